This is an optimization exercise on Yosys and OpenROAD, whose aim is a short achievable clock period and few clock cycles, not a production implementation.
RTL that was checked went through simulation tests only; none was proved equivalent to the original.
Runs are listed by start time; runs that overlapped did not see each other's results, and the first one shown may already differ from the original design.
Some runs may be left out. An edit can pass the tests and still lose a function that they never use.
Only the layout flow was run in runs 6 and 12; the RTL was not checked for function there.
No driver is modelled on the clock port, so clocking that relies on it looks cheaper here than on a real chip.

[config.mk]
export PLATFORM = sky130hd
export DESIGN_NAME = dcache_top
export DESIGN_NICKNAME = dcache_top
export VERILOG_FILES = /design/flow/design.v
export SDC_FILE = /design/flow/constraint.sdc
export NUM_CORES = 4
export LEC_CHECK = 0
export CAP_MARGIN = 20
export CORE_MARGIN = 2
export CORE_UTILIZATION = 40
export SLEW_MARGIN = 20
[constraint.sdc]
create_clock -name core_clock -period 7.2 [get_ports {CLK}]
set_input_delay 1.4400 -clock core_clock [delete_from_list [all_inputs] [get_ports {CLK}]]
set_output_delay 1.4400 -clock core_clock [all_outputs]
set_load 0.01 [all_outputs]
[design.v]
package dcache_pkg;
  typedef logic [32-1:0]  word_t;
  typedef logic [26-1:0]   tag_t;
  typedef logic [3-1:0] index_t;
  typedef logic                       way_t;
  typedef logic                       blk_t;
  typedef struct packed {
    logic           valid;
    logic           dirty;
    tag_t           tag;
    word_t [1:0]    data;
  } dcache_frame_t;
  typedef struct packed {
    logic  ren;
    logic  wen;
    word_t addr;
    word_t store;
  } cpu_req_t;
  typedef struct packed {
    logic  ren;
    logic  wen;
    word_t addr;
    word_t store;
  } mem_req_t;
  typedef struct packed {
    logic   en;
    way_t   way;
    index_t index;
    blk_t   wsel;
    word_t  wdata;
    logic   set_valid;
    logic   set_dirty;
    logic   clr_dirty;
    tag_t   tag;
    logic   lru_we;
    way_t   lru;
  } frame_upd_t;
  typedef enum logic [3:0] {
    idle,
    wb0,
    wb1,
    fetch0,
    fetch1,
    flush_scan,
    flush0,
    flush1,
    halted
  } cache_state_t;
endpackage
`timescale 1ns/1ns
module dcache_frames (
  input  logic                      CLK,
  input  logic                      nRST,
  input  dcache_pkg::index_t        cpu_index,
  input  dcache_pkg::index_t        flush_index,
  input  dcache_pkg::frame_upd_t    upd,
  output dcache_pkg::dcache_frame_t cpu_frame0,
  output dcache_pkg::dcache_frame_t cpu_frame1,
  output dcache_pkg::way_t          cpu_lru,
  output dcache_pkg::dcache_frame_t flush_frame0,
  output dcache_pkg::dcache_frame_t flush_frame1
);
  localparam int FRAME_W = 2 + 26 + 2*32;
  logic [2*8*FRAME_W-1:0] frames;
  logic [8-1:0] lru_bits;
  genvar g;
  generate
    for (g = 0; g < 2*8; g++)
    begin : g_frame
      logic sel;
      assign sel = ({upd.way, upd.index} == g);
      logic                  valid_q;
      logic                  dirty_q;
      dcache_pkg::tag_t      tag_q;
      dcache_pkg::word_t     data0_q;
      dcache_pkg::word_t     data1_q;
      always_ff @(posedge CLK or negedge nRST)
      begin
        if (!nRST)
        begin
          valid_q <= 1'b0;
          dirty_q <= 1'b0;
          tag_q   <= '0;
          data0_q <= '0;
          data1_q <= '0;
        end
        else if (sel)
        begin
          if (upd.en && !upd.wsel)
          begin
            data0_q <= upd.wdata;
          end
          if (upd.en && upd.wsel)
          begin
            data1_q <= upd.wdata;
          end
          if (upd.set_valid)
          begin
            valid_q <= 1'b1;
            tag_q   <= upd.tag;
          end
          if (upd.set_dirty)
          begin
            dirty_q <= 1'b1;
          end
          else if (upd.clr_dirty)
          begin
            dirty_q <= 1'b0;
          end
        end
      end
      assign frames[g*FRAME_W +: FRAME_W] = {valid_q, dirty_q, tag_q, data1_q, data0_q};
    end
  endgenerate
  always_ff @(posedge CLK or negedge nRST)
  begin
    if (!nRST)
    begin
      lru_bits <= '0;
    end
    else if (upd.lru_we)
    begin
      lru_bits[upd.index] <= upd.lru;
    end
  end
  assign cpu_frame0 = frames[{1'b0, cpu_index}*FRAME_W +: FRAME_W];
  assign cpu_frame1 = frames[{1'b1, cpu_index}*FRAME_W +: FRAME_W];
  assign cpu_lru    = lru_bits[cpu_index];
  assign flush_frame0 = frames[{1'b0, flush_index}*FRAME_W +: FRAME_W];
  assign flush_frame1 = frames[{1'b1, flush_index}*FRAME_W +: FRAME_W];
endmodule
`timescale 1ns/1ns
module dcache_lookup (
  input  dcache_pkg::cpu_req_t      req,
  input  dcache_pkg::dcache_frame_t frame0,
  input  dcache_pkg::dcache_frame_t frame1,
  input  dcache_pkg::way_t          lru,
  output logic                      hit,
  output dcache_pkg::way_t          hit_way,
  output dcache_pkg::way_t          victim_way,
  output logic                      victim_dirty,
  output dcache_pkg::word_t         load
);
  dcache_pkg::tag_t req_tag;
  dcache_pkg::blk_t req_blk;
  logic             hit0;
  logic             hit1;
  assign req_tag = req.addr[32-1 -: 26];
  assign req_blk = req.addr[2];
  assign hit0 = frame0.valid && (frame0.tag == req_tag);
  assign hit1 = frame1.valid && (frame1.tag == req_tag);
  assign hit     = hit0 | hit1;
  assign hit_way = hit1;
  always_comb
  begin
    if (hit1)
    begin
      load = frame1.data[req_blk];
    end
    else
    begin
      load = frame0.data[req_blk];
    end
  end
  assign victim_way   = lru;
  assign victim_dirty = lru ? frame1.dirty : frame0.dirty;
endmodule
`timescale 1ns/1ns
module dcache_ctrl (
  input  logic                      CLK,
  input  logic                      nRST,
  input  dcache_pkg::cpu_req_t      req,
  input  logic                      halt,
  input  logic                      hit,
  input  dcache_pkg::way_t          hit_way,
  input  dcache_pkg::way_t          victim_way,
  input  logic                      victim_dirty,
  input  dcache_pkg::dcache_frame_t cpu_frame0,
  input  dcache_pkg::dcache_frame_t cpu_frame1,
  input  dcache_pkg::dcache_frame_t flush_frame0,
  input  dcache_pkg::dcache_frame_t flush_frame1,
  input  dcache_pkg::word_t         mem_load,
  input  logic                      dwait,
  output dcache_pkg::frame_upd_t    upd,
  output dcache_pkg::index_t        flush_index,
  output dcache_pkg::mem_req_t      mem,
  output logic                      dhit,
  output logic                      flushed
);
  dcache_pkg::cache_state_t  state;
  dcache_pkg::cache_state_t  next_state;
  dcache_pkg::way_t          fill_way;
  dcache_pkg::way_t          next_fill_way;
  dcache_pkg::way_t          flush_way;
  dcache_pkg::way_t          next_flush_way;
  dcache_pkg::index_t        next_flush_index;
  dcache_pkg::tag_t          req_tag;
  dcache_pkg::index_t        req_index;
  dcache_pkg::blk_t          req_blk;
  dcache_pkg::dcache_frame_t victim_frame;
  dcache_pkg::dcache_frame_t flush_frame;
  logic                      access;
  assign req_tag   = req.addr[32-1 -: 26];
  assign req_index = req.addr[2+1 +: 3];
  assign req_blk   = req.addr[2];
  assign access    = req.ren | req.wen;
  assign victim_frame = fill_way ? cpu_frame1 : cpu_frame0;
  assign flush_frame  = flush_way ? flush_frame1 : flush_frame0;
  always_ff @(posedge CLK or negedge nRST)
  begin
    if (!nRST)
    begin
      state       <= dcache_pkg::idle;
      fill_way    <= '0;
      flush_way   <= '0;
      flush_index <= '0;
    end
    else
    begin
      state       <= next_state;
      fill_way    <= next_fill_way;
      flush_way   <= next_flush_way;
      flush_index <= next_flush_index;
    end
  end
  always_comb
  begin
    next_state       = state;
    next_fill_way    = fill_way;
    next_flush_way   = flush_way;
    next_flush_index = flush_index;
    upd              = '0;
    mem              = '0;
    dhit             = 1'b0;
    case (state)
      dcache_pkg::idle:
      begin
        if (halt)
        begin
          next_state       = dcache_pkg::flush_scan;
          next_flush_index = '0;
        end
        else if (access && hit)
        begin
          dhit       = 1'b1;
          upd.way    = hit_way;
          upd.index  = req_index;
          upd.lru_we = 1'b1;
          upd.lru    = ~hit_way;
          if (req.wen)
          begin
            upd.en        = 1'b1;
            upd.wsel      = req_blk;
            upd.wdata     = req.store;
            upd.set_valid = 1'b1;
            upd.set_dirty = 1'b1;
            upd.tag       = req_tag;
          end
        end
        else if (access)
        begin
          next_fill_way = victim_way;
          next_state    = victim_dirty ? dcache_pkg::wb0 : dcache_pkg::fetch0;
        end
      end
      dcache_pkg::wb0,
      dcache_pkg::wb1:
      begin
        mem.wen   = 1'b1;
        mem.addr  = {victim_frame.tag, req_index, state == dcache_pkg::wb1,
                     {2{1'b0}}};
        mem.store = victim_frame.data[state == dcache_pkg::wb1];
        if (!dwait)
        begin
          next_state = (state == dcache_pkg::wb0) ? dcache_pkg::wb1 : dcache_pkg::fetch0;
        end
      end
      dcache_pkg::fetch0,
      dcache_pkg::fetch1:
      begin
        mem.ren   = 1'b1;
        mem.addr  = {req_tag, req_index, state == dcache_pkg::fetch1,
                     {2{1'b0}}};
        upd.way   = fill_way;
        upd.index = req_index;
        upd.wsel  = (state == dcache_pkg::fetch1);
        upd.wdata = mem_load;
        upd.tag   = req_tag;
        if (!dwait)
        begin
          upd.en = 1'b1;
          if (state == dcache_pkg::fetch1)
          begin
            upd.set_valid = 1'b1;
            upd.clr_dirty = 1'b1;
            next_state    = dcache_pkg::idle;
          end
          else
          begin
            next_state = dcache_pkg::fetch1;
          end
        end
      end
      dcache_pkg::flush_scan:
      begin
        if (flush_frame0.dirty)
        begin
          next_flush_way = 1'b0;
          next_state     = dcache_pkg::flush0;
        end
        else if (flush_frame1.dirty)
        begin
          next_flush_way = 1'b1;
          next_state     = dcache_pkg::flush0;
        end
        else if (flush_index == dcache_pkg::index_t'(8 - 1))
        begin
          next_state = dcache_pkg::halted;
        end
        else
        begin
          next_flush_index = flush_index + 1'b1;
        end
      end
      dcache_pkg::flush0,
      dcache_pkg::flush1:
      begin
        mem.wen   = 1'b1;
        mem.addr  = {flush_frame.tag, flush_index, state == dcache_pkg::flush1,
                     {2{1'b0}}};
        mem.store = flush_frame.data[state == dcache_pkg::flush1];
        upd.way   = flush_way;
        upd.index = flush_index;
        if (!dwait)
        begin
          if (state == dcache_pkg::flush1)
          begin
            upd.clr_dirty = 1'b1;
            next_state    = dcache_pkg::flush_scan;
          end
          else
          begin
            next_state = dcache_pkg::flush1;
          end
        end
      end
      dcache_pkg::halted:
      begin
        next_state = dcache_pkg::halted;
      end
      default:
      begin
        next_state = dcache_pkg::idle;
      end
    endcase
  end
  assign flushed = (state == dcache_pkg::halted);
endmodule
`timescale 1ns/1ns
module dcache_top (
  input  logic                      CLK,
  input  logic                      nRST,
  input  logic                      cpu_ren,
  input  logic                      cpu_wen,
  input  logic [32-1:0] cpu_addr,
  input  logic [32-1:0] cpu_store,
  input  logic                      halt,
  output logic                      dhit,
  output logic [32-1:0] dload,
  output logic                      flushed,
  output logic                      mem_ren,
  output logic                      mem_wen,
  output logic [32-1:0] mem_addr,
  output logic [32-1:0] mem_store,
  input  logic [32-1:0] mem_load,
  input  logic                      dwait
);
  dcache_pkg::cpu_req_t      cpu_req;
  dcache_pkg::mem_req_t      mem;
  assign cpu_req.ren   = cpu_ren;
  assign cpu_req.wen   = cpu_wen;
  assign cpu_req.addr  = cpu_addr;
  assign cpu_req.store = cpu_store;
  assign mem_ren       = mem.ren;
  assign mem_wen       = mem.wen;
  assign mem_addr      = mem.addr;
  assign mem_store     = mem.store;
  dcache_pkg::frame_upd_t    upd;
  dcache_pkg::index_t        flush_index;
  dcache_pkg::dcache_frame_t cpu_frame0;
  dcache_pkg::dcache_frame_t cpu_frame1;
  dcache_pkg::dcache_frame_t flush_frame0;
  dcache_pkg::dcache_frame_t flush_frame1;
  dcache_pkg::way_t          cpu_lru;
  logic                      hit;
  dcache_pkg::way_t          hit_way;
  dcache_pkg::way_t          victim_way;
  logic                      victim_dirty;
  dcache_frames u_frames (
    .CLK          (CLK),
    .nRST         (nRST),
    .cpu_index    (cpu_req.addr[2+1 +: 3]),
    .flush_index  (flush_index),
    .upd          (upd),
    .cpu_frame0   (cpu_frame0),
    .cpu_frame1   (cpu_frame1),
    .cpu_lru      (cpu_lru),
    .flush_frame0 (flush_frame0),
    .flush_frame1 (flush_frame1)
  );
  dcache_lookup u_lookup (
    .req          (cpu_req),
    .frame0       (cpu_frame0),
    .frame1       (cpu_frame1),
    .lru          (cpu_lru),
    .hit          (hit),
    .hit_way      (hit_way),
    .victim_way   (victim_way),
    .victim_dirty (victim_dirty),
    .load         (dload)
  );
  dcache_ctrl u_ctrl (
    .CLK          (CLK),
    .nRST         (nRST),
    .req          (cpu_req),
    .halt         (halt),
    .hit          (hit),
    .hit_way      (hit_way),
    .victim_way   (victim_way),
    .victim_dirty (victim_dirty),
    .cpu_frame0   (cpu_frame0),
    .cpu_frame1   (cpu_frame1),
    .flush_frame0 (flush_frame0),
    .flush_frame1 (flush_frame1),
    .mem_load     (mem_load),
    .dwait        (dwait),
    .upd          (upd),
    .flush_index  (flush_index),
    .mem          (mem),
    .dhit         (dhit),
    .flushed      (flushed)
  );
endmodule
[run.sh]
#!/bin/bash
# synth_recipe.tcl (not shown) runs the flow's synth.tcl, then flattens the netlist and writes it again
# the make line also repeats each setting of config.mk as NAME=value (left out here)
make -C /OpenROAD-flow-scripts/flow DESIGN_CONFIG=/design/flow/config.mk WORK_HOME=/design/flow/orfs CLKGATE_MAP_FILE= SYNTH_SCRIPT=/design/flow/synth_recipe.tcl finish
==> results.yml, run 1 <==
synthesis:
  synth_area_mm2: 0.0828
  synth_edf_count: 0
  ys_seq_area_share_pct: 45.0
  yosys.area.top_type: "dfrtp_1"
  syn_avg_cell_area_um2: 14.5
  ys.flop_type: "dfrtp_1"
  syn-instance-count: 5714
  ys_types: 68
  netlist.area_leader.share_pct: 45.0
  synth_area_leaders: "dfrtp_1 (45%), mux4_2 (21%), mux2_2 (19%)"
  yosys_warnings: 3
  ys_ff_latch: 1489
  synthArstFlopShare_pct: 100
layout:
  nNetsFinal: 5881
  final_util_pct: 45.9
  drive_gt1_share_pct: 47.0
  area_delta_synth_final_pct: 14.3
floorplan:
  start_util_pct: 40.1
  die_w_um: 459
  core_area_mm2: 0.206
  die_h_um: 459
  rows: 167
  dieArea_mm2: 0.211
  io_pins: 202
setup_path:
  cp_max_fo: 38
  rr_endpoint: "u_frames.g_frame[2].data0_q[0]"
  max_stage_delay_ps: 640
  worstRegToRegCells: 14
  startpoint_type: "input port"
  cp_top_family: "buffers and inverters"
  cp_slowest_cell: "mux4_2"
  critPathBufInv: 4
  r2r-start: "u_frames.g_frame[8].tag_q[18]"
  path_cells: "buf_8, buf_4, mux2i_1, mux4_2, xor2_1, o2111ai_1, nor4_1, nand4_1, buf_12, mux4_2, clkdlybuf4s50_1"
  crit_top_cell: "mux4_2"
  rrSetupSlack_ps: 2040
  critical_path_arrival_ps: 5550
  crit_path_end_kind: "output pin"
  path_class: "in2out"
  cp.required_ps: 5760
clocking:
  cts_buffers: 167
  cts-root-buf: "clkbuf_16"
  postCtsHoldBufs: 0
  clock-sinks: 1489
  cts_tree: "built"
  cts_resized: 0
  clock_latency_ps: 820
  cts_max_level: 4
  clk_pin_slew_worst_paths_ps: 60
  cts_buffer_depth: 3
  cts_setup_buffers: 0
grt:
  first_global_vias: 56300
  met2_usage_pct: 40.4
  grt_use_met1_pct: 34.8
  grt_usage_pct: 25.2
  use_met3_pct: 4.54
  grt_max_degree: 171
  grt_pass1_wl_mm: 393
  top_usage_layer: "met2"
  grt.overflow.total: 0
  grt_antenna_before_repair: 5
route:
  drt_wl_total_mm: 266
  drc: 0
  vias: 54600
  viasPerCell: 6.34
  drt_iter0_markers: 5159
  routedWlPerCell_um: 30.9
  postRouteAntennaNets: 0
  dr.pass1.iters: 8
timing:
  tightest_slew_ps: 1170
  rsz0062_at_grt: "no"
  max_freq_mhz: 143
  fin_crit_sh_pct: 97.1
  fin_setup_tns_ps: 0
  finalHoldViolCount: 0
  period_needed_ps: 6990
  slew_headroom_pct: 22.3
  drv_slew: 0
  setup_viol_count_final: 0
  finalClockSkew_ps: 39.6
min_path:
  holdPathEnd: "u_frames.g_frame[8].valid_q"
  min_path_cells: 1
  min_from: "u_frames.g_frame[8].valid_q"
  hp-class: "reg2reg"
placed_design:
  gp_congestion: 0.851
  io_buffer_count: 197
  hpwl_mm: 154
status:
  status: "complete, no violations"
job:
  cap_violations: 0
[state kept, by name, summed over array words and instances (netlist names)]
register and cells:
u_frames.g_frame.data0_q 512, u_frames.g_frame.valid_q 16, u_frames.g_frame.tag_q 416, u_ctrl.flush_index 3
u_frames.g_frame.dirty_q 16, u_frames.g_frame.data1_q 512, u_frames.lru_bits 8, u_ctrl.flush_way 1
u_ctrl.state 4, u_ctrl.fill_way 1
[layout by cell type, fill, tap and decap left out, types with 23 or more instances in the layout]
cell                n
nor2b_1            30
mux4_2            775
nand2_1           374
mux2_2           1374
nor3_1             32
a311o_1            32
nor2_1             69
clkbuf_1           37
inv_1              47
o21ai_0            77
clkbuf_16         173
mux2i_1           180
clkbuf_8           35
a211oi_1           33
mux2_1            163
clkinv_2           27
a21oi_1            37
buf_4             200
buf_12             77
clkdlybuf4s50_1   192
a22o_1             39
nand4_1            23
dfrtp_1          1484
o22ai_1            72
[metal layers]
layer  part of all wire [%]  vias to the layer above
li1                       -                    22100
met1                     42                    29700
met2                     47                     2215
met3                    7.1                      504
met4                    3.4                        4
met5                 0.0083                        -
[through the flow]
| stage | cell area (um2) | cells | hold WS (ps) | setup WS (ps) |
|---|---|---|---|---|
| finish | 94700 | 8610 | 468 | 207 |
| global route | 94700 | 8610 | 480 | 12.3 |
| CTS | 94700 | 8609 | 465 | 208 |
| detailed placement | 89100 | 8310 | 450 | 254 |
| global placement | 89100 | 8310 | 445 | 240 |
| floorplan | 82800 | 5715 | 429 | 928 |
[synth_stat cells, types with 37 or more instances]
library cell  count
mux2i_1         180
a22o_1           39
o22ai_1          73
mux4_2          775
o21ai_0          80
mux2_1          163
clkbuf_1        362
inv_1            47
a21oi_1          37
nor2_1           72
nand2_1         376
dfrtp_1        1489
buf_2            77
mux2_2         1374
buf_1           110
[worst max-delay path by stage]
stage / startpoint / to / slack, ps / cells after the start
2_1_floorplan: cpu_addr[4] / u_frames.g_frame[13].tag_q[12] / 930 / 19
3_3_place_gp: cpu_addr[4] / dload[30] / 240 / 11
3_5_place_dp: cpu_addr[4] / dhit / 250 / 13
4_1_cts: cpu_addr[4] / dload[30] / 210 / 11
5_1_grt: cpu_addr[4] / dload[30] / 10 / 11
6_report: cpu_addr[4] / dload[30] / 210 / 11
[kinds of logic (layout without fill, tap and decap cells)]
family	after synthesis	after routing	share of synthesized area (%)
compound gates	393	393	3.33
xor+xnor	25	25	0.264
fa+ha+maj	4	4	0.0604
buf+inv	635	825	3.17
flops	1489	1489	45.0
mux	2492	2492	44.1
other cells	1	3	0.00453
simple gates	675	675	4.06
[cell type report]
type	instances	area, um2
flip-flops and latches	1489	37300
multi-input cells	3591	43100
clock buffers	245	4950
diodes	1	2.50
well taps	2704	3380
inverters	52	210
clock inverters	54	708
fillers	18200	112000
repair buffers	474	5040
Testbench counts, summed over its fixed seeds: cycles 60,295.
Power of run 1 is not shown: the default activity estimate is doubtful for this run.
==> run 2, diff against run 1 <==
==> design.v (replaced) <==
package dcache_pkg;
  typedef logic [32-1:0]  word_t;
  typedef logic [26-1:0]   tag_t;
  typedef logic [3-1:0] index_t;
endpackage
`timescale 1ns/1ns
module dcache_top (
  input  logic                      CLK,
  input  logic                      nRST,
  input  logic                      cpu_ren,
  input  logic                      cpu_wen,
  input  logic [32-1:0] cpu_addr,
  input  logic [32-1:0] cpu_store,
  input  logic                      halt,
  output logic                      dhit,
  output logic [32-1:0] dload,
  output logic                      flushed,
  output logic                      mem_ren,
  output logic                      mem_wen,
  output logic [32-1:0] mem_addr,
  output logic [32-1:0] mem_store,
  input  logic [32-1:0] mem_load,
  input  logic                      dwait
);
  localparam int WW = 32;
  localparam int TW = 26;
  localparam int IW = 3;
  localparam int NS = 8;
  localparam int NF = 2 * NS;
  logic [TW-1:0] req_tag;
  logic [IW-1:0] req_idx;
  logic          req_blk;
  logic          access;
  assign req_tag = cpu_addr[WW-1 -: TW];
  assign req_idx = cpu_addr[2+1 +: IW];
  assign req_blk = cpu_addr[2];
  assign access  = cpu_ren | cpu_wen;
  logic st_idle, st_wb0, st_wb1, st_f0, st_f1, st_fl0, st_fl1, st_done;
  logic nx_idle, nx_wb0, nx_wb1, nx_f0, nx_f1, nx_fl0, nx_fl1, nx_done;
  logic                  vway_q;    
  logic [WW-1:2]         ma_q;      
  logic [WW-1:0]         ms_q;      
  logic [WW-1:0]         fw_q;      
  logic [NF-1:0]         fl_sel;    
  logic [NF-1:0]         valid_q;
  logic [NF-1:0]         dirty_q;
  logic [NF-1:0][TW-1:0] tag_q;
  logic [NF-1:0][WW-1:0] data0_q;
  logic [NF-1:0][WW-1:0] data1_q;
  logic [NS-1:0]         lru_q;
  logic [NF-1:0] match;
  logic [NS-1:0] idx_dec;
  logic          hit0, hit1, hit;
  always_comb
  begin
    for (int f = 0; f < NF; f++)
      match[f] = valid_q[f] && (tag_q[f] == req_tag);
    for (int s = 0; s < NS; s++)
      idx_dec[s] = (req_idx == IW'(s));
  end
  assign hit0 = match[{1'b0, req_idx}];
  assign hit1 = match[{1'b1, req_idx}];
  assign hit  = hit0 | hit1;
  logic [WW-1:0] d0w0, d0w1, d1w0, d1w1, hd0, hd1;
  assign d0w0 = data0_q[{1'b0, req_idx}];
  assign d0w1 = data1_q[{1'b0, req_idx}];
  assign d1w0 = data0_q[{1'b1, req_idx}];
  assign d1w1 = data1_q[{1'b1, req_idx}];
  assign hd0  = req_blk ? d0w1 : d0w0;
  assign hd1  = req_blk ? d1w1 : d1w0;
  logic          vway;
  logic          vdirty;
  logic [TW-1:0] vtag;
  logic [WW-1:0] vdata0, vdata1;
  assign vway   = lru_q[req_idx];
  assign vdirty = dirty_q[{vway, req_idx}];
  assign vtag   = tag_q[{vway, req_idx}];
  assign vdata0 = data0_q[{vway, req_idx}];
  assign vdata1 = data1_q[{vway, req_idx}];
  logic [WW-1:0] rdata1;
  assign rdata1 = data1_q[{vway_q, req_idx}];
  logic go;
  logic hit_ok;
  logic miss;
  logic store_hit;
  logic install;
  assign go        = st_idle & ~halt & access;
  assign hit_ok    = go & hit;
  assign miss      = go & ~hit;
  assign store_hit = st_idle & ~halt & cpu_wen & hit;
  assign install   = st_f1 & ~dwait;
  logic [NF-1:0] fl_cand;
  logic [NF-1:0] fl_first;
  logic          fl_any;
  logic [IW-1:0] fl_set;
  logic          fl_way;
  logic          fl_more;
  assign fl_cand = st_fl1 ? (dirty_q & ~fl_sel) : dirty_q;
  assign fl_more = |(dirty_q & ~fl_sel);
  always_comb
  begin
    fl_first = '0;
    fl_any   = 1'b0;
    fl_set   = '0;
    fl_way   = 1'b0;
    for (int p = 0; p < NF; p++)
    begin
      if (!fl_any && fl_cand[(p % 2) * NS + p / 2])
      begin
        fl_any = 1'b1;
        fl_first[(p % 2) * NS + p / 2] = 1'b1;
        fl_set = IW'(p / 2);
        fl_way = 1'(p % 2);
      end
    end
  end
  logic [TW-1:0] fl_tag;
  logic [WW-1:0] fl_data0;
  logic [WW-1:0] fl_data1;
  assign fl_tag   = tag_q[{fl_way, fl_set}];
  assign fl_data0 = data0_q[{fl_way, fl_set}];
  always_comb
  begin
    fl_data1 = '0;
    for (int f = 0; f < NF; f++)
      fl_data1 = fl_data1 | (fl_sel[f] ? data1_q[f] : '0);
  end
  always_comb
  begin
    nx_idle = st_idle;
    nx_wb0  = 1'b0;
    nx_wb1  = 1'b0;
    nx_f0   = 1'b0;
    nx_f1   = 1'b0;
    nx_fl0  = 1'b0;
    nx_fl1  = 1'b0;
    nx_done = st_done;
    if (st_idle)
    begin
      if (halt)
      begin
        nx_idle = 1'b0;
        nx_fl0  = fl_any;
        nx_done = ~fl_any;
      end
      else if (miss)
      begin
        nx_idle = 1'b0;
        nx_wb0  = vdirty & dwait;
        nx_wb1  = vdirty & ~dwait;
        nx_f0   = ~vdirty & dwait;
        nx_f1   = ~vdirty & ~dwait;
      end
    end
    if (st_wb0)
    begin
      nx_wb0 = dwait;
      nx_wb1 = ~dwait;
    end
    if (st_wb1)
    begin
      nx_wb1 = dwait;
      nx_f0  = ~dwait;
    end
    if (st_f0)
    begin
      nx_f0 = dwait;
      nx_f1 = ~dwait;
    end
    if (st_f1)
    begin
      nx_f1   = dwait;
      nx_idle = ~dwait;
    end
    if (st_fl0)
    begin
      nx_fl0 = dwait;
      nx_fl1 = ~dwait;
    end
    if (st_fl1)
    begin
      nx_fl1  = dwait;
      nx_fl0  = ~dwait & fl_any;
      nx_done = ~dwait & ~fl_any;
    end
  end
  always_ff @(posedge CLK or negedge nRST)
  begin
    if (!nRST)
    begin
      st_idle <= 1'b1;
      st_wb0  <= 1'b0;
      st_wb1  <= 1'b0;
      st_f0   <= 1'b0;
      st_f1   <= 1'b0;
      st_fl0  <= 1'b0;
      st_fl1  <= 1'b0;
      st_done <= 1'b0;
    end
    else
    begin
      st_idle <= nx_idle;
      st_wb0  <= nx_wb0;
      st_wb1  <= nx_wb1;
      st_f0   <= nx_f0;
      st_f1   <= nx_f1;
      st_fl0  <= nx_fl0;
      st_fl1  <= nx_fl1;
      st_done <= nx_done;
    end
  end
  always_ff @(posedge CLK or negedge nRST)
  begin
    if (!nRST)
    begin
      vway_q <= 1'b0;
      ma_q   <= '0;
      ms_q   <= '0;
      fw_q   <= '0;
      fl_sel <= '0;
    end
    else
    begin
      if (st_idle)
      begin
        if (halt)
        begin
          ma_q   <= {fl_tag, fl_set, 1'b0};
          ms_q   <= fl_data0;
          fl_sel <= fl_first;
        end
        else
        begin
          vway_q <= vway;
          if (vdirty)
          begin
            ma_q <= {vtag, req_idx, ~dwait};
            ms_q <= dwait ? vdata0 : vdata1;
          end
          else
          begin
            ma_q <= {req_tag, req_idx, ~dwait};
          end
          if (!dwait)
            fw_q <= mem_load;
        end
      end
      if (st_wb0 && !dwait)
      begin
        ma_q[2] <= 1'b1;
        ms_q                     <= rdata1;
      end
      if (st_wb1 && !dwait)
        ma_q <= {req_tag, req_idx, 1'b0};
      if (st_f0 && !dwait)
      begin
        ma_q[2] <= 1'b1;
        fw_q                     <= mem_load;
      end
      if (st_fl0 && !dwait)
      begin
        ma_q[2] <= 1'b1;
        ms_q                     <= fl_data1;
      end
      if (st_fl1 && !dwait)
      begin
        ma_q   <= {fl_tag, fl_set, 1'b0};
        ms_q   <= fl_data0;
        fl_sel <= fl_first;
      end
    end
  end
  logic [WW-1:0] wd0, wd1;
  assign wd0 = (st_idle | (cpu_wen & ~req_blk)) ? cpu_store : fw_q;
  assign wd1 = (st_idle | (cpu_wen &  req_blk)) ? cpu_store : mem_load;
  genvar g;
  generate
    for (g = 0; g < NF; g++)
    begin : g_frame
      localparam logic GW = 1'(g / NS);
      localparam int   GS = g % NS;
      logic sh;
      logic fill;
      assign sh   = store_hit & idx_dec[GS] & match[g];
      assign fill = install & idx_dec[GS] & (vway_q == GW);
      always_ff @(posedge CLK or negedge nRST)
      begin
        if (!nRST)
        begin
          valid_q[g] <= 1'b0;
          dirty_q[g] <= 1'b0;
          tag_q[g]   <= '0;
          data0_q[g] <= '0;
          data1_q[g] <= '0;
        end
        else
        begin
          if ((sh & ~req_blk) | fill)
            data0_q[g] <= wd0;
          if ((sh & req_blk) | fill)
            data1_q[g] <= wd1;
          if (fill)
          begin
            valid_q[g] <= 1'b1;
            tag_q[g]   <= req_tag;
          end
          if (sh)
            dirty_q[g] <= 1'b1;
          else if (fill)
            dirty_q[g] <= cpu_wen;
          else if (st_fl1 & ~dwait & fl_sel[g])
            dirty_q[g] <= 1'b0;
        end
      end
    end
  endgenerate
  always_ff @(posedge CLK or negedge nRST)
  begin
    if (!nRST)
    begin
      lru_q <= '0;
    end
    else
    begin
      for (int s = 0; s < NS; s++)
      begin
        if (hit_ok && idx_dec[s])
          lru_q[s] <= hit0;
        else if (install && idx_dec[s])
          lru_q[s] <= ~vway_q;
      end
    end
  end
  assign dhit      = hit_ok | install;
  assign dload     = hit1 ? hd1 : (st_f1 ? (req_blk ? mem_load : fw_q) : hd0);
  assign flushed   = st_done | (st_fl1 & ~dwait & ~fl_more);
  assign mem_wen   = (miss & vdirty) | st_wb0 | st_wb1 | st_fl0 | st_fl1;
  assign mem_ren   = (miss & ~vdirty) | st_f0 | st_f1;
  assign mem_addr  = st_idle ? {vdirty ? vtag : req_tag, req_idx, 1'b0, 2'b00}
                             : {ma_q, 2'b00};
  assign mem_store = st_idle ? vdata0 : ms_q;
endmodule
--- a/config.mk
+++ b/config.mk
@@ -6,6 +6,8 @@
 export NUM_CORES = 4
 export LEC_CHECK = 0
+export ABC_CLOCK_PERIOD_IN_PS = 1500
 export CAP_MARGIN = 20
 export CORE_MARGIN = 2
 export CORE_UTILIZATION = 40
+export SETUP_SLACK_MARGIN = 3.0
 export SLEW_MARGIN = 20
==> results.yml, run 2 <==
status:
  status: "complete, no violations"
placed_design:
  io_buffer_count: 197
  gp_congestion: 1.00
  place_ws_ps: 454
  hpwl_mm: 245
setup_path:
  path_class: "in2out"
  critical_path_arrival_ps: 4340
  startpoint_type: "input port"
  cp.required_ps: 5760
  crit_path_end_kind: "output pin"
  cp_max_fo: 8
clocking:
  cts_buffers: 180
  cts_buffer_depth: 3
  cts_tree: "built"
  clock-sinks: 1599
  clock_latency_ps: 900
  cts_max_level: 4
  cts-root-buf: "clkbuf_16"
  clk_pin_slew_worst_paths_ps: 60
floorplan:
  io_pins: 202
  start_util_pct: 40.3
  die_h_um: 480
  dieArea_mm2: 0.231
  core_area_mm2: 0.225
  die_w_um: 480
  rows: 174
route:
  postRouteAntennaNets: 0
  drt_wl_total_mm: 412
  vias: 80100
  viasPerCell: 6.61
  routedWlPerCell_um: 34.0
  drt_iter0_markers: 12000
  drc: 0
  dr.pass1.iters: 9
timing:
  max_freq_mhz: 173
  finalHoldViolCount: 0
  drv_slew: 0
  finalClockSkew_ps: 56.7
  slew_headroom_pct: 18.4
  tightest_slew_ps: 1220
  period_needed_ps: 5780
  fin_crit_sh_pct: 80.3
  fin_setup_tns_ps: 0
  setup_viol_count_final: 0
  setup_ws_ps: 1420
  rsz0062_at_grt: "yes"
synthesis:
  yosys.area.top_type: "dfrtp_1"
  synth_area_leaders: "dfrtp_1 (44%), mux4_2 (15%), a21oi_1 (6.3%)"
  synth_comb_area_leader: "multiplexers"
  synth_edf_count: 0
  ys_seq_area_share_pct: 44.1
  ys.flop_type: "dfrtp_1"
  ys_ff_latch: 1599
  muxShareOfSynthArea_pct: 21.9
  synthTopCellsByCount: "dfrtp_1 (1598), nor2_1 (1184), a21oi_1 (1138)"
  syn-instance-count: 8743
  synth_compound_area_share_pct: 13.2
  yosys_warnings: 1
  yosys.area_share.simple_pct: 12.2
  netlist.area_leader.share_pct: 44.1
  synthArstFlopShare_pct: 100
  ys_types: 90
  synth_most_common_cell: "dfrtp_1"
  syn_avg_cell_area_um2: 10.4
  synth_area_mm2: 0.0908
  synthAdderAreaFrac_pct: 0
  synth_xor_area_share_pct: 4.01
layout:
  drive_gt1_share_pct: 26.0
  final_common_cell: "dfrtp_1"
  most-common-layout-cells: "dfrtp_1 (1578), nor2_1 (1156), a21oi_1 (1084), nand2_1 (1010), mux4_2 (619)"
  reg.largest.list: "data0_q (512), data1_q (512), tag_q (416)"
  final_util_pct: 48.7
  nNetsFinal: 9052
  area_delta_synth_final_pct: 20.8
job:
  cap_violations: 0
grt:
  grt_antenna_before_repair: 20
  grt_pass1_wl_mm: 576
  first_global_vias: 76600
  grt_usage_pct: 34.9
  grt_max_degree: 194
  grt.overflow.total: 0
min_path:
  hp-class: "reg2reg"
run 2: cell types whose count changed in the layout (fill, tap and decap cells not counted), sizes merged, moves of 123 or more:
| cell | delta |
|---|---|
| a21oi | +1104 |
| a221oi | +174 |
| buf | +459 |
| clkdlybuf4s50 | -124 |
| mux2 | -1259 |
| mux4 | -156 |
| nand2 | +662 |
| nand4 | +137 |
| nor2 | +1113 |
| o21ai | +123 |
| xnor2 | +314 |
run 2: path summary, 6_finish.rpt:
kind                        startpoint           to  slack, ps  depth (start not counted)
max                        cpu_addr[7]     dload[3]       1420                         13
min                         valid_q[2]   valid_q[2]        470                          1
max reg2reg                  fl_sel[2]     ms_q[24]       2920                         12
min reg2reg                 valid_q[2]   valid_q[2]        470                          1
max in group asynchronous         nRST  data1_q[70]       4920                          3
min in group asynchronous         nRST    tag_q[76]        510                          1
run 2: cell type report:
cell class / count / area, um2
fill: 20100 / 115000
clock buffer: 257 / 5240
multi-input combinational: 6226 / 49300
tap: 2992 / 3740
timing repair buffer: 844 / 9910
clock inverter: 73 / 978
inverter: 99 / 384
sequential: 1599 / 40000
antenna: 21 / 52.6
run 2: kinds of logic after synthesis:
logic type             after synthesis
AO/OA/AOI/OAI                     1978
XOR/XNOR                           416
buffers and inverters              922
flip-flops                        1599
multiplexers                      1175
other                                1
AND/OR/NAND/NOR                   2652
run 2: worst max-delay path, stage by stage:
cell     delay [ps]
buf_12          110
buf_16          160
xnor2_4         220
nand4_1         120
or4_4           550
or4b_4          510
a21oi_4         230
nor4b_4         120
buf_6           200
buf_12          150
buf_16          160
mux2i_4         190
buf_6           160
run 2: metal layers:
layer	up-vias	part of all wire, %	track usage, %	wire (um)
met5	-	0.064	0.373	263
met4	18	7.1	20.3	29300
met3	1448	14	12.4	57600
met2	6023	42	50.0	174000
met1	40400	37	45.4	151000
li1	32200	-	-	-
run 2: what timing repair did:
| item | in CTS | in global routing |
|---|---|---|
| hold buffers | 0 | 0 |
| pin swaps | 60 | 52 |
| gates cloned | 39 | 10 |
| setup buffers | 155 | 97 |
| gates resized for setup | 680 | 257 |
| endpoints found under the setup margin | 375 | 184 |
run 2: stage by stage:
step	hold slack, ps	instance area (um2)	instances
3_5_place_dp	452	97300	11500
4_1_cts	470	108000	12000
5_1_grt	494	110000	12100
6_report	469	110000	12100
2_1_floorplan	434	92400	8744
3_3_place_gp	450	97200	11500
Testbench counts for the RTL of run 2, summed over its fixed seeds: cycles 41,841.
Power of run 2 is not shown: the default activity estimate is doubtful for this run.
==> run 3, diff against run 2 <==
==> flow/run.sh (new file) <==
#!/bin/bash
# Standard layout, with the slow 4-input OR/NOR cells kept out of synthesis and repair so the
# tag-compare trees map to faster NAND/NOR2-3 structures. Everything else is standard.sh.
set -euo pipefail
WORK=$(pwd)
DU=""
for c in or4 or4b or4bb nor4 nor4b nor4bb; do
  for s in 1 2 4; do
    DU="$DU sky130_fd_sc_hd__${c}_$s"
  done
done
{
  echo "include $WORK/config.mk"
  echo "export DONT_USE_CELLS += $DU"
} > "$WORK/own_config.mk"
sed "s#DESIGN_CONFIG=[^ ]*#DESIGN_CONFIG=$WORK/own_config.mk#" standard.sh > own_standard.sh
bash own_standard.sh > "$WORK/own_flow_make.log" 2>&1
==> standard.sh (new file) <==
#!/bin/bash
# synth_recipe.tcl (not shown) runs the flow's synth.tcl, then flattens the netlist and writes it again
# the make line also repeats each setting of config.mk as NAME=value (left out here)
make -C /OpenROAD-flow-scripts/flow DESIGN_CONFIG=/design/flow/config.mk WORK_HOME=/design/flow/orfs CLKGATE_MAP_FILE= SYNTH_SCRIPT=/design/flow/synth_recipe.tcl "${@:-finish}"
removed: run.sh
==> results.yml, run 3 <==
layout:
  fill_cells: 19600
  drive_gt1_share_pct: 27.7
  area_delta_synth_final_pct: 24.4
  multi_input_area_mm2: 0.0504
  final_util_pct: 50.0
  final_common_cell: "dfrtp_1"
  reg.largest.list: "data0_q (512), data1_q (512), tag_q (416)"
  area.sequential_mm2: 0.0401
  nNetsFinal: 9155
  most-common-layout-cells: "dfrtp_1 (1577), nor2_1 (1158), a21oi_1 (1093), nand2_1 (966), mux4_2 (627)"
placed_design:
  gp_congestion: 0.989
  place_ws_ps: 628
  io_buffer_count: 197
  hpwl_mm: 245
timing:
  setup_viol_count_final: 0
  setup_ws_ps: 1610
  period_needed_ps: 5590
  fin_setup_tns_ps: 0
  rsz0062_at_grt: "yes"
  drv_slew: 0
  slew_headroom_pct: 16.4
  tightest_slew_ps: 1250
  whs_ps: 466
  fin_crit_sh_pct: 77.7
  finalClockSkew_ps: 64.1
  max_freq_mhz: 179
  finalHoldViolCount: 0
clocking:
  clock_latency_ps: 890
  cts_max_level: 4
  clk_pin_slew_worst_paths_ps: 60
  postCtsHoldBufs: 0
  cts-root-buf: "clkbuf_16"
  cts_buffers: 181
  cts_buffer_depth: 3
  clock-sinks: 1599
  cts_tree: "built"
synthesis:
  synth_edf_count: 0
  synth_area_leaders: "dfrtp_1 (44%), mux4_2 (16%), a21oi_1 (6.5%)"
  yosys_warnings: 1
  yosys.area.top_type: "dfrtp_1"
  synth_most_common_cell: "dfrtp_1"
  synthArstFlopShare_pct: 100
  ys_types: 70
  netlist.area_leader.share_pct: 44.3
  syn_avg_cell_area_um2: 10.2
  synth_area_mm2: 0.0903
  synthTopCellsByCount: "dfrtp_1 (1598), nor2_1 (1265), a21oi_1 (1177)"
  syn-instance-count: 8815
  ys.flop_type: "dfrtp_1"
  ys_seq_area_share_pct: 44.3
  ys_ff_latch: 1599
grt:
  grt_max_degree: 184
  use_met3_pct: 11.4
  grt_usage_pct: 35.5
  first_global_vias: 77700
  grt.overflow.total: 0
  grt_antenna_before_repair: 30
  met2_usage_pct: 51.3
  grt_use_met1_pct: 43.8
  top_usage_layer: "met2"
  grt_pass1_wl_mm: 585
setup_path:
  rrSetupSlack_ps: 2500
  critical_path_arrival_ps: 4150
  cp.required_ps: 5760
  worstRegToRegCells: 36
  r2r-start: "tag_q[192]"
  startpoint_type: "input port"
  path_class: "in2out"
  rr_endpoint: "data0_q[242]"
  cp_max_fo: 9
  crit_path_end_kind: "output pin"
job:
  cap_violations: 0
status:
  status: "complete, no violations"
route:
  drt_wl_total_mm: 418
  vias: 80800
  dr.pass1.iters: 7
  drc: 0
  routedWlPerCell_um: 34.3
  viasPerCell: 6.62
  drt_iter0_markers: 12700
  postRouteAntennaNets: 0
floorplan:
  start_util_pct: 40.2
  rows: 174
  core_area_mm2: 0.224
  io_pins: 202
  die_w_um: 479
  dieArea_mm2: 0.229
  die_h_um: 479
min_path:
  hp-class: "in2async"
-- run 3: changes by cell type in the layout (fill, tap and decap cells not counted), sizes merged, moves of 36 or more --
cell,delta
xnor2,+90
xor2,-90
nor2,+79
nand3,+72
a22oi,+65
mux2i,-61
a221oi,-56
nand2,-52
nand4,+47
nor4,-46
mux2,+38
a21oi,+37
buf,+36
-- run 3: worst max path at each step --
stage,startpoint,end,slack (ps)
detailed placement,cpu_addr[12],dhit,630
global route,cpu_addr[26],dhit,1640
CTS,cpu_addr[5],mem_addr[10],1780
floorplan,cpu_addr[4],dload[29],2350
global placement,cpu_addr[15],dload[23],630
finish,cpu_addr[26],dhit,1610
-- run 3: critical path, cell delays in order --
cell,delay [ps]
buf_8,130
buf_12,160
buf_12,160
xnor2_4,140
nand4_1,330
nor2_2,250
nand3_1,100
mux4_2,590
mux2_4,350
a21oi_4,180
nor2_4,120
inv_2,100
buf_6,100
-- run 3: kinds of logic after synthesis --
group	count (synthesis)	share of synthesized area, %
and+or+nand+nor	2724	12.4
muxes	1160	22.0
AOI/OAI and AO/OA	1992	13.1
other	1	0.00416
xor gates and xnor gates	416	4.04
buffers and inverters	923	4.10
DFF	1599	44.3
-- run 3: final cells by class --
class / count / area share, %
multi-input cells: 6297 / 44.8
flip-flops and latches: 1599 / 35.7
repair buffers: 880 / 10.1
clock buffers: 247 / 4.61
well taps: 2992 / 3.33
clock inverters: 79 / 1.09
inverters: 94 / 0.314
diodes: 12 / 0.0267
-- run 3: metrics by stage --
step / std cells / cell area (um2)
after floorplan: 8816 / 91900
after global placement: 11500 / 96600
after detailed placement: 11500 / 96600
after CTS: 12100 / 110000
after global routing: 12200 / 112000
final: 12200 / 112000
-- run 3: timing repair --
action | in CTS | in global routing
resized for setup | 1099 | 341
endpoints found under the setup margin | 712 | 457
gates cloned | 68 | 10
pin swaps | 80 | 92
setup buffers | 197 | 89
-- run 3: per-layer routing --
| metal | vias up | part of all wire, % |
|---|---|---|
| met5 | - | 0.092 |
| met4 | 40 | 9.7 |
| met3 | 1724 | 13 |
| met2 | 6283 | 43 |
| met1 | 40400 | 35 |
| li1 | 32400 | - |
Power of run 3 is not shown: the default activity estimate is doubtful for this run.
==> run 4, diff against run 3 <==
--- a/flow/run.sh
+++ b/flow/run.sh
@@ -5,5 +5,5 @@
 WORK=$(pwd)
 DU=""
-for c in or4 or4b or4bb nor4 nor4b nor4bb; do
+for c in or4 or4b or4bb nor4 nor4b nor4bb or3 or3b nor3 nor3b and4 and4b and4bb mux4; do
   for s in 1 2 4; do
     DU="$DU sky130_fd_sc_hd__${c}_$s"
==> results.yml, run 4 <==
layout:
  nNetsFinal: 10900
  area_delta_synth_final_pct: 21.1
  final_area_mm2: 0.115
  reg.largest.list: "data0_q (512), data1_q (512), tag_q (416)"
  multi_input_area_mm2: 0.0541
  drive_gt1_share_pct: 17.9
  most-common-layout-cells: "dfrtp_1 (1580), nand2_1 (1313), a21oi_1 (1286), nor2_1 (1252), mux2i_1 (1066)"
  fill_cells: 21600
  area.sequential_mm2: 0.0401
  final_common_cell: "dfrtp_1"
floorplan:
  core_area_mm2: 0.236
  die_w_um: 492
  rows: 178
  dieArea_mm2: 0.242
  start_util_pct: 40.3
  io_pins: 202
  die_h_um: 492
synthesis:
  yosys.area.top_type: "dfrtp_1"
  ys_types: 79
  synth_area_leaders: "dfrtp_1 (42%), mux2i_1 (12%), a21oi_1 (7.0%)"
  yosys_warnings: 1
  netlist.area_leader.share_pct: 42.1
  yosys.area_share.simple_pct: 15.9
  synth_edf_count: 0
  synth_xor_area_share_pct: 3.65
  syn_avg_cell_area_um2: 8.89
  syn-instance-count: 10700
  muxShareOfSynthArea_pct: 16.8
  ys_ff_latch: 1599
  synthAdderAreaFrac_pct: 0
  ys_seq_area_share_pct: 42.1
  synth_most_common_cell: "dfrtp_1"
  synthArstFlopShare_pct: 100
  synthTopCellsByCount: "dfrtp_1 (1598), nand2_1 (1343), a21oi_1 (1338)"
  synth_compound_area_share_pct: 17.0
  ys.flop_type: "dfrtp_1"
  synth_comb_area_leader: "compound AO/OA/AOI/OAI gates"
  synth_area_mm2: 0.0951
grt:
  grt.overflow.total: 0
  grt_max_degree: 158
  grt_pass1_wl_mm: 625
  grt_antenna_before_repair: 26
  grt_usage_pct: 35.3
  first_global_vias: 85400
setup_path:
  critPathBufInv: 3
  cp_max_fo: 13
  cp.required_ps: 5760
  startpoint_type: "input port"
  crit_path_end_kind: "output pin"
  path_cells: "buf_8, buf_4, xnor2_1, nand4_1, nor2_1, nand4_1, nor2_2, a2111oi_4, o21bai_4, or2_4, o211ai_1, buf_2"
  cp_slowest_cell: "a2111oi_4"
  critical_path_arrival_ps: 4320
  cp_top_family: "compound AO/OA/AOI/OAI gates"
  max_stage_delay_ps: 510
  crit_top_cell: "nand4_1"
  path_class: "in2out"
route:
  drc: 0
  routedWlPerCell_um: 31.8
  viasPerCell: 6.46
  dr.pass1.iters: 8
  postRouteAntennaNets: 0
  drt_wl_total_mm: 447
  vias: 90900
  drt_iter0_markers: 12400
timing:
  drv_slew: 0
  rsz0062_at_grt: "yes"
  finalClockSkew_ps: 60.4
  max_freq_mhz: 174
  slew_headroom_pct: 19.7
  period_needed_ps: 5760
  whs_ps: 472
  finalHoldViolCount: 0
  setup_ws_ps: 1440
  tightest_slew_ps: 1200
  fin_setup_tns_ps: 0
  setup_viol_count_final: 0
  fin_crit_sh_pct: 79.9
placed_design:
  placed_area_mm2: 0.101
  hpwl_mm: 260
  gp_congestion: 1.01
  place_ws_ps: 457
  io_buffer_count: 197
job:
  cap_violations: 0
clocking:
  cts_buffer_depth: 3
  clock_latency_ps: 900
  cts_buffers: 184
  cts-root-buf: "clkbuf_16"
  cts_tree: "built"
  cts_max_level: 4
  clk_pin_slew_worst_paths_ps: 60
  clock-sinks: 1599
status:
  status: "complete, no violations"
min_path:
  hp-class: "reg2reg"
run 4: cell count changes after synthesis, sizes merged, moves of 59 or more:
| cell | change |
|---|---|
| mux2i | +944 |
| mux4 | -627 |
| nand2 | +357 |
| a211oi | +282 |
| nor2b | +196 |
| nand3 | +176 |
| a21oi | +161 |
| buf | +135 |
| xnor2 | -110 |
| xor2 | +90 |
| mux2 | +68 |
| a31oi | +59 |
run 4: routing by layer:
metal	track usage, %	wire length [um]	vias to the layer above
li1	-	-	38000
met1	46.0	170000	45000
met2	51.9	189000	6401
met3	10.9	56900	1531
met4	19.9	30400	28
met5	0.317	284	-
run 4: cell type report:
type / count / share of cell area (%)
clock buffer: 268 / 4.63
tap: 3150 / 3.42
clock inverter: 72 / 0.844
inverter: 80 / 0.282
timing repair buffer: 851 / 9.03
sequential: 1599 / 34.8
multi-input combinational: 8033 / 47.0
antenna: 17 / 0.0369
run 4: worst reg2reg max path, delay by kind of cell (launching register included):
| kind | cells | cell delay, ps |
|---|---|---|
| flops | 1 | 500 |
| buf+inv | 3 | 850 |
| simple gates | 3 | 580 |
| compound gates | 6 | 2210 |
run 4: kinds of logic after synthesis:
family          Yosys count
buf+inv                1068
other cells               1
xor+xnor                396
flops                  1599
simple gates           3496
mux                    1545
compound gates         2586
run 4: worst paths after layout:
kind / to / slack [ps] / depth (start not counted) / start
min reg2reg: valid_q[2] / 470 / 1 / valid_q[2]
min in group asynchronous: ma_q[17] / 560 / 1 / nRST
max: mem_ren / 1440 / 12 / cpu_addr[24]
min: valid_q[2] / 470 / 1 / valid_q[2]
max reg2reg: ma_q[25] / 3010 / 12 / st_fl1
max in group asynchronous: data0_q[435] / 4880 / 3 / nRST
run 4: stage by stage:
stage | instances | util, %
2_1_floorplan | 10700 | -
3_3_place_gp | 13400 | 42.9
3_5_place_dp | 13400 | 42.9
4_1_cts | 14000 | 48.3
5_1_grt | 14100 | 48.8
6_report | 14100 | 48.8
run 4: what timing repair did:
action,in CTS,in global routing
hold buffers,0,0
gates cloned,54,5
setup endpoints to repair,775,251
setup buffers,200,58
pin swaps,74,34
resized for setup,1082,126
Power of run 4 is not shown: the default activity estimate is doubtful for this run.
==> run 5, diff against run 4 <==
--- a/design.v
+++ b/design.v
@@ -59,6 +59,6 @@
       idx_dec[s] = (req_idx == IW'(s));
   end
-  assign hit0 = match[{1'b0, req_idx}];
-  assign hit1 = match[{1'b1, req_idx}];
+  assign hit0 = |(match[NS-1:0] & idx_dec);
+  assign hit1 = |(match[NF-1:NS] & idx_dec);
   assign hit  = hit0 | hit1;
   logic [WW-1:0] d0w0, d0w1, d1w0, d1w1, hd0, hd1;
==> results.yml, run 5 <==
route:
  viasPerCell: 6.35
  postRouteAntennaNets: 0
  routedWlPerCell_um: 29.8
  drt_wl_total_mm: 421
  vias: 89700
  drc: 0
  drt_iter0_markers: 12100
  dr.pass1.iters: 9
clocking:
  cts_buffer_depth: 3
  cts_buffers: 178
  clk_pin_slew_worst_paths_ps: 60
  clock-sinks: 1599
  cts_tree: "built"
  clock_latency_ps: 870
  cts_max_level: 4
  cts-root-buf: "clkbuf_16"
timing:
  fin_crit_sh_pct: 78.7
  period_needed_ps: 5670
  drv_slew: 0
  tightest_slew_ps: 1130
  slew_headroom_pct: 24.8
  setup_ws_ps: 1530
  fin_setup_tns_ps: 0
  setup_viol_count_final: 0
  max_freq_mhz: 176
  finalHoldViolCount: 0
  finalClockSkew_ps: 62.0
  rsz0062_at_grt: "yes"
placed_design:
  hpwl_mm: 256
  gp_congestion: 0.974
  io_buffer_count: 197
  place_ws_ps: 587
setup_path:
  path_class: "in2out"
  r2r-start: "lru_q[6]"
  worstRegToRegCells: 32
  rr_endpoint: "ma_q[22]"
  critPathLaunch: "cpu_addr[29]"
  crit_path_end_kind: "output pin"
  critical_path_arrival_ps: 4230
  startpoint_type: "input port"
  rrSetupSlack_ps: 2160
  cp_max_fo: 10
  cp.required_ps: 5760
floorplan:
  start_util_pct: 40.3
  core_area_mm2: 0.236
  die_h_um: 492
  dieArea_mm2: 0.242
  die_w_um: 492
  rows: 178
  io_pins: 202
status:
  status: "complete, no violations"
grt:
  grt_antenna_before_repair: 14
  grt.overflow.total: 0
  grt_usage_pct: 33.3
  grt_pass1_wl_mm: 597
  first_global_vias: 84700
  grt_max_degree: 182
layout:
  fill_cells: 21500
  most-common-layout-cells: "dfrtp_1 (1580), nand2_1 (1469), a21oi_1 (1322), nor2_1 (1233), mux2i_1 (819)"
  nNetsFinal: 10900
  reg.largest.list: "data0_q (512), data1_q (512), tag_q (416)"
  area_delta_synth_final_pct: 21.2
  final_common_cell: "dfrtp_1"
  final_util_pct: 48.9
  drive_gt1_share_pct: 19.7
synthesis:
  ys_seq_area_share_pct: 42.1
  ys.flop_type: "dfrtp_1"
  synth_edf_count: 0
  yosys.area.top_type: "dfrtp_1"
  yosys_warnings: 1
  synthTopCellsByCount: "dfrtp_1 (1598), nand2_1 (1495), a21oi_1 (1410)"
  ys_types: 81
  synth_most_common_cell: "dfrtp_1"
  synth_area_mm2: 0.0951
  netlist.area_leader.share_pct: 42.1
  syn_avg_cell_area_um2: 8.85
  ys_ff_latch: 1599
  syn-instance-count: 10700
  synth_area_leaders: "dfrtp_1 (42%), mux2i_1 (9.5%), a21oi_1 (7.4%)"
  synthArstFlopShare_pct: 100
min_path:
  min_from: "valid_q[8]"
  hp-class: "reg2reg"
  holdPathEnd: "valid_q[8]"
  min_path_cells: 1
job:
  cap_violations: 0
[run 5: what timing repair did]
action | CTS | global route
hold buffers | 0 | 0
setup buffers | 218 | 96
cloned | 61 | 6
pin swaps | 112 | 80
resized for setup | 1023 | 218
endpoints found under the setup margin | 524 | 191
[run 5: logic make-up (layout without fill, tap and decap cells)]
| family | after synthesis | count (layout) | synth area share, % |
|---|---|---|---|
| and+or+nand+nor | 3483 | 3486 | 15.5 |
| AOI/OAI and AO/OA | 2830 | 2836 | 18.8 |
| DFF | 1599 | 1599 | 42.1 |
| muxes | 1373 | 1373 | 15.1 |
| buffers and inverters | 1078 | 1278 | 5.05 |
| xor gates and xnor gates | 384 | 384 | 3.54 |
| other | 1 | 9 | 0.00394 |
[run 5: per-stage QoR]
stage                     hold WS [ps]  cells  area [um2]
final                              470  14100      115000
after global routing               486  14100      115000
after detailed placement           452  13400      101000
after floorplan                    434  10700       97100
after global placement             449  13400      101000
after CTS                          470  14000      113000
[run 5: worst max-delay path, cell delays in order]
cell	delay (ps)
buf_4	250
xor2_1	300
a2111oi_4	90
and3b_2	240
nand4_1	110
buf_6	170
nand4_1	240
nor2_4	390
buf_12	200
buf_6	110
buf_6	90
mux2i_4	340
buf_2	200
[run 5: area by class of cell]
| type | count | area, um2 | share of cell area, % |
|---|---|---|---|
| Inverter | 52 | 200 | 0.174 |
| Clock buffer | 255 | 5160 | 4.48 |
| Multi-Input combinational cell | 8081 | 54200 | 47.1 |
| Antenna cell | 7 | 17.5 | 0.0152 |
| Timing Repair Buffer | 903 | 10800 | 9.38 |
| Sequential cell | 1599 | 40100 | 34.8 |
| Tap cell | 3150 | 3940 | 3.42 |
| Clock inverter | 68 | 823 | 0.715 |
[run 5: worst max-delay path by stage]
| stage | cells past startpoint | endpoint |
|---|---|---|
| floorplan | 10 | mem_wen |
| global placement | 11 | mem_wen |
| detailed placement | 10 | mem_wen |
| CTS | 15 | dload[18] |
| global route | 34 | ma_q[22] |
| finish | 13 | dload[9] |
[run 5: layer usage]
metal / vias to the layer above / track usage, % / share of wire [%]
met5: - / 0 / 0.014
li1: 38100 / - / -
met2: 5942 / 49.4 / 43
met4: 8 / 28.5 / 10
met3: 1603 / 6.87 / 11
met1: 44000 / 41.4 / 36
Testbench counts for the RTL of run 5, summed over its fixed seeds: cycles 41,841.
Power of run 5 is not shown: the default activity estimate is doubtful for this run.
==> run 6, diff against run 5 <==
--- a/design.v
+++ b/design.v
@@ -59,12 +59,15 @@
       idx_dec[s] = (req_idx == IW'(s));
   end
-  assign hit0 = |(match[NS-1:0] & idx_dec);
-  assign hit1 = |(match[NF-1:NS] & idx_dec);
+  assign hit0 = match[{1'b0, req_idx}];
+  assign hit1 = match[{1'b1, req_idx}];
   assign hit  = hit0 | hit1;
   logic [WW-1:0] d0w0, d0w1, d1w0, d1w1, hd0, hd1;
+  logic [TW-1:0] t0, t1;
   assign d0w0 = data0_q[{1'b0, req_idx}];
   assign d0w1 = data1_q[{1'b0, req_idx}];
   assign d1w0 = data0_q[{1'b1, req_idx}];
   assign d1w1 = data1_q[{1'b1, req_idx}];
+  assign t0   = tag_q[{1'b0, req_idx}];
+  assign t1   = tag_q[{1'b1, req_idx}];
   assign hd0  = req_blk ? d0w1 : d0w0;
   assign hd1  = req_blk ? d1w1 : d1w0;
@@ -74,10 +77,10 @@
   logic [WW-1:0] vdata0, vdata1;
   assign vway   = lru_q[req_idx];
-  assign vdirty = dirty_q[{vway, req_idx}];
-  assign vtag   = tag_q[{vway, req_idx}];
-  assign vdata0 = data0_q[{vway, req_idx}];
-  assign vdata1 = data1_q[{vway, req_idx}];
+  assign vdirty = vway ? dirty_q[{1'b1, req_idx}] : dirty_q[{1'b0, req_idx}];
+  assign vtag   = vway ? t1 : t0;
+  assign vdata0 = vway ? d1w0 : d0w0;
+  assign vdata1 = vway ? d1w1 : d0w1;
   logic [WW-1:0] rdata1;
-  assign rdata1 = data1_q[{vway_q, req_idx}];
+  assign rdata1 = data1_q[{vway_q, ma_q[2+1 +: IW]}];
   logic go;
   logic hit_ok;
@@ -303,5 +306,5 @@
           begin
             valid_q[g] <= 1'b1;
-            tag_q[g]   <= req_tag;
+            tag_q[g]   <= ma_q[WW-1 -: TW];
           end
           if (sh)
--- a/flow/run.sh
+++ b/flow/run.sh
@@ -5,5 +5,5 @@
 WORK=$(pwd)
 DU=""
-for c in or4 or4b or4bb nor4 nor4b nor4bb or3 or3b nor3 nor3b and4 and4b and4bb mux4; do
+for c in or4 or4b or4bb nor4 nor4b nor4bb; do
   for s in 1 2 4; do
     DU="$DU sky130_fd_sc_hd__${c}_$s"
==> results.yml, run 6 <==
status:
  status: "complete, no violations"
layout:
  final_common_cell: "dfrtp_1"
  area_delta_synth_final_pct: 26.2
  drive_gt1_share_pct: 27.3
  final_area_mm2: 0.120
  nNetsFinal: 10400
  most-common-layout-cells: "dfrtp_1 (1577), nand2_1 (1395), a21oi_1 (1143), nor2_1 (1126), mux4_2 (573)"
  reg.largest.list: "data0_q (512), data1_q (512), tag_q (416)"
  fill_cells: 21000
synthesis:
  ys.flop_type: "dfrtp_1"
  ys_types: 75
  synth_area_leaders: "dfrtp_1 (42%), mux4_2 (14%), a21oi_1 (6.6%)"
  synth_most_common_cell: "dfrtp_1"
  syn_avg_cell_area_um2: 9.68
  synth_edf_count: 0
  yosys.area.top_type: "dfrtp_1"
  ys_seq_area_share_pct: 42.0
  syn-instance-count: 9848
  ys_ff_latch: 1599
  netlist.area_leader.share_pct: 41.9
  synthTopCellsByCount: "dfrtp_1 (1598), nand2_1 (1412), nor2_1 (1306)"
  synthArstFlopShare_pct: 100
  synth_area_mm2: 0.0953
  yosys_warnings: 1
route:
  drt_wl_total_mm: 501
  postRouteAntennaNets: 0
  vias: 92000
  drc: 0
  dr.pass1.iters: 8
  viasPerCell: 6.76
  routedWlPerCell_um: 36.7
  drt_iter0_markers: 15400
min_path:
  hp-class: "in2async"
setup_path:
  cp.required_ps: 5760
  critical_path_arrival_ps: 4250
  cp_top_family: "simple AND/OR/NAND/NOR gates"
  path_class: "in2out"
  max_stage_delay_ps: 480
  path_cells: "buf_8, buf_12, xnor2_2, nand4_1, nor3_4, and4b_1, a211o_1, nand4_1, buf_6, buf_12, buf_16, a21oi_4, buf_6"
  cp_slowest_cell: "nand4_1"
  startpoint_type: "input port"
  critPathLaunch: "cpu_addr[12]"
  cp_max_fo: 7
  critPathBufInv: 6
  crit_path_end_kind: "output pin"
  r2r-start: "tag_q[241]"
timing:
  setup_viol_count_final: 0
  max_freq_mhz: 176
  fin_setup_tns_ps: 0
  drv_slew: 0
  rsz0062_at_grt: "yes"
  finalClockSkew_ps: 84.7
  period_needed_ps: 5690
  fin_crit_sh_pct: 79.0
  slew_headroom_pct: 16.9
  finalHoldViolCount: 0
  tightest_slew_ps: 1240
grt:
  grt_usage_pct: 40.0
  use_met3_pct: 19.8
  grt_pass1_wl_mm: 685
  grt_max_degree: 180
  grt_use_met1_pct: 51.6
  grt_antenna_before_repair: 44
  top_usage_layer: "met2"
  first_global_vias: 85800
  met2_usage_pct: 53.1
  grt.overflow.total: 0
clocking:
  cts_tree: "built"
  clock-sinks: 1599
  cts_max_level: 4
  cts_buffers: 186
  clk_pin_slew_worst_paths_ps: 60
  cts-root-buf: "clkbuf_16"
  cts_buffer_depth: 3
  clock_latency_ps: 920
placed_design:
  io_buffer_count: 197
  hpwl_mm: 301
  gp_congestion: 1.05
  placed_area_mm2: 0.102
floorplan:
  die_h_um: 492
  dieArea_mm2: 0.242
  io_pins: 202
  start_util_pct: 40.2
  die_w_um: 492
  rows: 179
  core_area_mm2: 0.237
job:
  cap_violations: 0
[run 6: cell count changes after synthesis, sizes merged, moves of 67 or more]
cell,delta
a211oi,-274
a21oi,-156
a22oi,+133
mux2,-270
mux2i,-518
mux4,+573
nand2,-83
nand4,+119
nor2b,-192
o22ai,+67
xnor2,+123
xor2,-91
[run 6: stage by stage]
step,hold WS (ps),worst slack [ps],util (%),instances
6_report,466,1510,50.7,13600
5_1_grt,465,1570,50.6,13600
4_1_cts,448,1730,49.5,13500
3_5_place_dp,453,43.5,43.1,12700
3_3_place_gp,451,99.2,43.1,12700
2_1_floorplan,439,2300,-,9849
[run 6: kinds of logic after synthesis]
| family | share of synthesized area [%] |
|---|---|
| and+or+nand+nor | 14.3 |
| AOI/OAI and AO/OA | 15.1 |
| DFF | 42.0 |
| muxes | 19.9 |
| buffers and inverters | 4.90 |
| xor gates and xnor gates | 3.82 |
| other | 0.00393 |
[run 6: timing repair]
item                                     CTS  global route
resized for setup                       1391           369
pin swaps                                136            90
endpoints found under the setup margin   986           566
endpoints found under the hold margin      0             0
cloned                                    78             5
hold buffers                               0             0
setup buffers                            305           119
[run 6: path summary, 6_finish.rpt]
kind                            slack (ps)      endpoint  depth (start not counted)
max in group asynchronous             4860  data1_q[463]                          4
worst min register to register         470   valid_q[15]                          1
min in group core_clock                470   valid_q[15]                          1
worst max-delay path                  1510     dload[21]                         13
worst min-delay path                   470      ma_q[25]                          1
worst max register to register        1880  data1_q[301]                         41
[run 6: cell type report]
cell class                      instances  area [um2]  share of cell area, %
Multi-Input combinational cell       7208       55200                   45.9
Sequential cell                      1599       40100                   33.3
Timing Repair Buffer                 1170       14000                   11.7
Clock buffer                          265        5360                   4.46
Tap cell                             3167        3960                   3.29
Clock inverter                         78        1190                  0.989
Inverter                              104         410                  0.341
Antenna cell                           29        72.6                 0.0603
Timing Repair inverter                  2        17.5                 0.0146
[run 6: per-layer routing]
metal | vias to the layer above | wire length, um
met5 | - | 568
met4 | 35 | 36900
met3 | 1791 | 84100
met2 | 7792 | 199000
met1 | 46000 | 180000
li1 | 36400 | -
Power of run 6 is not shown: the default activity estimate is doubtful for this run.
==> run 7, diff against run 6 <==
--- a/design.v
+++ b/design.v
@@ -63,11 +63,8 @@
   assign hit  = hit0 | hit1;
   logic [WW-1:0] d0w0, d0w1, d1w0, d1w1, hd0, hd1;
-  logic [TW-1:0] t0, t1;
   assign d0w0 = data0_q[{1'b0, req_idx}];
   assign d0w1 = data1_q[{1'b0, req_idx}];
   assign d1w0 = data0_q[{1'b1, req_idx}];
   assign d1w1 = data1_q[{1'b1, req_idx}];
-  assign t0   = tag_q[{1'b0, req_idx}];
-  assign t1   = tag_q[{1'b1, req_idx}];
   assign hd0  = req_blk ? d0w1 : d0w0;
   assign hd1  = req_blk ? d1w1 : d1w0;
@@ -77,10 +74,10 @@
   logic [WW-1:0] vdata0, vdata1;
   assign vway   = lru_q[req_idx];
-  assign vdirty = vway ? dirty_q[{1'b1, req_idx}] : dirty_q[{1'b0, req_idx}];
-  assign vtag   = vway ? t1 : t0;
-  assign vdata0 = vway ? d1w0 : d0w0;
-  assign vdata1 = vway ? d1w1 : d0w1;
+  assign vdirty = dirty_q[{vway, req_idx}];
+  assign vtag   = tag_q[{vway, req_idx}];
+  assign vdata0 = data0_q[{vway, req_idx}];
+  assign vdata1 = data1_q[{vway, req_idx}];
   logic [WW-1:0] rdata1;
-  assign rdata1 = data1_q[{vway_q, ma_q[2+1 +: IW]}];
+  assign rdata1 = data1_q[{vway_q, req_idx}];
   logic go;
   logic hit_ok;
@@ -306,5 +303,5 @@
           begin
             valid_q[g] <= 1'b1;
-            tag_q[g]   <= ma_q[WW-1 -: TW];
+            tag_q[g]   <= req_tag;
           end
           if (sh)
--- a/flow/run.sh
+++ b/flow/run.sh
@@ -1,5 +1,6 @@
 #!/bin/bash
 # Standard layout, with the slow 4-input OR/NOR cells kept out of synthesis and repair so the
-# tag-compare trees map to faster NAND/NOR2-3 structures. Everything else is standard.sh.
+# tag-compare trees map to faster NAND/NOR2-3 structures, and two more timing repair rounds after
+# clock tree synthesis. Everything else is standard.sh.
 set -euo pipefail
 WORK=$(pwd)
@@ -13,4 +14,5 @@
   echo "include $WORK/config.mk"
   echo "export DONT_USE_CELLS += $DU"
+  echo "export POST_CTS_TCL = $WORK/flow/post_cts.tcl"
 } > "$WORK/own_config.mk"
 sed "s#DESIGN_CONFIG=[^ ]*#DESIGN_CONFIG=$WORK/own_config.mk#" standard.sh > own_standard.sh
==> flow/post_cts.tcl (new file) <==
# extra timing repair rounds after the standard post-CTS repair, then legalise again
repair_timing_helper
repair_timing_helper
set result [catch { detailed_placement } msg]
if { $result != 0 } {
  error "Detailed placement failed after extra repair: $msg"
}
check_placement -verbose
==> results.yml, run 7 <==
setup_path:
  worstRegToRegCells: 37
  cp.required_ps: 5760
  rr_endpoint: "data0_q[252]"
  path_class: "in2out"
  cp_max_fo: 21
  rrSetupSlack_ps: 2410
  critical_path_arrival_ps: 4250
  startpoint_type: "input port"
  r2r-start: "tag_q[192]"
  crit_path_end_kind: "output pin"
route:
  drt_iter0_markers: 12700
  met3_length_mm: 55.7
  drt_wl_total_mm: 421
  met2_length_mm: 179
  vias: 81100
  top_layer_used: "met5"
  dr.pass1.iters: 8
  routedWlPerCell_um: 34.4
  drc: 0
  viasPerCell: 6.63
  m1WireLength_mm: 145
  postRouteAntennaNets: 0
job:
  cap_violations: 0
clocking:
  clock-sinks: 1599
  clock_latency_ps: 890
  cts_tree: "built"
  clk_pin_slew_worst_paths_ps: 60
timing:
  max_freq_mhz: 176
  fin_crit_sh_pct: 79.0
  tightest_slew_ps: 1200
  finalHoldViolCount: 0
  drv_slew: 0
  setup_viol_count_final: 0
  slew_headroom_pct: 19.6
  period_needed_ps: 5690
  fin_setup_tns_ps: 0
  rsz0062_at_grt: "yes"
  finalClockSkew_ps: 59.7
layout:
  most-common-layout-cells: "dfrtp_1 (1577), nor2_1 (1155), a21oi_1 (1087), nand2_1 (966), mux4_2 (627)"
  nNetsFinal: 9199
  area_delta_synth_final_pct: 25.4
  final_common_cell: "dfrtp_1"
  drive_gt1_share_pct: 28.3
  reg.largest.list: "data0_q (512), data1_q (512), tag_q (416)"
synthesis:
  synthArstFlopShare_pct: 100
  ys_seq_area_share_pct: 44.3
  syn_avg_cell_area_um2: 10.2
  synthAdderAreaFrac_pct: 0
  synth_comb_area_leader: "multiplexers"
  ys.flop_type: "dfrtp_1"
  synth_area_mm2: 0.0903
  yosys.area.top_type: "dfrtp_1"
  netlist.area_leader.share_pct: 44.3
  synthTopCellsByCount: "dfrtp_1 (1598), nor2_1 (1265), a21oi_1 (1177)"
  ys_types: 70
  syn-instance-count: 8815
  synth_most_common_cell: "dfrtp_1"
  synth_xor_area_share_pct: 4.04
  synth_edf_count: 0
  synth_area_leaders: "dfrtp_1 (44%), mux4_2 (16%), a21oi_1 (6.5%)"
  yosys_warnings: 1
  synth_compound_area_share_pct: 13.1
  ys_ff_latch: 1599
  yosys.area_share.simple_pct: 12.4
  muxShareOfSynthArea_pct: 22.0
placed_design:
  gp_congestion: 0.989
  hpwl_mm: 245
  io_buffer_count: 197
floorplan:
  core_area_mm2: 0.224
  dieArea_mm2: 0.229
  start_util_pct: 40.2
  die_w_um: 479
  die_h_um: 479
  io_pins: 202
  rows: 174
grt:
  grt.overflow.total: 0
  grt_pass1_wl_mm: 593
  grt_antenna_before_repair: 23
  grt_max_degree: 184
  grt_usage_pct: 36.0
  first_global_vias: 78800
min_path:
  hp-class: "in2async"
status:
  status: "complete, no violations"
## run 7: logic make-up (layout without fill, tap and decap cells)
| kind of cell | Yosys count | count (layout) |
|---|---|---|
| compound gates | 1992 | 1995 |
| xor+xnor | 416 | 416 |
| buf+inv | 923 | 1343 |
| flops | 1599 | 1599 |
| mux | 1160 | 1160 |
| other cells | 1 | 15 |
| simple gates | 2724 | 2725 |
## run 7: how the worst max path moves through the flow
stage                     cells after the start   endpoint          from  slack (ps)
after floorplan                              10  dload[29]   cpu_addr[4]        2350
after global placement                       11  dload[23]  cpu_addr[15]         630
after detailed placement                     12       dhit  cpu_addr[12]         630
after global routing                         13       dhit  cpu_addr[27]        1550
final                                        12       dhit  cpu_addr[24]        1510
## run 7: layout make-up
type	instances	area, um2
tap	2992	3740
clock inverter	79	1230
clock buffer	247	5180
inverter	94	353
timing repair buffer	923	12000
fill	19500	111000
multi-input combinational	6298	50600
sequential	1599	40100
antenna	13	32.5
## run 7: metrics by stage
step | util [%] | setup slack (ps) | instance area (um2) | instances | hold slack [ps]
2_1_floorplan | - | 2350 | 91900 | 8816 | 434
3_3_place_gp | 43.0 | 627 | 96600 | 11500 | 449
6_report | 50.4 | 1510 | 113000 | 12200 | 448
3_5_place_dp | 43.0 | 628 | 96600 | 11500 | 452
5_1_grt | 50.4 | 1550 | 113000 | 12200 | 488
## run 7: layer usage
metal  vias to the layer above  global-route usage [%]
met3                      1808                    12.0
li1                      32500                       -
met1                     40300                    44.3
met2                      6528                    52.0
met5                         -                       0
met4                        22                    28.3
## run 7: critical path, cell delays in order
cell,delay [ps]
buf_8,200
buf_12,230
xnor2_1,170
nand4_1,260
nor2_2,250
nand3_2,140
mux4_2,660
mux2_4,370
a21oi_4,150
nor2_4,120
inv_2,100
buf_6,100
Testbench counts for the RTL of run 7, summed over its fixed seeds: cycles 41,841.
Power of run 7 is not shown: the default activity estimate is doubtful for this run.
==> run 8, diff against run 7 <==
==> flow/run.sh (replaced) <==
#!/bin/bash
# Standard layout, with the slow 4-input OR/NOR cells kept out of synthesis and repair so the
# tag-compare trees map to faster NAND/NOR2-3 structures. Everything else is standard.sh.
set -euo pipefail
WORK=$(pwd)
DU=""
for c in or4 or4b or4bb nor4 nor4b nor4bb; do
  for s in 1 2 4; do
    DU="$DU sky130_fd_sc_hd__${c}_$s"
  done
done
{
  echo "include $WORK/config.mk"
  echo "export DONT_USE_CELLS += $DU"
} > "$WORK/own_config.mk"
sed "s#DESIGN_CONFIG=[^ ]*#DESIGN_CONFIG=$WORK/own_config.mk#" standard.sh > own_standard.sh
bash own_standard.sh > "$WORK/own_flow_make.log" 2>&1
--- a/config.mk
+++ b/config.mk
@@ -10,4 +10,4 @@
 export CORE_MARGIN = 2
 export CORE_UTILIZATION = 40
-export SETUP_SLACK_MARGIN = 3.0
+export SETUP_SLACK_MARGIN = 2.0
 export SLEW_MARGIN = 20
removed: flow/post_cts.tcl
==> results.yml, run 8 <==
setup_path:
  crit_top_cell: "buf_6"
  startpoint_type: "input port"
  max_stage_delay_ps: 530
  cp_max_fo: 8
  cp.depth: 14
  crit_path_end_kind: "output pin"
  cp_slowest_cell: "mux4_2"
  rrSetupSlack_ps: 2100
  cp.required_ps: 5760
  critical_path_arrival_ps: 4020
  r2r-start: "fl_sel[0]"
  critPathLaunch: "cpu_addr[7]"
  critPathBufInv: 6
  crit_end: "mem_wen"
  cp_top_family: "multiplexers"
  rr_endpoint: "ma_q[25]"
  path_cells: "buf_8, buf_12, buf_12, xnor2_2, nand4_1, nor3_4, nand3_1, mux4_2, mux2_4, nand3_2, buf_6, o21ai_2, buf_6, buf_6"
  worstRegToRegCells: 10
  path_class: "in2out"
synthesis:
  synthArstFlopShare_pct: 100
  ys_seq_area_share_pct: 44.3
  syn-instance-count: 8815
  yosys_warnings: 1
  synth_most_common_cell: "dfrtp_1"
  ys.flop_type: "dfrtp_1"
  synth_area_leaders: "dfrtp_1 (44%), mux4_2 (16%), a21oi_1 (6.5%)"
  synth_area_mm2: 0.0903
  synth_edf_count: 0
  netlist.area_leader.share_pct: 44.3
  synthTopCellsByCount: "dfrtp_1 (1598), nor2_1 (1265), a21oi_1 (1177)"
  ys_ff_latch: 1599
  yosys.area.top_type: "dfrtp_1"
  syn_avg_cell_area_um2: 10.2
  ys_types: 70
layout:
  final_common_cell: "dfrtp_1"
  area_delta_synth_final_pct: 20.6
  nNetsFinal: 9033
  final_util_pct: 48.5
  most-common-layout-cells: "dfrtp_1 (1580), nor2_1 (1237), a21oi_1 (1140), nand2_1 (972), mux4_2 (627)"
  drive_gt1_share_pct: 25.4
  reg.largest.list: "data0_q (512), data1_q (512), tag_q (416)"
timing:
  finalHoldViolCount: 0
  fin_setup_tns_ps: 0
  fin_crit_sh_pct: 75.8
  tightest_slew_ps: 1210
  max_freq_mhz: 183
  period_needed_ps: 5460
  rsz0062_at_grt: "yes"
  setup_viol_count_final: 0
  drv_slew: 0
  slew_headroom_pct: 18.8
  finalClockSkew_ps: 79.8
route:
  viasPerCell: 6.49
  routedWlPerCell_um: 32.5
  vias: 78500
  drt_iter0_markers: 11300
  drc: 0
  dr.pass1.iters: 6
  postRouteAntennaNets: 0
  drt_wl_total_mm: 393
placed_design:
  io_buffer_count: 197
  hpwl_mm: 247
  gp_congestion: 1.01
grt:
  grt_usage_pct: 33.1
  grt.overflow.total: 0
  grt_max_degree: 147
  grt_pass1_wl_mm: 551
  first_global_vias: 73600
  grt_antenna_before_repair: 26
clocking:
  clock-sinks: 1599
  cts-root-buf: "clkbuf_16"
  clk_pin_slew_worst_paths_ps: 60
  cts_max_level: 4
  cts_buffers: 180
  cts_tree: "built"
  clock_latency_ps: 900
  cts_buffer_depth: 3
floorplan:
  die_h_um: 479
  dieArea_mm2: 0.229
  start_util_pct: 40.2
  core_area_mm2: 0.224
  rows: 174
  die_w_um: 479
  io_pins: 202
status:
  status: "complete, no violations"
min_path:
  hp-class: "reg2reg"
  min_from: "valid_q[6]"
job:
  cap_violations: 0
-- run 8: worst min path at each step --
stage,slack [ps],end,depth (start not counted)
2_1_floorplan,430,valid_q[0],1
3_3_place_gp,450,valid_q[3],1
3_5_place_dp,450,valid_q[6],1
4_1_cts,470,valid_q[6],1
5_1_grt,490,valid_q[7],1
6_report,470,valid_q[6],1
-- run 8: timing repair --
action,in CTS,in global routing
setup buffers,96,79
setup endpoints to repair,93,96
pin swaps,36,61
gates resized for setup,686,324
gates cloned,27,15
hold buffers,0,0
-- run 8: kinds of logic (layout without fill, tap and decap cells) --
logic type	after synthesis	after routing	synth area share, %
flops	1599	1599	44.3
simple gates	2724	2725	12.4
xor+xnor	416	416	4.04
compound gates	1992	1992	13.1
other cells	1	13	0.00416
buf+inv	923	1192	4.10
mux	1160	1160	22.0
-- run 8: area by class of cell --
| cell class | count | area, um2 |
|---|---|---|
| Antenna cell | 11 | 27.5 |
| Clock buffer | 254 | 5290 |
| Clock inverter | 83 | 1090 |
| Fill cell | 19900 | 116000 |
| Inverter | 94 | 355 |
| Multi-Input combinational cell | 6295 | 49600 |
| Sequential cell | 1599 | 40000 |
| Tap cell | 2992 | 3740 |
| Timing Repair Buffer | 761 | 8710 |
-- run 8: per-stage QoR --
step	setup WS (ps)	cells	hold WS [ps]	instance area [um2]
final	1740	12100	471	109000
after detailed placement	781	11500	452	96200
after CTS	1740	12000	470	106000
after global placement	790	11500	450	96200
after global routing	1680	12100	492	109000
after floorplan	2000	8816	434	90300
-- run 8: metal layers --
layer | GRT usage (%) | wire (um) | vias to the layer above
met2 | 45.5 | 163000 | 5586
met1 | 44.8 | 148000 | 39800
met5 | 0 | 69 | -
met3 | 13.5 | 58800 | 997
met4 | 16.8 | 23800 | 8
li1 | - | - | 32100
-- run 8: worst reg2reg max path, stage by stage, from the launching register on --
cell and delay, ps:
dfrtp_2 580, a21boi_0 410, nor2_1 210, nand4_2 300, o31a_1 590, and3_4 660
buf_4 440, mux4_2 540, a22o_1 320, a221oi_1 710, o22ai_1 170
Power of run 8 is not shown: the default activity estimate is doubtful for this run.
==> run 9, diff against run 8 <==
--- a/flow/run.sh
+++ b/flow/run.sh
@@ -5,5 +5,5 @@
 WORK=$(pwd)
 DU=""
-for c in or4 or4b or4bb nor4 nor4b nor4bb; do
+for c in or4 or4b or4bb nor4 nor4b nor4bb mux4; do
   for s in 1 2 4; do
     DU="$DU sky130_fd_sc_hd__${c}_$s"
==> results.yml, run 9 <==
status:
  status: "complete, no violations"
floorplan:
  io_pins: 202
  core_area_mm2: 0.235
  die_w_um: 490
  rows: 178
  dieArea_mm2: 0.240
  die_h_um: 490
  start_util_pct: 40.2
min_path:
  holdPathEnd: "valid_q[7]"
  min_from: "valid_q[7]"
  min_path_cells: 1
  hp-class: "reg2reg"
timing:
  setup_viol_count_final: 0
  rsz0062_at_grt: "yes"
  fin_setup_tns_ps: 0
  period_needed_ps: 5580
  fin_crit_sh_pct: 77.4
  max_freq_mhz: 179
  tightest_slew_ps: 1220
  drv_slew: 0
  finalClockSkew_ps: 63.9
  finalHoldViolCount: 0
  slew_headroom_pct: 18.5
route:
  routedWlPerCell_um: 31.2
  postRouteAntennaNets: 0
  vias: 92500
  drt_wl_total_mm: 450
  dr.pass1.iters: 7
  drc: 0
  viasPerCell: 6.40
  drt_iter0_markers: 12800
grt:
  grt_pass1_wl_mm: 624
  first_global_vias: 86200
  grt_antenna_before_repair: 34
  grt_max_degree: 160
  grt.overflow.total: 0
  grt_usage_pct: 35.7
clocking:
  cts_tree: "built"
  clk_pin_slew_worst_paths_ps: 50
  cts-root-buf: "clkbuf_16"
  cts_buffer_depth: 3
  clock-sinks: 1599
  postCtsHoldBufs: 0
  cts_buffers: 179
  cts_max_level: 4
  clock_latency_ps: 870
synthesis:
  ys_seq_area_share_pct: 42.4
  synth_edf_count: 0
  yosys_warnings: 1
  synth_area_mm2: 0.0944
  syn_avg_cell_area_um2: 8.52
  netlist.area_leader.share_pct: 42.4
  ys_types: 73
  synthArstFlopShare_pct: 100
  syn-instance-count: 11100
  synthTopCellsByCount: "nand2_1 (1708), dfrtp_1 (1598), a21oi_1 (1440)"
  synth_most_common_cell: "nand2_1"
  yosys.area.top_type: "dfrtp_1"
  ys.flop_type: "dfrtp_1"
  synth_area_leaders: "dfrtp_1 (42%), mux2i_1 (9.0%), a21oi_1 (7.6%)"
  ys_ff_latch: 1599
setup_path:
  critical_path_arrival_ps: 4140
  rr_endpoint: "ms_q[0]"
  r2r-start: "fl_sel[5]"
  rrSetupSlack_ps: 2010
  startpoint_type: "input port"
  cp_max_fo: 21
  worstRegToRegCells: 11
  crit_path_end_kind: "output pin"
  path_class: "in2out"
  cp.required_ps: 5760
layout:
  drive_gt1_share_pct: 17.2
  nNetsFinal: 11200
  fill_cells: 21700
  area.sequential_mm2: 0.0400
  final_common_cell: "nand2_1"
  multi_input_area_mm2: 0.0541
  area_delta_synth_final_pct: 21.7
  reg.largest.list: "data0_q (512), data1_q (512), tag_q (416)"
  most-common-layout-cells: "nand2_1 (1697), dfrtp_1 (1581), a21oi_1 (1350), nor2_1 (1205), mux2i_1 (750)"
job:
  cap_violations: 0
placed_design:
  hpwl_mm: 269
  io_buffer_count: 197
  gp_congestion: 0.966
[run 9: cell types whose count changed after synthesis, sizes merged, moves of 42 or more]
cell    change
buf        +77
mux4      -627
a21oi     +263
nand3     +451
clkbuf    +122
and4       +46
a211oi    +404
a22oi      -73
inv        -46
nand2     +722
a31oi      +42
mux2i     +633
nor2b     +260
[run 9: timing repair]
action | in CTS | in global routing
cloned | 34 | 30
setup buffers | 121 | 106
endpoints found under the setup margin | 93 | 172
resized for setup | 698 | 509
pin swaps | 65 | 104
[run 9: worst max-delay path, stage by stage]
cell and delay [ps]:
buf_12 150, buf_6 190, xnor2_2 370, nand4_1 200
nor3_2 230, and4_1 260, a211oi_2 60, o21a_4 290
o21ai_2 160, buf_6 160, nor2_4 40, a211o_4 420
buf_6 140
[run 9: logic make-up after synthesis]
kind of cell    Yosys count  synth area share [%]
simple gates           4178                  19.3
other cells               1               0.00397
mux                    1177                  12.9
compound gates         2628                  17.0
buf+inv                1075                  4.56
flops                  1599                  42.4
xor+xnor                416                  3.86
[run 9: worst max-delay path by stage]
stage / cells past startpoint / end / slack, ps / start
after floorplan: 12 / dload[10] / 2060 / cpu_addr[4]
after global placement: 13 / dload[16] / 180 / cpu_addr[6]
after detailed placement: 13 / dload[16] / 220 / cpu_addr[28]
after CTS: 12 / dload[22] / 1540 / cpu_addr[4]
after global routing: 13 / mem_wen / 1660 / cpu_addr[17]
final: 13 / mem_wen / 1620 / cpu_addr[6]
[run 9: final cells by class]
class	count	area share, %
Sequential cell	1599	34.9
Clock inverter	66	0.768
Antenna cell	27	0.0588
Multi-Input combinational cell	8404	47.1
Inverter	47	0.158
Clock buffer	260	4.60
Timing Repair Buffer	887	9.01
Tap cell	3150	3.43
[run 9: per-stage QoR]
step	hold slack (ps)	cells	cell area [um2]	utilization (%)	worst slack, ps
CTS	467	14300	111000	47.4	1540
global placement	448	13800	100000	42.7	175
finish	470	14400	115000	48.9	1620
global route	476	14400	115000	48.9	1660
floorplan	434	11100	94400	-	2060
detailed placement	456	13800	100000	42.7	219
[run 9: metal layers]
layer	share of wire (%)	vias to the layer above	GRT usage [%]	routed length, um
met5	0.037	-	0	167
met3	11	1685	8.45	49400
li1	-	39000	-	-
met2	43	6581	53.6	194000
met1	36	45100	43.4	161000
met4	10	26	30.3	45500
Power of run 9 is not shown: the default activity estimate is doubtful for this run.
==> run 10, diff against run 9 <==
--- a/flow/run.sh
+++ b/flow/run.sh
@@ -5,5 +5,5 @@
 WORK=$(pwd)
 DU=""
-for c in or4 or4b or4bb nor4 nor4b nor4bb mux4; do
+for c in or4 or4b or4bb nor4 nor4b nor4bb; do
   for s in 1 2 4; do
     DU="$DU sky130_fd_sc_hd__${c}_$s"
--- a/config.mk
+++ b/config.mk
@@ -9,5 +9,5 @@
 export CAP_MARGIN = 20
 export CORE_MARGIN = 2
-export CORE_UTILIZATION = 40
+export CORE_UTILIZATION = 50
 export SETUP_SLACK_MARGIN = 2.0
 export SLEW_MARGIN = 20
==> results.yml, run 10 <==
status:
  status: "complete, no violations"
synthesis:
  netlist.area_leader.share_pct: 44.3
  yosys_warnings: 1
  ys_ff_latch: 1599
  synthArstFlopShare_pct: 100
  syn-instance-count: 8815
  ys_seq_area_share_pct: 44.3
  synth_most_common_cell: "dfrtp_1"
  yosys.area.top_type: "dfrtp_1"
  synth_area_leaders: "dfrtp_1 (44%), mux4_2 (16%), a21oi_1 (6.5%)"
  synth_edf_count: 0
  syn_avg_cell_area_um2: 10.2
  synth_area_mm2: 0.0903
  ys_types: 70
  synthTopCellsByCount: "dfrtp_1 (1598), nor2_1 (1265), a21oi_1 (1177)"
  ys.flop_type: "dfrtp_1"
floorplan:
  start_util_pct: 50.5
  dieArea_mm2: 0.184
  die_w_um: 429
  core_area_mm2: 0.179
  die_h_um: 429
  rows: 155
  io_pins: 202
timing:
  fin_setup_tns_ps: 0
  setup_viol_count_final: 0
  finalClockSkew_ps: 32.8
  period_needed_ps: 5600
  fin_crit_sh_pct: 77.8
  drv_slew: 0
  max_freq_mhz: 179
  tightest_slew_ps: 1310
  slew_headroom_pct: 11.7
  rsz0062_at_grt: "yes"
  finalHoldViolCount: 0
grt:
  grt_antenna_before_repair: 32
  grt.overflow.total: 0
  grt_usage_pct: 42.5
  first_global_vias: 74000
  grt_max_degree: 182
  grt_pass1_wl_mm: 559
setup_path:
  worstRegToRegCells: 10
  crit_path_end_kind: "output pin"
  startpoint_type: "input port"
  cp_max_fo: 5
  critical_path_arrival_ps: 4160
  cp.required_ps: 5760
  path_class: "in2out"
route:
  vias: 79100
  postRouteAntennaNets: 0
  viasPerCell: 6.88
  drt_iter0_markers: 12700
  dr.pass1.iters: 6
  drt_wl_total_mm: 405
  routedWlPerCell_um: 35.2
  drc: 0
clocking:
  clk_pin_slew_worst_paths_ps: 60
  clock_latency_ps: 850
  clock-sinks: 1599
  cts_buffers: 179
  cts_tree: "built"
  postCtsHoldBufs: 0
  cts-root-buf: "clkbuf_16"
  cts_buffer_depth: 3
  cts_max_level: 4
min_path:
  hp-class: "in2async"
placed_design:
  hpwl_mm: 253
  io_buffer_count: 197
  gp_congestion: 1.06
layout:
  nNetsFinal: 9095
  drive_gt1_share_pct: 25.8
  reg.largest.list: "data0_q (512), data1_q (512), tag_q (416)"
  area_delta_synth_final_pct: 20.2
  final_common_cell: "dfrtp_1"
  most-common-layout-cells: "dfrtp_1 (1580), nor2_1 (1185), a21oi_1 (1112), nand2_1 (970), mux4_2 (627)"
job:
  cap_violations: 0
## run 10: cell families (layout without fill, tap and decap cells)
group                     after synthesis  count (layout)  share of synthesized area (%)
xor gates and xnor gates              416             416                           4.04
muxes                                1160            1160                           22.0
DFF                                  1599            1599                           44.3
and+or+nand+nor                      2724            2725                           12.4
other                                   1              21                        0.00416
AOI/OAI and AO/OA                    1992            1993                           13.1
buffers and inverters                 923            1230                           4.10
## run 10: through the flow
step | utilization, % | cell area [um2] | hold WS (ps) | worst slack, ps | instances
floorplan | - | 90300 | 434 | 2000 | 8816
global placement | 53.5 | 95600 | 449 | 591 | 10900
detailed placement | 53.5 | 95600 | 452 | 562 | 10900
CTS | 59.1 | 106000 | 469 | 1610 | 11400
global route | 60.6 | 108000 | 478 | 1630 | 11500
finish | 60.6 | 108000 | 471 | 1600 | 11500
## run 10: layer usage
metal | part of all wire (%) | up-vias | track usage, %
met3 | 16 | 1037 | 19.5
met4 | 5.4 | 16 | 19.8
met1 | 38 | 40100 | 58.7
li1 | - | 32200 | -
met2 | 40 | 5776 | 56.6
met5 | 0.036 | - | 0
## run 10: what timing repair did
item / in CTS / in global routing
pin swaps: 49 / 58
resized for setup: 704 / 442
setup buffers: 123 / 66
endpoints found under the setup margin: 99 / 153
cloned: 40 / 24
## run 10: final timing paths
kind                              start            to  slack (ps)
max reg2reg                      st_fl1      ms_q[11]        2090
min reg2reg                  valid_q[3]    valid_q[3]         480
min in group core_clock      valid_q[3]    valid_q[3]         480
max in group asynchronous          nRST  data1_q[287]        4720
min                                nRST    tag_q[276]         470
max                        cpu_addr[15]          dhit        1600
## run 10: final cells by class
| type | instances | area, um2 |
|---|---|---|
| Fill cell | 14600 | 70400 |
| Multi-Input combinational cell | 6296 | 49400 |
| Sequential cell | 1599 | 40000 |
| Timing Repair Buffer | 823 | 9770 |
| Clock buffer | 257 | 5240 |
| Tap cell | 2355 | 2950 |
| Clock inverter | 56 | 619 |
| Inverter | 94 | 353 |
| Antenna cell | 19 | 47.5 |
## run 10: critical path: stages
cell,delay [ps]
buf_12,110
buf_12,150
buf_6,120
xnor2_2,140
nand4_1,330
nor3_2,350
nand3_1,140
mux4_2,520
mux2_4,310
a21oi_2,130
nor2_1,60
buf_6,180
inv_2,50
buf_6,90
Power of run 10 is not shown: the default activity estimate is doubtful for this run.
==> run 11, diff against run 10 <==
--- a/config.mk
+++ b/config.mk
@@ -9,5 +9,5 @@
 export CAP_MARGIN = 20
 export CORE_MARGIN = 2
-export CORE_UTILIZATION = 50
-export SETUP_SLACK_MARGIN = 2.0
+export CORE_UTILIZATION = 40
+export SETUP_SLACK_MARGIN = 2.5
 export SLEW_MARGIN = 20
==> results.yml, run 11 <==
synthesis:
  synthArstFlopShare_pct: 100
  synth_most_common_cell: "dfrtp_1"
  synth_edf_count: 0
  yosys.area.top_type: "dfrtp_1"
  synth_area_leaders: "dfrtp_1 (44%), mux4_2 (16%), a21oi_1 (6.5%)"
  ys_seq_area_share_pct: 44.3
  yosys_warnings: 1
  netlist.area_leader.share_pct: 44.3
  synthTopCellsByCount: "dfrtp_1 (1598), nor2_1 (1265), a21oi_1 (1177)"
  synth_area_mm2: 0.0903
  syn-instance-count: 8815
  syn_avg_cell_area_um2: 10.2
  ys_types: 70
  ys.flop_type: "dfrtp_1"
  ys_ff_latch: 1599
setup_path:
  cp_slowest_cell: "mux4_2"
  rr_endpoint: "data1_q[110]"
  crit_path_end_kind: "output pin"
  startpoint_type: "input port"
  rrSetupSlack_ps: 2500
  critical_path_arrival_ps: 4060
  path_class: "in2out"
  critPathLaunch: "cpu_addr[21]"
  path_cells: "buf_6, buf_12, buf_12, xnor2_1, nand4_1, nor2_2, nand3_1, mux4_2, mux2_4, a21oi_4, nor2_4, inv_4, buf_6"
  worstRegToRegCells: 28
  r2r-start: "tag_q[99]"
  cp.required_ps: 5760
  max_stage_delay_ps: 550
  cp_max_fo: 14
clocking:
  postCtsHoldBufs: 0
  cts-root-buf: "clkbuf_16"
  cts_max_level: 4
  clk_pin_slew_worst_paths_ps: 60
  cts_buffers: 175
  clock-sinks: 1599
  cts_buffer_depth: 3
  cts_tree: "built"
  clock_latency_ps: 880
timing:
  period_needed_ps: 5500
  tightest_slew_ps: 1270
  fin_setup_tns_ps: 0
  setup_viol_count_final: 0
  fin_crit_sh_pct: 76.4
  finalClockSkew_ps: 89.3
  max_freq_mhz: 182
  finalHoldViolCount: 0
  drv_slew: 0
  slew_headroom_pct: 15.1
  rsz0062_at_grt: "yes"
route:
  drt_wl_total_mm: 423
  postRouteAntennaNets: 0
  drt_iter0_markers: 12300
  viasPerCell: 6.70
  vias: 81900
  dr.pass1.iters: 9
  routedWlPerCell_um: 34.6
  drc: 0
placed_design:
  hpwl_mm: 243
  gp_congestion: 0.980
  io_buffer_count: 197
min_path:
  hp-class: "reg2reg"
  min_path_cells: 1
  min_from: "valid_q[0]"
  holdPathEnd: "valid_q[0]"
job:
  cap_violations: 0
grt:
  grt_usage_pct: 34.9
  grt_pass1_wl_mm: 579
  grt.overflow.total: 0
  grt_antenna_before_repair: 33
  grt_max_degree: 189
  first_global_vias: 77700
floorplan:
  rows: 174
  die_h_um: 479
  io_pins: 202
  core_area_mm2: 0.224
  die_w_um: 479
  start_util_pct: 40.2
  dieArea_mm2: 0.229
layout:
  nNetsFinal: 9186
  area_delta_synth_final_pct: 23.7
  reg.largest.list: "data0_q (512), data1_q (512), tag_q (416)"
  drive_gt1_share_pct: 27.5
  final_common_cell: "dfrtp_1"
  most-common-layout-cells: "dfrtp_1 (1579), nor2_1 (1179), a21oi_1 (1082), nand2_1 (966), mux4_2 (627)"
status:
  status: "complete, no violations"
==> run 11: layout make-up <==
| class | count | area, um2 |
|---|---|---|
| clock inverter | 58 | 717 |
| tap | 2992 | 3740 |
| inverter | 94 | 359 |
| multi-input combinational | 6296 | 49900 |
| clock buffer | 259 | 5250 |
| timing repair buffer | 918 | 11600 |
| fill | 19800 | 113000 |
| antenna | 8 | 20.0 |
| sequential | 1599 | 40100 |
==> run 11: worst max-delay path by stage <==
| stage | endpoint | slack, ps |
|---|---|---|
| final | dhit | 1700 |
| after detailed placement | dload[15] | 350 |
| after global placement | dload[15] | 380 |
| after floorplan | mem_addr[10] | 2350 |
| after CTS | dhit | 1800 |
| after global routing | dhit | 1710 |
==> run 11: timing repair <==
item                                    in CTS  in global routing
setup buffers                              196                111
pin swaps                                   64                 87
resized for setup                          902                446
endpoints found under the setup margin     153                254
gates cloned                                47                 33
==> run 11: worst max-delay path: cells and delay by family <==
kind | cells | cell delay, ps
multiplexers | 2 | 890
buffers and inverters | 5 | 740
AND/OR/NAND/NOR | 4 | 650
AO/OA/AOI/OAI | 1 | 180
XOR/XNOR | 1 | 130
==> run 11: cells by family (layout without fill, tap and decap cells) <==
kind of cell	Yosys count	in the layout	synth area share [%]
and+or+nand+nor	2724	2726	12.4
AOI/OAI and AO/OA	1992	1992	13.1
DFF	1599	1599	44.3
muxes	1160	1160	22.0
buffers and inverters	923	1329	4.10
xor gates and xnor gates	416	416	4.04
other	1	10	0.00416
==> run 11: routing by layer <==
| layer | GRT usage, % | part of all wire (%) | up-vias |
|---|---|---|---|
| met2 | 50.3 | 42 | 6642 |
| li1 | - | - | 32400 |
| met5 | 0 | 0.074 | - |
| met3 | 11.4 | 14 | 1823 |
| met1 | 43.9 | 34 | 40900 |
| met4 | 25.8 | 9.6 | 42 |
==> run 11: metrics by stage <==
stage                     std cells  worst slack [ps]  hold WS [ps]  util [%]  area [um2]
after CTS                     12100              1800           469      48.1      108000
after detailed placement      11500               349           453      43.1       96600
after global placement        11500               379           449      43.0       96600
final                         12200              1700           468      49.8      112000
after global routing          12200              1710           491      49.7      112000
after floorplan                8816              2350           434         -       91800
Power of run 11 is not shown: the default activity estimate is doubtful for this run.
==> run 12, diff against run 11 <==
--- a/design.v
+++ b/design.v
@@ -303,5 +303,5 @@
           begin
             valid_q[g] <= 1'b1;
-            tag_q[g]   <= req_tag;
+            tag_q[g]   <= ma_q[WW-1 -: TW];
           end
           if (sh)
--- a/config.mk
+++ b/config.mk
@@ -10,4 +10,4 @@
 export CORE_MARGIN = 2
 export CORE_UTILIZATION = 40
-export SETUP_SLACK_MARGIN = 2.5
+export SETUP_SLACK_MARGIN = 2.0
 export SLEW_MARGIN = 20
==> results.yml, run 12 <==
status:
  status: "complete, no violations"
placed_design:
  gp_congestion: 1.08
  io_buffer_count: 197
  placed_area_mm2: 0.0962
  dp_cells: 11500
  hpwl_mm: 266
clocking:
  cts_max_level: 4
  cts_buffer_depth: 3
  clock-sinks: 1599
  postCtsHoldBufs: 0
  clk_pin_slew_worst_paths_ps: 60
  cts-root-buf: "clkbuf_16"
  clock_latency_ps: 900
  cts_tree: "built"
  cts_buffers: 178
layout:
  area_delta_synth_final_pct: 23.7
  most-common-layout-cells: "dfrtp_1 (1580), nor2_1 (1175), a21oi_1 (1074), nand2_1 (674), mux4_2 (627)"
  reg.largest.list: "data0_q (512), data1_q (512), tag_q (416)"
  finalNonFillerCells: 12200
  fill_cells: 19800
  area.sequential_mm2: 0.0400
  multi_input_area_mm2: 0.0488
  final_common_cell: "dfrtp_1"
  nNetsFinal: 9162
  final_area_mm2: 0.110
  drive_gt1_share_pct: 25.7
floorplan:
  start_util_pct: 40.2
  io_pins: 202
  core_area_mm2: 0.222
  die_h_um: 476
  die_w_um: 476
  dieArea_mm2: 0.227
  rows: 173
synthesis:
  ys_ff_latch: 1599
  synthTopCellsByCount: "dfrtp_1 (1598), nor2_1 (1264), a21oi_1 (1174)"
  syn_avg_cell_area_um2: 10.2
  synth_area_mm2: 0.0892
  ys_types: 71
  netlist.area_leader.share_pct: 44.8
  synth_area_leaders: "dfrtp_1 (45%), mux4_2 (16%), a21oi_1 (6.6%)"
  synthArstFlopShare_pct: 100
  ys_seq_area_share_pct: 44.8
  synth_edf_count: 0
  syn-instance-count: 8755
  ys.flop_type: "dfrtp_1"
  yosys_warnings: 1
  synth_most_common_cell: "dfrtp_1"
  yosys.area.top_type: "dfrtp_1"
timing:
  period_needed_ps: 5800
  finalHoldViolCount: 0
  setup_viol_count_final: 0
  finalClockSkew_ps: 65.6
  tightest_slew_ps: 1330
  max_freq_mhz: 172
  rsz0062_at_grt: "yes"
  fin_crit_sh_pct: 80.5
  slew_headroom_pct: 10.1
  drv_slew: 0
route:
  drt_wl_total_mm: 431
  routedWlPerCell_um: 35.3
  drt_iter0_markers: 12600
  viasPerCell: 6.61
  drc: 0
  dr.pass1.iters: 8
  postRouteAntennaNets: 0
  vias: 80600
setup_path:
  critical_path_arrival_ps: 4360
  startpoint_type: "input port"
  path_class: "in2out"
  cp.required_ps: 5760
  crit_path_end_kind: "output pin"
  worstRegToRegCells: 36
  cp_max_fo: 5
grt:
  met2_usage_pct: 48.4
  first_global_vias: 74500
  grt_max_degree: 187
  use_met3_pct: 15.2
  top_usage_layer: "met1"
  grt_usage_pct: 35.8
  grt_use_met1_pct: 48.8
  grt.overflow.total: 0
  grt_antenna_before_repair: 20
  grt_pass1_wl_mm: 581
job:
  cap_violations: 0
min_path:
  hp-class: "reg2reg"
  min_path_cells: 2
==> run 12: changes by cell type in the layout (fill, tap and decap cells not counted), sizes merged, moves of 11 or more <==
| cell | delta |
|---|---|
| clkbuf | +11 |
| buf | -19 |
| mux2 | -182 |
| dlymetal6s2s | +29 |
| clkinv | +11 |
| nand2 | -286 |
| o21ai | +415 |
==> run 12: area by class of cell <==
| class | instances | share of cell area, % |
|---|---|---|
| repair buffers | 946 | 10.0 |
| clock inverters | 69 | 0.995 |
| clock buffers | 261 | 4.76 |
| multi-input cells | 6239 | 44.2 |
| well taps | 2975 | 3.37 |
| inverters | 96 | 0.327 |
| flip-flops and latches | 1599 | 36.3 |
| diodes | 15 | 0.0340 |
==> run 12: worst max-delay path: stages <==
cell and delay (ps):
buf_8 100, buf_12 130, buf_6 110, buf_12 130, xnor2_2 160, buf_4 180, nand4_1 230, nor3_4 330
nand4_1 120, o21ai_1 110, buf_4 150, a221oi_4 60, buf_12 170, buf_8 130, buf_12 130, o21ai_2 210
buf_6 160, dlygate4sd2_1 270
==> run 12: metrics by stage <==
stage                     hold WS [ps]  TNS [ps]  utilization (%)  worst slack [ps]
after global placement             450      -819             43.3              -189
after global routing               501         0             49.7              1440
after CTS                          469         0             48.0              1520
after detailed placement           455      -562             43.3              -183
final                              474         0             49.7              1400
after floorplan                    434         0                -              2000
==> run 12: cells by family (layout without fill, tap and decap cells) <==
group / after synthesis / after routing / share of synthesized area (%)
compound gates: 2409 / 2409 / 15.6
xor+xnor: 416 / 416 / 4.08
buf+inv: 919 / 1372 / 4.18
flops: 1599 / 1599 / 44.8
mux: 978 / 978 / 20.0
other cells: 1 / 17 / 0.00420
simple gates: 2433 / 2434 / 11.4
==> run 12: final timing paths <==
| kind | start | end | slack (ps) |
|---|---|---|---|
| min | ma_q[2] | ma_q[2] | 470 |
| min in group asynchronous | nRST | tag_q[406] | 520 |
| min reg2reg | ma_q[2] | ma_q[2] | 470 |
| max reg2reg | tag_q[94] | data1_q[98] | 1790 |
| max | cpu_addr[22] | dload[13] | 1400 |
| max in group asynchronous | nRST | data0_q[286] | 4870 |
==> run 12: repair_timing <==
action	4_1_cts	5_1_grt
endpoints found under the hold margin	0	0
setup endpoints to repair	95	249
setup buffers	144	89
cloned	37	36
resized for setup	523	666
pin swaps	40	82
==> run 12: routing by layer <==
| layer | part of all wire (%) | up-vias | wire [um] |
|---|---|---|---|
| met1 | 37 | 40700 | 161000 |
| met4 | 6.1 | 20 | 26200 |
| met2 | 41 | 6203 | 175000 |
| met3 | 16 | 1156 | 68700 |
| met5 | 0.072 | - | 312 |
| li1 | - | 32500 | - |
Power of run 12 is not shown: the default activity estimate is doubtful for this run.
==> run 13, diff against run 12 <==
--- a/design.v
+++ b/design.v
@@ -303,5 +303,5 @@
           begin
             valid_q[g] <= 1'b1;
-            tag_q[g]   <= ma_q[WW-1 -: TW];
+            tag_q[g]   <= req_tag;
           end
           if (sh)
--- a/config.mk
+++ b/config.mk
@@ -10,4 +10,5 @@
 export CORE_MARGIN = 2
 export CORE_UTILIZATION = 40
+export PLACE_DENSITY = 0.75
 export SETUP_SLACK_MARGIN = 2.0
 export SLEW_MARGIN = 20
==> results.yml, run 13 <==
status:
  status: "complete, no violations"
setup_path:
  crit_top_cell: "buf_12"
  max_stage_delay_ps: 580
  cp.required_ps: 5760
  cp_slowest_cell: "mux4_2"
  startpoint_type: "input port"
  path_cells: "buf_12, buf_12, buf_12, xnor2_4, nand4_1, nor3_4, nand3_2, mux4_2, mux2_4, a21oi_2, nor2_1, buf_6, inv_2, buf_6"
  crit_path_end_kind: "output pin"
  cp_max_fo: 4
  path_class: "in2out"
  critical_path_arrival_ps: 4220
synthesis:
  synth_compound_area_share_pct: 13.1
  yosys_warnings: 1
  synthTopCellsByCount: "dfrtp_1 (1598), nor2_1 (1265), a21oi_1 (1177)"
  synth_area_leaders: "dfrtp_1 (44%), mux4_2 (16%), a21oi_1 (6.5%)"
  syn_avg_cell_area_um2: 10.2
  synth_most_common_cell: "dfrtp_1"
  synthArstFlopShare_pct: 100
  ys_types: 70
  synth_xor_area_share_pct: 4.04
  synth_edf_count: 0
  ys_ff_latch: 1599
  synth_comb_area_leader: "multiplexers"
  muxShareOfSynthArea_pct: 22.0
  netlist.area_leader.share_pct: 44.3
  synthAdderAreaFrac_pct: 0
  syn-instance-count: 8815
  ys_seq_area_share_pct: 44.3
  ys.flop_type: "dfrtp_1"
  yosys.area.top_type: "dfrtp_1"
  synth_area_mm2: 0.0903
  yosys.area_share.simple_pct: 12.4
layout:
  final_common_cell: "dfrtp_1"
  drive_gt1_share_pct: 26.2
  area_delta_synth_final_pct: 21.6
  most-common-layout-cells: "dfrtp_1 (1581), nor2_1 (1204), a21oi_1 (1086), nand2_1 (969), mux4_2 (627)"
  area.sequential_mm2: 0.0400
  multi_input_area_mm2: 0.0500
  nNetsFinal: 9069
  fill_cells: 18900
  reg.largest.list: "data0_q (512), data1_q (512), tag_q (416)"
placed_design:
  hpwl_mm: 239
  gp_congestion: 1.08
  place_ws_ps: 731
  io_buffer_count: 197
timing:
  finalClockSkew_ps: 63.5
  finalHoldViolCount: 0
  tightest_slew_ps: 1220
  slew_headroom_pct: 18.1
  period_needed_ps: 5660
  fin_setup_tns_ps: 0
  max_freq_mhz: 177
  setup_viol_count_final: 0
  drv_slew: 0
  fin_crit_sh_pct: 78.6
  setup_ws_ps: 1540
  rsz0062_at_grt: "yes"
grt:
  grt_use_met1_pct: 39.7
  grt_antenna_before_repair: 16
  grt_usage_pct: 32.4
  met2_usage_pct: 45.4
  grt_pass1_wl_mm: 546
  grt.overflow.total: 0
  grt_max_degree: 198
  top_usage_layer: "met2"
  first_global_vias: 77900
  use_met3_pct: 13.4
floorplan:
  dieArea_mm2: 0.229
  die_h_um: 479
  core_area_mm2: 0.224
  die_w_um: 479
  io_pins: 202
  start_util_pct: 40.2
  rows: 174
route:
  viasPerCell: 6.68
  drc: 0
  drt_wl_total_mm: 386
  drt_iter0_markers: 14000
  dr.pass1.iters: 9
  postRouteAntennaNets: 0
  routedWlPerCell_um: 31.9
  vias: 80800
job:
  cap_violations: 0
min_path:
  hp-class: "reg2reg"
clocking:
  clk_pin_slew_worst_paths_ps: 60
  clock_latency_ps: 880
  cts-root-buf: "clkbuf_16"
  clock-sinks: 1599
  cts_buffer_depth: 3
  cts_tree: "built"
  cts_max_level: 4
  postCtsHoldBufs: 0
  cts_buffers: 161
## run 13: changes by cell type after synthesis, moves of 3 or more
cell	before	now
nand2_1	700	986
buf_4	9	13
clkbuf_1	591	627
o21ai_0	596	181
buf_6	10	7
a31oi_1	36	31
buf_2	137	104
mux2_2	121	303
and2_1	5	9
a21oi_1	1174	1177
## run 13: final timing paths
check | slack [ps] | depth (start not counted) | startpoint | endpoint
worst max-delay path | 1540 | 14 | cpu_addr[11] | dhit
worst min-delay path | 470 | 1 | valid_q[1] | valid_q[1]
worst max register to register | 1960 | 39 | tag_q[206] | data0_q[252]
worst min register to register | 470 | 1 | valid_q[1] | valid_q[1]
max in group asynchronous | 4890 | 3 | nRST | data1_q[424]
min in group asynchronous | 520 | 1 | nRST | ma_q[22]
## run 13: timing repair
| item | 4_1_cts | 5_1_grt |
|---|---|---|
| endpoints found under the setup margin | 94 | 149 |
| setup buffers | 139 | 45 |
| cloned | 51 | 16 |
| pin swaps | 89 | 83 |
| resized for setup | 900 | 272 |
## run 13: layer usage
metal  share of wire [%]  up-vias
li1                    -    32200
met1                  33    39900
met2                  41     6947
met3                  16     1728
met4                 9.5        6
met5              0.0088        -
## run 13: critical path, delay by kind of cell
family	cells	cell delay [ps]
xor gates and xnor gates	1	180
and+or+nand+nor	4	810
muxes	2	910
buffers and inverters	6	700
AOI/OAI and AO/OA	1	160
## run 13: cells by family after synthesis
kind of cell,Yosys count
buffers and inverters,923
AO/OA/AOI/OAI,1992
other,1
multiplexers,1160
flip-flops,1599
XOR/XNOR,416
AND/OR/NAND/NOR,2724
## run 13: through the flow
stage | instances | instance area, um2 | utilization [%] | hold slack, ps
2_1_floorplan | 8816 | 90300 | - | 434
5_1_grt | 12100 | 110000 | 48.9 | 483
6_report | 12100 | 110000 | 48.9 | 469
4_1_cts | 12000 | 108000 | 47.9 | 470
3_3_place_gp | 11500 | 96400 | 42.9 | 449
3_5_place_dp | 11500 | 96400 | 42.9 | 452
## run 13: area by class of cell
type | count | share of cell area (%)
multi-input combinational | 6297 | 45.6
sequential | 1599 | 36.5
timing repair buffer | 814 | 9.10
clock buffer | 232 | 4.22
tap | 2992 | 3.41
clock inverter | 57 | 0.846
inverter | 94 | 0.321
antenna | 15 | 0.0342
Testbench counts for the RTL of run 13, summed over its fixed seeds: cycles 41,841.
Power of run 13 is not shown: the default activity estimate is doubtful for this run.
==> run 14, diff against run 13 <==
--- a/design.v
+++ b/design.v
@@ -59,6 +59,6 @@
       idx_dec[s] = (req_idx == IW'(s));
   end
-  assign hit0 = match[{1'b0, req_idx}];
-  assign hit1 = match[{1'b1, req_idx}];
+  assign hit0 = |(match[NS-1:0] & idx_dec);
+  assign hit1 = |(match[NF-1:NS] & idx_dec);
   assign hit  = hit0 | hit1;
   logic [WW-1:0] d0w0, d0w1, d1w0, d1w1, hd0, hd1;
--- a/config.mk
+++ b/config.mk
@@ -10,5 +10,4 @@
 export CORE_MARGIN = 2
 export CORE_UTILIZATION = 40
-export PLACE_DENSITY = 0.75
 export SETUP_SLACK_MARGIN = 2.0
 export SLEW_MARGIN = 20
==> results.yml, run 14 <==
synthesis:
  synth_edf_count: 0
  ys_ff_latch: 1599
  ys_seq_area_share_pct: 44.0
  ys_types: 75
  syn-instance-count: 9450
  synth_area_leaders: "dfrtp_1 (44%), mux4_2 (13%), nand2_1 (6.9%)"
  yosys_warnings: 1
  synthArstFlopShare_pct: 100
  syn_avg_cell_area_um2: 9.63
  synth_area_mm2: 0.0910
  synthTopCellsByCount: "nand2_1 (1670), dfrtp_1 (1598), a21oi_1 (1232)"
  yosys.area.top_type: "dfrtp_1"
  netlist.area_leader.share_pct: 44.0
  synth_most_common_cell: "nand2_1"
  ys.flop_type: "dfrtp_1"
clocking:
  cts_buffer_depth: 3
  cts_tree: "built"
  clk_pin_slew_worst_paths_ps: 60
  postCtsHoldBufs: 0
  clock-sinks: 1599
  cts_buffers: 182
  cts_max_level: 4
  clock_latency_ps: 880
  cts-root-buf: "clkbuf_16"
timing:
  fin_setup_tns_ps: 0
  finalHoldViolCount: 0
  setup_viol_count_final: 0
  finalClockSkew_ps: 96.3
  slew_headroom_pct: 12.1
  fin_crit_sh_pct: 76.6
  period_needed_ps: 5510
  max_freq_mhz: 181
  rsz0062_at_grt: "yes"
  drv_slew: 0
  tightest_slew_ps: 1310
setup_path:
  crit_path_end_kind: "output pin"
  max_stage_delay_ps: 420
  critPathBufInv: 6
  cp_slowest_cell: "nand4_1"
  cp_top_family: "simple AND/OR/NAND/NOR gates"
  cp_max_fo: 9
  cp.required_ps: 5760
  critical_path_arrival_ps: 4070
  startpoint_type: "input port"
  path_cells: "buf_16, buf_12, xnor2_4, and4_4, nand4_1, nand4b_1, buf_6, nor2_4, buf_12, buf_16, mux2_4, buf_6"
  path_class: "in2out"
route:
  vias: 82500
  postRouteAntennaNets: 0
  routedWlPerCell_um: 32.1
  dr.pass1.iters: 8
  drt_iter0_markers: 11600
  drt_wl_total_mm: 408
  drc: 0
  viasPerCell: 6.50
grt:
  grt.overflow.total: 0
  grt_max_degree: 181
  grt_antenna_before_repair: 20
  grt_pass1_wl_mm: 574
  first_global_vias: 78300
  grt_usage_pct: 34.3
job:
  cap_violations: 0
layout:
  area_delta_synth_final_pct: 19.3
  drive_gt1_share_pct: 21.6
  final_common_cell: "nand2_1"
  reg.largest.list: "data0_q (512), data1_q (512), tag_q (416)"
  most-common-layout-cells: "nand2_1 (1655), dfrtp_1 (1580), a21oi_1 (1210), nor2_1 (1191), mux4_2 (527)"
  nNetsFinal: 9615
placed_design:
  gp_congestion: 0.980
  hpwl_mm: 253
  io_buffer_count: 197
floorplan:
  start_util_pct: 40.1
  rows: 175
  die_w_um: 481
  core_area_mm2: 0.227
  die_h_um: 481
  io_pins: 202
  dieArea_mm2: 0.231
min_path:
  hp-class: "reg2reg"
status:
  status: "complete, no violations"
-- run 14: changes by cell type after synthesis, moves of 43 or more --
cell	before	now
nand4_1	206	163
nor2_1	1265	1218
a21oi_1	1177	1232
nand2_1	986	1670
inv_1	93	28
buf_2	104	152
mux2i_1	217	154
mux4_2	627	527
a31oi_1	31	76
a311oi_1	1	46
a22oi_1	148	101
-- run 14: per-layer routing --
layer	global-route usage (%)	vias up	wire, um
met4	24.8	10	35300
met1	43.8	41100	147000
met5	0	-	56
met2	50.1	6039	175000
li1	-	33900	-
met3	9.36	1442	49900
-- run 14: worst paths after layout --
kind	from	end	slack, ps	depth (start not counted)
setup reg to reg	st_idle	data0_q[351]	2480	6
max in group asynchronous	nRST	data1_q[128]	4820	3
setup / recovery	cpu_addr[20]	dload[20]	1690	12
min in group asynchronous	nRST	tag_q[332]	490	1
hold / removal	valid_q[7]	valid_q[7]	470	1
hold reg to reg	valid_q[7]	valid_q[7]	470	1
-- run 14: cell type report --
cell class | count | area [um2]
diodes | 27 | 67.6
clock buffers | 266 | 5310
clock inverters | 66 | 952
fillers | 20800 | 118000
inverters | 31 | 121
multi-input cells | 6943 | 49700
flip-flops and latches | 1599 | 40000
well taps | 3009 | 3760
repair buffers | 755 | 8530
repair inverters | 1 | 8.76
-- run 14: what timing repair did --
item / in CTS / in global routing
setup buffers: 112 / 66
setup endpoints to repair: 96 / 82
cloned: 29 / 9
gates resized for setup: 626 / 241
endpoints found under the hold margin: 0 / 0
pin swaps: 41 / 60
-- run 14: cell families after synthesis --
kind of cell              synth area share [%]
other                                  0.00412
buffers and inverters                     4.05
AOI/OAI and AO/OA                         14.1
DFF                                       44.0
and+or+nand+nor                           15.4
xor gates and xnor gates                  4.01
muxes                                     18.4
-- run 14: per-stage QoR --
step	util (%)	std cells	worst slack (ps)	hold slack, ps	instance area, um2
after floorplan	-	9451	1910	434	91000
after global placement	42.6	12100	299	449	96700
after detailed placement	42.6	12100	356	452	96700
after CTS	47.0	12600	1780	470	107000
after global routing	47.8	12700	1740	489	109000
final	47.8	12700	1690	470	109000
-- run 14: worst register-to-register path, delay by kind of cell (launching register included) --
| family | cells | cell delay [ps] |
|---|---|---|
| AOI/OAI and AO/OA | 2 | 1410 |
| buffers and inverters | 1 | 520 |
| DFF | 1 | 1240 |
| and+or+nand+nor | 3 | 1460 |
Testbench counts for the RTL of run 14, summed over its fixed seeds: cycles 41,841.
Power of run 14 is not shown: the default activity estimate is doubtful for this run.
==> run 15, diff against run 14 <==
--- a/design.v
+++ b/design.v
@@ -59,6 +59,6 @@
       idx_dec[s] = (req_idx == IW'(s));
   end
-  assign hit0 = |(match[NS-1:0] & idx_dec);
-  assign hit1 = |(match[NF-1:NS] & idx_dec);
+  assign hit0 = match[{1'b0, req_idx}];
+  assign hit1 = match[{1'b1, req_idx}];
   assign hit  = hit0 | hit1;
   logic [WW-1:0] d0w0, d0w1, d1w0, d1w1, hd0, hd1;
--- a/config.mk
+++ b/config.mk
@@ -10,4 +10,4 @@
 export CORE_MARGIN = 2
 export CORE_UTILIZATION = 40
-export SETUP_SLACK_MARGIN = 2.0
+export SETUP_SLACK_MARGIN = 2.2
 export SLEW_MARGIN = 20
==> results.yml, run 15 <==
status:
  status: "complete, no violations"
route:
  drc: 0
  drt_wl_total_mm: 404
  viasPerCell: 6.53
  drt_iter0_markers: 11800
  routedWlPerCell_um: 33.1
  vias: 79700
  postRouteAntennaNets: 0
  dr.pass1.iters: 9
floorplan:
  start_util_pct: 40.2
  core_area_mm2: 0.224
  die_h_um: 479
  rows: 174
  die_w_um: 479
  io_pins: 202
  dieArea_mm2: 0.229
synthesis:
  ys.flop_type: "dfrtp_1"
  synthArstFlopShare_pct: 100
  synth_area_mm2: 0.0903
  syn-instance-count: 8815
  synth_most_common_cell: "dfrtp_1"
  synth_area_leaders: "dfrtp_1 (44%), mux4_2 (16%), a21oi_1 (6.5%)"
  ys_ff_latch: 1599
  ys_types: 70
  yosys_warnings: 1
  ys_seq_area_share_pct: 44.3
  syn_avg_cell_area_um2: 10.2
  yosys.area.top_type: "dfrtp_1"
  synth_edf_count: 0
  netlist.area_leader.share_pct: 44.3
  synthTopCellsByCount: "dfrtp_1 (1598), nor2_1 (1265), a21oi_1 (1177)"
setup_path:
  critical_path_arrival_ps: 4100
  path_cells: "buf_12, buf_12, xnor2_2, nand4_1, nor3_2, nand4_1, buf_4, mux4_2, mux2_4, nand3_4, o21ai_2, buf_6, buf_6"
  path_class: "in2out"
  cp.depth: 13
  cp_max_fo: 5
  crit_path_end_kind: "output pin"
  cp_slowest_cell: "mux4_2"
  startpoint_type: "input port"
  cp.required_ps: 5760
  cp_top_family: "multiplexers"
  critPathBufInv: 5
  worstRegToRegCells: 31
  max_stage_delay_ps: 560
clocking:
  clk_pin_slew_worst_paths_ps: 60
  cts_max_level: 4
  cts_buffer_depth: 3
  cts_tree: "built"
  postCtsHoldBufs: 0
  cts-root-buf: "clkbuf_16"
  clock-sinks: 1599
  clock_latency_ps: 890
  cts_buffers: 180
timing:
  period_needed_ps: 5540
  finalClockSkew_ps: 49.0
  slew_headroom_pct: 18.0
  setup_viol_count_final: 0
  drv_slew: 0
  tightest_slew_ps: 1220
  rsz0062_at_grt: "yes"
  fin_setup_tns_ps: 0
  fin_crit_sh_pct: 77.0
  finalHoldViolCount: 0
  max_freq_mhz: 180
grt:
  grt_antenna_before_repair: 25
  grt_pass1_wl_mm: 554
  first_global_vias: 74100
  grt_usage_pct: 33.3
  grt.overflow.total: 0
  grt_max_degree: 156
min_path:
  min_path_cells: 1
  hp-class: "reg2reg"
job:
  cap_violations: 0
layout:
  final_area_mm2: 0.112
  reg.largest.list: "data0_q (512), data1_q (512), tag_q (416)"
  final_common_cell: "dfrtp_1"
  drive_gt1_share_pct: 28.3
  most-common-layout-cells: "dfrtp_1 (1580), nor2_1 (1110), a21oi_1 (1064), nand2_1 (978), mux4_2 (627)"
  area_delta_synth_final_pct: 24.0
  nNetsFinal: 9143
placed_design:
  placed_area_mm2: 0.0963
  io_buffer_count: 197
  hpwl_mm: 248
  gp_congestion: 1.01
-- run 15: cell types whose count changed after synthesis, sizes merged, moves of 47 or more --
cell,previous run,this run
a22oi,101,148
a21oi,1233,1178
mux4,527,627
mux2i,154,217
inv,29,93
nand2,1671,986
-- run 15: repair_timing --
| item | 4_1_cts | 5_1_grt |
|---|---|---|
| pin swaps | 70 | 57 |
| resized for setup | 801 | 626 |
| setup buffers | 137 | 100 |
| cloned | 48 | 36 |
| setup endpoints to repair | 138 | 237 |
-- run 15: area by class of cell --
type                       instances  area (um2)
antenna                           12        30.0
clock buffer                     249        5180
clock inverter                    83        1210
fill                           19500      113000
inverter                          94         353
multi-input combinational       6296       50700
sequential                      1599       40000
tap                             2992        3740
timing repair buffer             870       10700
-- run 15: layer usage --
metal  vias to the layer above  part of all wire (%)  global-route usage (%)
met3                      1170                    15                    12.6
met5                         -                 0.023                       0
met4                        12                   6.7                    18.4
met1                     40200                    37                    45.1
met2                      5937                    42                    45.8
li1                      32400                     -                       -
-- run 15: path summary, 6_finish.rpt --
kind / slack [ps] / to / from
max reg2reg: 2210 / data1_q[99] / tag_q[83]
max: 1660 / mem_ren / cpu_addr[13]
min: 480 / valid_q[1] / valid_q[1]
min in group asynchronous: 530 / tag_q[398] / nRST
min reg2reg: 480 / valid_q[1] / valid_q[1]
max in group asynchronous: 4840 / data0_q[354] / nRST
-- run 15: cells by family after synthesis --
| family | Yosys count | share of synthesized area (%) |
|---|---|---|
| AOI/OAI and AO/OA | 1992 | 13.1 |
| and+or+nand+nor | 2724 | 12.4 |
| buffers and inverters | 923 | 4.10 |
| other | 1 | 0.00416 |
| DFF | 1599 | 44.3 |
| xor gates and xnor gates | 416 | 4.04 |
| muxes | 1160 | 22.0 |
-- run 15: per-stage QoR --
stage / hold slack, ps / setup WS (ps) / instances / utilization (%)
detailed placement: 454 / 549 / 11500 / 42.9
global placement: 448 / 566 / 11500 / 42.9
CTS: 471 / 1810 / 12000 / 48.1
finish: 476 / 1660 / 12200 / 49.9
global route: 492 / 1660 / 12200 / 49.9
floorplan: 434 / 2140 / 8816 / -
Testbench counts for the RTL of run 15, summed over its fixed seeds: cycles 41,841.
Power of run 15 is not shown: the default activity estimate is doubtful for this run.

afterwards: timing with drivers on the ports:
The flow's constraints put no driver on any port. The routed layouts listed below were extracted and timed again, unchanged, in two steps. Step 1 (the two cells are an assumption about what drives the block):
set clk [get_ports {CLK}]
set_driving_cell -lib_cell sky130_fd_sc_hd__clkbuf_16 $clk
set_driving_cell -lib_cell sky130_fd_sc_hd__buf_2 [delete_from_list [all_inputs] $clk]
Step 2 adds t to the input delays and takes it off the output delays; t is the mean of the earliest and latest rising clock arrival at the registers after step 1. Input paths then give back, and output paths get back, about the clock's delay inside the block. a / b / c = no drivers / after step 1 / after step 2; a / b = the first two.
run | t (ns) | setup WS [ns] | worst setup path at the end | worst register clock-pin slew, ns | cell pins on the clock port's net
run 1 | 0.898 | 0.207 / 0.154 / 0.154 | input to output | 0.07 / 0.07 | 1
run 2 | 0.958 | 1.416 / 1.353 / 1.353 | input to output | 0.07 / 0.07 | 1
run 3 | 0.962 | 1.608 / 1.372 / 1.132 | input to register | 0.07 / 0.07 | 1
run 4 | 0.967 | 1.445 / 1.133 / 1.133 | input to output | 0.07 / 0.07 | 1
run 5 | 0.934 | 1.534 / 1.156 / 0.349 | input to register | 0.07 / 0.07 | 1
run 6 | 0.974 | 1.510 / 1.342 / 0.660 | input to register | 0.07 / 0.07 | 1
run 7 | 0.961 | 1.509 / 1.416 / 1.036 | input to register | 0.07 / 0.07 | 1
run 8 | 0.942 | 1.741 / 1.439 / 1.439 | input to output | 0.07 / 0.07 | 1
run 9 | 0.937 | 1.625 / 1.345 / 1.047 | input to register | 0.07 / 0.07 | 1
run 10 | 0.929 | 1.598 / 1.376 / 0.905 | input to register | 0.07 / 0.07 | 1
run 11 | 0.936 | 1.700 / 1.443 / 1.091 | input to register | 0.07 / 0.07 | 1
run 12 | 0.959 | 1.402 / 1.149 / 0.606 | input to register | 0.07 / 0.07 | 1
run 13 | 0.938 | 1.541 / 1.463 / 0.764 | input to register | 0.07 / 0.07 | 1
run 14 | 0.935 | 1.686 / 1.386 / 1.386 | input to output | 0.07 / 0.07 | 1
run 15 | 0.952 | 1.659 / 1.346 / 0.842 | input to register | 0.07 / 0.07 | 1
After both steps every run listed still meets setup and hold. For run 5, which loses most, drivers alone change the setup slack by -0.378 ns; drivers and shift together by -1.185 ns.
